From an optimization exercise on the open Yosys and OpenROAD flow, aimed at small area, a short achievable clock period and few clock cycles per item; shortcuts taken in it are not production practice. At most, simulation tests tie the RTL to the original design; equivalence was not proved. Runs are listed by start time; runs that overlapped did not see each other's results, and the first one shown may already differ from the original design. Not every run is shown, and edits may drop behaviour that the tests do not exercise. Function not checked in runs 2 to 7: the RTL went through the layout flow alone.

### flow/config.mk
export PLATFORM = sky130hd
export DESIGN_NAME = nn_frame_classifier
export DESIGN_NICKNAME = nn_frame_classifier
export VERILOG_FILES = /design/flow/design.v
export SDC_FILE = /design/flow/constraint.sdc
export NUM_CORES = 4
export LEC_CHECK = 0
export CAP_MARGIN = 20
export CORE_AREA = 10 10 710 710
export DIE_AREA = 0 0 720 720
export SLEW_MARGIN = 20
### flow/constraint.sdc
create_clock -name core_clock -period 14.0 [get_ports {clk}]
set_input_delay 2.8000 -clock core_clock [delete_from_list [all_inputs] [get_ports {clk}]]
set_output_delay 2.8000 -clock core_clock [all_outputs]
set_load 0.01 [all_outputs]
### flow/design.v
module nn_frame_classifier #(
    parameter  int ROW_BITS    = 7,
    parameter  int NUM_ROWS    = 28,
    parameter  int NUM_CLASSES = 10,
    parameter  int CLASS_W     = 4,
    parameter  int FCNT_W      = 8,
    localparam int IMG_BITS    = ROW_BITS * NUM_ROWS,
    localparam int SCORE_W     = $clog2(IMG_BITS + 1)
) (
    input  logic                            clk,
    input  logic                            rst,
    input  logic [ROW_BITS-1:0]             row_in,
    input  logic                            row_valid,
    output logic                            row_ready,
    input  logic                            frame_abort,
    input  logic [NUM_CLASSES*IMG_BITS-1:0] templates,
    output logic                            result_valid,
    input  logic                            result_ack,
    output logic [CLASS_W-1:0]              class_out,
    output logic [SCORE_W-1:0]              class_score,
    output logic                            busy,
    output logic [FCNT_W-1:0]               frame_count
);
    localparam int RC_W = (NUM_ROWS > 1) ? $clog2(NUM_ROWS) : 1;
    localparam logic [RC_W-1:0]    LAST_ROW = RC_W'(NUM_ROWS - 1);
    localparam logic [CLASS_W-1:0] LAST_CLS = CLASS_W'(NUM_CLASSES - 1);
    typedef enum logic [1:0] {
        S_LOAD  = 2'd0,
        S_SCORE = 2'd1,
        S_HOLD  = 2'd2
    } state_t;
    state_t state, state_next;
    logic [RC_W-1:0]     row_cnt;
    logic [CLASS_W-1:0]  cls_cnt;
    logic [IMG_BITS-1:0] image;
    logic [CLASS_W-1:0]  best_cls;
    logic [SCORE_W-1:0]  best_score;
    logic [IMG_BITS-1:0] tpl_sel;
    logic [IMG_BITS-1:0] match_bits;
    logic [SCORE_W-1:0]  cur_score;
    logic                take_cur;
    logic [CLASS_W-1:0]  fin_cls;
    logic [SCORE_W-1:0]  fin_score;
    logic                row_accept;
    assign row_ready    = (state == S_LOAD) && !rst;
    assign busy         = (state == S_SCORE);
    assign result_valid = (state == S_HOLD);
    assign row_accept = (state == S_LOAD) && row_valid && !frame_abort;
    always_comb begin
        tpl_sel    = templates[int'(cls_cnt)*IMG_BITS +: IMG_BITS];
        match_bits = ~(image ^ tpl_sel);
        cur_score  = '0;
        for (int i = 0; i < IMG_BITS; i++) begin
            cur_score = cur_score + SCORE_W'(match_bits[i]);
        end
    end
    always_comb begin
        take_cur  = (cls_cnt == '0) || (cur_score > best_score);
        fin_cls   = take_cur ? cls_cnt   : best_cls;
        fin_score = take_cur ? cur_score : best_score;
    end
    always_ff @(posedge clk) begin
        if (rst) begin
            state <= S_LOAD;
        end else begin
            state <= state_next;
        end
    end
    always_comb begin
        state_next = state;
        unique case (state)
            S_LOAD: begin
                if (row_accept && (row_cnt == LAST_ROW)) begin
                    state_next = S_SCORE;
                end
            end
            S_SCORE: begin
                if (cls_cnt == LAST_CLS) begin
                    state_next = S_HOLD;
                end
            end
            S_HOLD: begin
                if (result_ack) begin
                    state_next = S_LOAD;
                end
            end
            default: state_next = S_LOAD;
        endcase
        if (frame_abort) begin
            state_next = S_LOAD;
        end
    end
    always_ff @(posedge clk) begin
        if (!rst && row_accept) begin
            image[int'(row_cnt)*ROW_BITS +: ROW_BITS] <= row_in;
        end
    end
    always_ff @(posedge clk) begin
        if (rst) begin
            row_cnt     <= '0;
            cls_cnt     <= '0;
            best_cls    <= '0;
            best_score  <= '0;
            class_out   <= '0;
            class_score <= '0;
            frame_count <= '0;
        end else if (frame_abort) begin
            row_cnt <= '0;
            cls_cnt <= '0;
        end else begin
            unique case (state)
                S_LOAD: begin
                    if (row_valid) begin
                        if (row_cnt == LAST_ROW) begin
                            row_cnt    <= '0;
                            cls_cnt    <= '0;
                            best_cls   <= '0;
                            best_score <= '0;
                        end else begin
                            row_cnt <= row_cnt + RC_W'(1);
                        end
                    end
                end
                S_SCORE: begin
                    best_cls   <= fin_cls;
                    best_score <= fin_score;
                    if (cls_cnt == LAST_CLS) begin
                        class_out   <= fin_cls;
                        class_score <= fin_score;
                        cls_cnt     <= '0;
                    end else begin
                        cls_cnt <= cls_cnt + CLASS_W'(1);
                    end
                end
                S_HOLD: begin
                    if (result_ack) begin
                        frame_count <= frame_count + FCNT_W'(1);
                    end
                end
                default: ;
            endcase
        end
    end
endmodule
### flow/run.sh
#!/bin/bash
# synth_recipe.tcl (not shown) runs the flow's synth.tcl, then flattens the netlist and writes it again
# the make line also repeats each setting of config.mk as NAME=value (left out here)
make -C /OpenROAD-flow-scripts/flow DESIGN_CONFIG=/design/flow/config.mk WORK_HOME=/design/flow/orfs CLKGATE_MAP_FILE= SYNTH_SCRIPT=/design/flow/synth_recipe.tcl finish
==> results.py, run 1 <==
metrics = {
    "worst_hold_path": {
        "hp-class": "reg -> reg",
    },
    "critical_path": {
        "max_stage_delay_ps": 590,
        "setup.worst_path.end": "best_score[5]",
        "cp-startpoint": "templates[487]",
        "worst_ep_arrival_time_ps": 13860,
        "cp_max_fo": 7,
        "required_ps": 14520,
        "end_kind": "register",
        "ff2ff_setup_slack_ps": 1760,
        "cp-start-kind": "input pin",
        "slowest_stage": "mux4_2",
        "r2r-end": "best_score[5]",
        "cp_common_cell": "fa_1",
        "r2r-start": "cls_cnt[0]",
        "criticalPathCategory": "in -> reg",
        "r2r_cells": 39,
    },
    "die": {
        "die_area_sq_um": 518000,
        "die_y_um": 720,
        "core-area_sq_um": 489000,
        "rows": 257,
        "dieWidth_um": 720,
        "io_pins": 1995,
        "start_util_pct": 6.51,
    },
    "sta": {
        "finalSetupViolCount": 0,
        "grt_setup_unrepaired": "false",
        "worst_pin_slew_ps": 1230,
        "period_share_pct": 95.3,
        "maxClockFrequency_ghz": 0.0749,
        "period_needed_ps": 13350,
        "hold_viol": 0,
        "finClkSkew_ps": 32.6,
        "slew_headroom_pct": 18.2,
        "slew_violations": 0,
    },
    "clocking": {
        "cts_inserted_buffers": 25,
        "cts_max_path_buffers": 3,
        "cts.sinks": 239,
        "path_clk_slew_ps": 60,
        "clock_latency_ps": 600,
        "post_cts_resized": 0,
        "cts_tree": "done",
        "root_buffer": "clkbuf_16",
        "cts-hold-fix-buffers": 0,
        "cts_setup_buffers": 0,
        "htreeDepth": 1,
    },
    "synth": {
        "synthArstFlopShare_pct": 0,
        "avgSynthCellArea_sq_um": 12.8,
        "yosysSeqAreaShare_pct": 21.2,
        "synthDistinctLibCells": 56,
        "synth_area_sq_um": 31800,
        "ys.flop_type": "edfxtp_1",
        "synth_edf_count": 196,
        "syn_nets": 4689,
        "synthCells": 2487,
        "ys_ff_latch": 239,
        "yosys_warnings": 1,
    },
    "final_layout": {
        "drive_above_1_share_pct": 17.2,
        "fin_area_sq_um": 62100,
        "fillers": 55400,
        "seq_area_sq_um": 6760,
        "fin_nets": 6694,
        "mostFrequentLayoutCell": "clkdlybuf4s50_1",
        "final_cell_mix": "clkdlybuf4s50_1 (1987), mux2i_1 (406), mux4_2 (392)",
        "syn_to_final_growth_pct": 94.8,
        "multiInputGateArea_sq_um": 23400,
    },
    "placement": {
        "place_hpwl_um": 419000,
        "place.gp.congestion": 0.989,
        "portBuffers": 1994,
        "dpl-instance-area_sq_um": 60800,
    },
    "routing": {
        "ant_nets": 0,
        "drc_errors": 0,
        "wl_um": 452000,
        "viasPerCell": 3.19,
        "wl_per_cell_um": 40.6,
        "dr.pass1.iters": 5,
        "vias": 35500,
        "first_iter_violations": 3537,
    },
    "global_routing": {
        "grt_usage_pct": 16.5,
        "antenna_found_initial": 570,
        "grt_overflow": 0,
        "grt_pass1_vias": 34900,
        "grt_first_pass_wirelength_um": 528000,
        "grt_max_degree": 94,
    },
    "flow_run": {
        "drv_cap": 0,
    },
    "run_status": {
        "status": "timing/DRC/antenna clean",
    },
}
-- logic make-up after synthesis --
kind of cell / synth area share, %
and+or+nand+nor: 2.45
AOI/OAI and AO/OA: 7.77
DFF: 21.2
xor gates and xnor gates: 5.97
muxes: 44.0
adders and majority gates: 13.3
buffers and inverters: 5.28
-- metal layers --
layer  vias to the layer above  track usage, %  wire, um
met4                       276            5.49     19100
met3                       958            6.91     46400
met5                         -               0      1770
li1                      14000               -         -
met1                     17700            18.5    168000
met2                      2596            28.3    217000
-- cell usage after synthesis, drive strengths merged (14+ instances only) --
| cell | n | area, sq um |
|---|---|---|
| ha | 48 | 601 |
| edfxtp | 196 | 5890 |
| clkbuf | 110 | 413 |
| a22o | 109 | 955 |
| fa | 182 | 3640 |
| o22ai | 198 | 1240 |
| mux2i | 406 | 4060 |
| a21oi | 15 | 75.1 |
| mux2 | 98 | 1130 |
| xor2 | 111 | 972 |
| buf | 122 | 592 |
| and2 | 14 | 90.1 |
| nor2 | 47 | 184 |
| dfxtp | 43 | 861 |
| mux4 | 392 | 8830 |
| xnor2 | 106 | 928 |
| inv | 180 | 676 |
| nand3 | 24 | 125 |
-- layout make-up --
type	instances	area share, %
Antenna cell	147	0.593
Inverter	180	1.09
Clock buffer	30	1.04
Multi-Input combinational cell	1836	37.8
Tap cell	6475	13.1
Timing Repair Buffer	2210	35.1
Clock inverter	16	0.464
Sequential cell	239	10.9
-- metrics by stage --
step | setup WS [ps] | utilization [%] | hold WS (ps) | TNS (ps) | cells
2_1_floorplan | 1750 | - | 442 | 0 | 2487
3_3_place_gp | -135 | 12.4 | 467 | -2440 | 10900
3_5_place_dp | -22.4 | 12.4 | 470 | -110 | 10900
4_1_cts | 580 | 12.6 | 485 | 0 | 11000
5_1_grt | 233 | 12.6 | 504 | 0 | 11100
6_report | 655 | 12.7 | 484 | 0 | 11100
-- worst min path at each step --
stage,from,end,slack (ps),cells past startpoint
after global placement,best_cls[3],class_out[3],470,2
after global routing,best_cls[1],best_cls[1],500,1
after floorplan,best_cls[3],class_out[3],440,2
final,best_cls[3],best_cls[3],480,1
after detailed placement,best_cls[3],best_cls[3],470,1
after CTS,best_cls[3],best_cls[3],490,1
-- sequential cells by signal, indices dropped and copies added, names as in the netlist --
register / flops
best_score: 8
class_score: 8
frame_count: 8
row_cnt: 5
image: 196
best_cls: 4
class_out: 4
cls_cnt: 4
state: 2
-- critical path, delay by kind of cell --
kind            cells  cell delay (ps)
fa+ha+maj          14             6470
buf+inv             9             1190
mux                 2             1060
xor+xnor            2              430
compound gates     10             1920
Testbench counts, summed over its fixed seeds: cycles 12,480, items 320.
Power of run 1 is not shown: the default activity estimate is doubtful for this run.
==> inputs of run 2 (changes only) <==
==> flow/design.v (replaced) <==
module nn_frame_classifier #(
    parameter  int ROW_BITS    = 7,
    parameter  int NUM_ROWS    = 28,
    parameter  int NUM_CLASSES = 10,
    parameter  int CLASS_W     = 4,
    parameter  int FCNT_W      = 8,
    localparam int IMG_BITS    = ROW_BITS * NUM_ROWS,
    localparam int SCORE_W     = $clog2(IMG_BITS + 1)
) (
    input  logic                            clk,
    input  logic                            rst,
    input  logic [ROW_BITS-1:0]             row_in,
    input  logic                            row_valid,
    output logic                            row_ready,
    input  logic                            frame_abort,
    input  logic [NUM_CLASSES*IMG_BITS-1:0] templates,
    output logic                            result_valid,
    input  logic                            result_ack,
    output logic [CLASS_W-1:0]              class_out,
    output logic [SCORE_W-1:0]              class_score,
    output logic                            busy,
    output logic [FCNT_W-1:0]               frame_count
);
    localparam int RC_W = (NUM_ROWS > 1) ? $clog2(NUM_ROWS) : 1;
    localparam logic [RC_W-1:0] LAST_ROW = RC_W'(NUM_ROWS - 1);
    localparam int POP_W = $clog2(ROW_BITS + 1);
    logic                hold;
    logic [RC_W-1:0]     row_cnt;
    logic [SCORE_W-1:0]  acc [NUM_CLASSES];
    logic                row_accept;
    logic [ROW_BITS-1:0] tpl_row [NUM_CLASSES];
    logic [ROW_BITS-1:0] match [NUM_CLASSES];
    logic [POP_W-1:0]    pop [NUM_CLASSES];
    assign row_ready    = !hold && !rst;
    assign result_valid = hold;
    assign busy         = !(row_ready || result_valid);
    assign row_accept = !hold && row_valid && !frame_abort && !rst;
    logic [NUM_ROWS-1:0] tcol [NUM_CLASSES][ROW_BITS];
    always_comb begin
        for (int c = 0; c < NUM_CLASSES; c++) begin
            for (int i = 0; i < ROW_BITS; i++) begin
                for (int r = 0; r < NUM_ROWS; r++) begin
                    tcol[c][i][r] = templates[c*IMG_BITS + r*ROW_BITS + i];
                end
            end
        end
    end
    always_comb begin
        for (int c = 0; c < NUM_CLASSES; c++) begin
            for (int i = 0; i < ROW_BITS; i++) begin
                tpl_row[c][i] = tcol[c][i][row_cnt];
            end
            match[c]   = ~(row_in ^ tpl_row[c]);
            pop[c]     = '0;
            for (int i = 0; i < ROW_BITS; i++) begin
                pop[c] = pop[c] + POP_W'(match[c][i]);
            end
        end
    end
    always_ff @(posedge clk) begin
        if (row_accept) begin
            for (int c = 0; c < NUM_CLASSES; c++) begin
                acc[c] <= ((row_cnt == '0) ? SCORE_W'(0) : acc[c]) + SCORE_W'(pop[c]);
            end
        end
    end
    always_ff @(posedge clk) begin
        if (rst) begin
            hold        <= 1'b0;
            row_cnt     <= '0;
            frame_count <= '0;
        end else if (frame_abort) begin
            hold    <= 1'b0;
            row_cnt <= '0;
        end else if (!hold) begin
            if (row_valid) begin
                if (row_cnt == LAST_ROW) begin
                    row_cnt <= '0;
                    hold    <= 1'b1;
                end else begin
                    row_cnt <= row_cnt + RC_W'(1);
                end
            end
        end else if (result_ack) begin
            hold        <= 1'b0;
            frame_count <= frame_count + FCNT_W'(1);
        end
    end
    logic                   ge [NUM_CLASSES][NUM_CLASSES];
    logic [NUM_CLASSES-1:0] win;
    always_comb begin
        for (int a = 0; a < NUM_CLASSES; a++) begin
            for (int b = 0; b < NUM_CLASSES; b++) begin
                ge[a][b] = (acc[a] >= acc[b]);
            end
        end
        for (int c = 0; c < NUM_CLASSES; c++) begin
            win[c] = 1'b1;
            for (int j = 0; j < NUM_CLASSES; j++) begin
                if (j < c) win[c] = win[c] & !ge[j][c];
                if (j > c) win[c] = win[c] & ge[c][j];
            end
        end
        class_out   = '0;
        class_score = '0;
        for (int c = 0; c < NUM_CLASSES; c++) begin
            class_out   = class_out   | (win[c] ? CLASS_W'(c) : '0);
            class_score = class_score | (win[c] ? acc[c]      : '0);
        end
    end
endmodule
==> results.py, run 2 <==
metrics = {
    "synth": {
        "synthCells": 2670,
        "synth_edf_count": 80,
        "ys_ff_latch": 94,
        "ys.flop_type": "edfxtp_1",
        "yosys.area.top_type": "mux4_2",
        "synth.most_common_cell": "mux4_2",
        "yosysSeqAreaShare_pct": 8.74,
        "synthTopCellsByArea": "mux4_2 (41%), ha_1 (18%), edfxtp_1 (7.8%)",
        "muxShareOfSynthArea_pct": 45.7,
        "synth_top_cell_area_share_pct": 41.1,
        "synthDistinctLibCells": 73,
        "synth_fa_ha_area_share_pct": 20.2,
        "synth_common_cells": "mux4_2 (560), ha_1 (433), inv_1 (168)",
        "synth-xor-area-share_pct": 3.99,
        "synthArstFlopShare_pct": 0,
        "syn_nets": 5115,
        "synth_comb_area_leader": "multiplexers",
        "avgSynthCellArea_sq_um": 11.5,
        "synth-simple-area-share_pct": 7.54,
        "yosys_warnings": 7,
        "synth_compound_gate_area_share_pct": 9.39,
        "synth_area_sq_um": 30700,
    },
    "critical_path": {
        "max_stage_delay_ps": 1020,
        "worst_ep_arrival_time_ps": 5640,
        "crit_buf_inv": 2,
        "required_ps": 11200,
        "criticalPathCategory": "reg -> out",
        "end_kind": "primary output",
        "cp-start-kind": "register",
        "crit_chain": "inv_1 -> ha_1 -> o21a_1 -> nor2_1 -> o311ai_1 -> o21ai_1 -> nor4b_1 -> and3_1 -> a221o_1 -> a2111oi_1 -> o211ai_1 -> clkdlybuf4s50_1",
        "slowest_stage": "clkdlybuf4s50_1",
        "cp_max_fo": 7,
        "path_delay_family": "compound AO/OA/AOI/OAI gates",
    },
    "global_routing": {
        "grt_usage_pct": 12.5,
        "grt_overflow": 0,
        "grt_pass1_vias": 36200,
        "grt_max_degree": 97,
        "antenna_found_initial": 181,
        "grt_first_pass_wirelength_um": 421000,
    },
    "final_layout": {
        "drive_above_1_share_pct": 15.0,
        "mostFrequentLayoutCell": "clkdlybuf4s50_1",
        "final_cell_mix": "clkdlybuf4s50_1 (1992), mux4_2 (560), ha_1 (433)",
        "top_regs": "acc (80), frame_count (8), row_cnt (5)",
        "fin_nets": 7013,
        "syn_to_final_growth_pct": 93.3,
        "largest_register": "acc",
        "instances_no_fill": 11200,
        "largest_reg_flops": 80,
    },
    "clocking": {
        "cts_max_path_buffers": 2,
        "cts_tree": "done",
        "cts.sinks": 94,
        "clock_latency_ps": 440,
        "path_clk_slew_ps": 90,
        "post_cts_resized": 0,
        "cts-hold-fix-buffers": 0,
        "root_buffer": "clkbuf_16",
        "htreeDepth": 3,
        "cts_setup_buffers": 0,
        "cts_inserted_buffers": 9,
    },
    "placement": {
        "dp.cells": 11000,
        "preCtsSetupSlack_ps": 5300,
        "place_hpwl_um": 309000,
        "portBuffers": 1994,
        "place.gp.congestion": 0.913,
    },
    "die": {
        "start_util_pct": 6.28,
        "rows": 257,
        "die_area_sq_um": 518000,
        "io_pins": 1995,
        "die_y_um": 720,
        "dieWidth_um": 720,
        "core-area_sq_um": 489000,
    },
    "sta": {
        "hold_viol": 0,
        "finClkSkew_ps": 12.9,
        "holdWs_ps": 558,
        "setup_slack_ps": 5560,
        "maxClockFrequency_ghz": 0.118,
        "period_needed_ps": 8440,
        "fin_setup_tns_ps": 0,
        "finalSetupViolCount": 0,
        "grt_setup_unrepaired": "false",
        "period_share_pct": 60.3,
        "slew_violations": 0,
        "slew_headroom_pct": 20.9,
        "worst_pin_slew_ps": 1150,
    },
    "routing": {
        "ant_nets": 0,
        "dr.pass1.iters": 6,
        "first_iter_violations": 2623,
        "wl_per_cell_um": 30.7,
        "vias": 34800,
        "drc_errors": 0,
        "viasPerCell": 3.12,
        "wl_um": 343000,
    },
    "run_status": {
        "status": "timing/DRC/antenna clean",
    },
    "worst_hold_path": {
        "hp-class": "reg -> reg",
    },
    "flow_run": {
        "drv_cap": 0,
    },
}
[run 2: changes by cell type after synthesis, sizes merged, moves of 70 or more]
cell    previous run  this run
ha                48       433
mux2i            406       141
o22ai            198         1
mux4             392       560
o21ai              3       157
fa               182        40
nand2             11       151
edfxtp           196        80
a22o             109         0
mux2              98         0
xor2             111        29
nor2              47       123
a21oi             15        85
[run 2: layout make-up]
cell class | count | area [sq um]
multi-input combinational | 2227 | 26700
fill | 55500 | 430000
sequential | 94 | 2700
tap | 6475 | 8100
inverter | 168 | 631
antenna | 111 | 278
clock inverter | 7 | 73.8
timing repair buffer | 2068 | 20600
clock buffer | 9 | 225
[run 2: cells by family (layout without fill, tap and decap cells)]
group                      after synthesis  in the layout
xor gates and xnor gates               140            140
muxes                                  701            701
other                                    0            111
adders and majority gates              473            473
and+or+nand+nor                        473            473
DFF                                     94             94
AOI/OAI and AO/OA                      440            440
buffers and inverters                  349           2252
[run 2: per-stage QoR]
| stage | utilization (%) | cell area [sq um] |
|---|---|---|
| 5_1_grt | 12.1 | 59200 |
| 3_5_place_dp | 12.0 | 58800 |
| 6_report | 12.1 | 59300 |
| 2_1_floorplan | - | 30700 |
| 3_3_place_gp | 12.0 | 58700 |
| 4_1_cts | 12.1 | 59100 |
[run 2: path summary, 6_finish.rpt]
path | start | endpoint | depth (start not counted) | slack (ps)
setup / recovery | acc[4][2] | class_score[3] | 12 | 5560
hold / removal | frame_count[6] | frame_count[6] | 2 | 560
setup reg to reg | row_cnt[1] | acc[4][6] | 19 | 6580
hold reg to reg | frame_count[6] | frame_count[6] | 2 | 560
[run 2: layer usage]
| layer | vias to the layer above | part of all wire [%] | global-route usage (%) |
|---|---|---|---|
| met5 | - | 0.10 | 0 |
| li1 | 14800 | - | - |
| met4 | 56 | 3.2 | 2.91 |
| met3 | 360 | 8.5 | 3.95 |
| met2 | 1951 | 47 | 21.1 |
| met1 | 17700 | 41 | 15.5 |
[run 2: worst reg2reg max path: cells and delay by family, from the launching register on]
kind,cells,cell delay (ps)
flip-flops,1,770
multiplexers,3,1460
AND/OR/NAND/NOR,4,380
adder cells (fa/ha/maj),5,2160
buffers and inverters,4,1740
AO/OA/AOI/OAI,1,90
XOR/XNOR,2,570
Power of run 2 is not shown: the default activity estimate is doubtful for this run.
==> inputs of run 3 (changes only) <==
--- a/flow/design.v
+++ b/flow/design.v
@@ -35,6 +35,10 @@
     assign result_valid = hold;
     assign busy         = !(row_ready || result_valid);
     assign row_accept = !hold && row_valid && !frame_abort && !rst;
+    logic [NUM_ROWS-1:0] row_oh;
+    always_comb begin
+        for (int r = 0; r < NUM_ROWS; r++) row_oh[r] = (row_cnt == RC_W'(r));
+    end
     logic [NUM_ROWS-1:0] tcol [NUM_CLASSES][ROW_BITS];
     always_comb begin
         for (int c = 0; c < NUM_CLASSES; c++) begin
@@ -48,7 +52,7 @@
     always_comb begin
         for (int c = 0; c < NUM_CLASSES; c++) begin
             for (int i = 0; i < ROW_BITS; i++) begin
-                tpl_row[c][i] = tcol[c][i][row_cnt];
+                tpl_row[c][i] = |(tcol[c][i] & row_oh);
             end
             match[c]   = ~(row_in ^ tpl_row[c]);
             pop[c]     = '0;
@@ -86,12 +90,20 @@
             frame_count <= frame_count + FCNT_W'(1);
         end
     end
+    function automatic logic ge_f(input logic [SCORE_W-1:0] a, input logic [SCORE_W-1:0] b);
+        logic r;
+        r = 1'b1;
+        for (int k = 0; k < SCORE_W; k++) begin
+            r = (a[k] & ~b[k]) | (a[k] & r) | (~b[k] & r);
+        end
+        ge_f = r;
+    endfunction
     logic                   ge [NUM_CLASSES][NUM_CLASSES];
     logic [NUM_CLASSES-1:0] win;
     always_comb begin
         for (int a = 0; a < NUM_CLASSES; a++) begin
             for (int b = 0; b < NUM_CLASSES; b++) begin
-                ge[a][b] = (acc[a] >= acc[b]);
+                ge[a][b] = ge_f(acc[a], acc[b]);
             end
         end
         for (int c = 0; c < NUM_CLASSES; c++) begin
==> flow/flow/run.sh (new file) <==
#!/bin/bash
# Standard layout, with the smallest buffer on every port instead of the
# delay cell buffer_ports picks by default.
set -e
export BUFFER_PORTS_ARGS="-buffer_cell sky130_fd_sc_hd__buf_1"
bash standard.sh > standard.log 2>&1
==> flow/standard.sh (new file) <==
#!/bin/bash
# synth_recipe.tcl (not shown) runs the flow's synth.tcl, then flattens the netlist and writes it again
# the make line also repeats each setting of config.mk as NAME=value (left out here)
make -C /OpenROAD-flow-scripts/flow DESIGN_CONFIG=/design/flow/config.mk WORK_HOME=/design/flow/orfs CLKGATE_MAP_FILE= SYNTH_SCRIPT=/design/flow/synth_recipe.tcl "${@:-finish}"
removed: flow/run.sh
==> results.py, run 3 <==
metrics = {
    "global_routing": {
        "grt_overflow": 0,
        "antenna_found_initial": 277,
        "grt_pass1_vias": 41600,
        "grt_max_degree": 69,
        "grt_usage_pct": 17.9,
        "grt_first_pass_wirelength_um": 583000,
    },
    "clocking": {
        "cts.sinks": 94,
        "htreeDepth": 3,
        "cts_max_path_buffers": 2,
        "cts_tree": "done",
        "clock_latency_ps": 430,
        "root_buffer": "clkbuf_16",
        "post_cts_resized": 0,
        "path_clk_slew_ps": 80,
        "cts_inserted_buffers": 9,
        "cts-hold-fix-buffers": 0,
        "cts_setup_buffers": 0,
    },
    "final_layout": {
        "seq_area_sq_um": 2680,
        "largest_register": "acc",
        "drive_above_1_share_pct": 6.91,
        "fillers": 58000,
        "top_regs": "acc (80), frame_count (8), row_cnt (5)",
        "multiInputGateArea_sq_um": 19800,
        "final_cell_mix": "buf_1 (1989), a22oi_1 (572), a22o_1 (219)",
        "mostFrequentLayoutCell": "buf_1",
        "largest_reg_flops": 80,
        "fin_nets": 7163,
        "instances_no_fill": 11800,
        "syn_to_final_growth_pct": 73.4,
    },
    "critical_path": {
        "r2r_cells": 21,
        "r2r-start": "row_cnt[2]",
        "criticalPathCategory": "reg -> out",
        "cp-start-kind": "register",
        "end_kind": "primary output",
        "required_ps": 11200,
        "cp_max_fo": 17,
        "worst_ep_arrival_time_ps": 6150,
        "ff2ff_setup_slack_ps": 6090,
        "r2r-end": "acc[2][6]",
    },
    "sta": {
        "holdWs_ps": 526,
        "finClkSkew_ps": 20.7,
        "period_share_pct": 63.9,
        "finalSetupViolCount": 0,
        "period_needed_ps": 8950,
        "grt_setup_unrepaired": "false",
        "fin_setup_tns_ps": 0,
        "worst_pin_slew_ps": 1330,
        "slew_headroom_pct": 11.4,
        "hold_viol": 0,
        "slew_violations": 0,
        "maxClockFrequency_ghz": 0.112,
        "setup_slack_ps": 5050,
    },
    "synth": {
        "synth_common_cells": "a22oi_1 (575), a221oi_1 (231), clkbuf_1 (229)",
        "ys_ff_latch": 94,
        "synthTopCellsByArea": "a22oi_1 (18%), edfxtp_1 (10%), a221oi_1 (8.5%)",
        "yosys.area.top_type": "a22oi_1",
        "synth_area_sq_um": 23900,
        "synthArstFlopShare_pct": 0,
        "synthCells": 3187,
        "synth.most_common_cell": "a22oi_1",
        "yosys_warnings": 7,
        "synthDistinctLibCells": 86,
        "ys.flop_type": "edfxtp_1",
        "synth_edf_count": 80,
        "avgSynthCellArea_sq_um": 7.49,
        "yosysSeqAreaShare_pct": 11.2,
        "syn_nets": 5275,
        "synth_top_cell_area_share_pct": 18.1,
    },
    "die": {
        "die_area_sq_um": 518000,
        "die_y_um": 720,
        "io_pins": 1995,
        "dieWidth_um": 720,
        "core-area_sq_um": 489000,
        "rows": 257,
        "start_util_pct": 4.88,
    },
    "routing": {
        "wl_um": 494000,
        "wl_met1_um": 194000,
        "drc_errors": 0,
        "dr.pass1.iters": 10,
        "route.met2.wl_um": 223000,
        "ant_nets": 0,
        "first_iter_violations": 6159,
        "met3WireLength_um": 44200,
        "wl_per_cell_um": 42.0,
        "dr.max_layer_used": "met5",
        "viasPerCell": 3.68,
        "vias": 43300,
    },
    "placement": {
        "place.gp.congestion": 1.03,
        "dp.cells": 11500,
        "preCtsSetupSlack_ps": 5120,
        "place_hpwl_um": 436000,
        "portBuffers": 1994,
    },
    "worst_hold_path": {
        "worstHoldStart": "frame_count[7]",
        "min_to": "frame_count[7]",
        "hold_path_depth": 2,
        "hp-class": "reg -> reg",
    },
    "run_status": {
        "status": "timing/DRC/antenna clean",
    },
    "flow_run": {
        "drv_cap": 0,
    },
}
-- run 3: cell count changes after synthesis, sizes merged, moves of 140 or more --
cell,before,now
mux4,560,0
a221oi,2,231
ha,433,76
mux2i,141,1
a22oi,8,575
a22o,0,220
-- run 3: cells by family after synthesis --
logic type	Yosys count	synth area share, %
DFF	94	11.2
AOI/OAI and AO/OA	1451	47.1
and+or+nand+nor	834	18.5
buffers and inverters	485	7.91
adders and majority gates	186	10.3
muxes	1	0.0419
xor gates and xnor gates	136	4.99
-- run 3: area by class of cell --
type	count	area share, %
multi-input cells	2608	47.8
repair buffers	2214	22.8
well taps	6475	19.6
flip-flops and latches	94	6.48
inverters	148	1.34
diodes	209	1.26
clock buffers	9	0.544
clock inverters	7	0.163
-- run 3: through the flow --
| step | util [%] | cell area (sq um) |
|---|---|---|
| finish | 8.46 | 41400 |
| global route | 8.44 | 41300 |
| CTS | 8.35 | 40800 |
| detailed placement | 8.29 | 40500 |
| global placement | 8.27 | 40500 |
| floorplan | - | 23900 |
-- run 3: worst max-delay path by stage --
| stage | startpoint | to | cells after the start |
|---|---|---|---|
| 3_5_place_dp | templates[1939] | acc[9][6] | 19 |
| 2_1_floorplan | frame_abort | acc[0][0] | 3 |
| 3_3_place_gp | templates[462] | acc[2][6] | 19 |
| 4_1_cts | acc[6][3] | class_score[0] | 11 |
| 6_report | acc[6][3] | class_score[4] | 11 |
| 5_1_grt | acc[6][3] | class_score[1] | 11 |
-- run 3: per-layer routing --
layer / GRT usage (%) / up-vias
met5: 0 / -
met4: 8.92 / 116
met3: 5.75 / 950
met2: 29.1 / 3759
met1: 21.2 / 21400
li1: - / 17100
-- run 3: worst max-delay path, stage by stage, from the launching register on --
cell       delay (ps)
edfxtp_1          950
inv_1             360
maj3_1            440
o2111ai_1         120
a32oi_1           150
a311oi_1          950
nand4b_1          430
a211oi_2         1030
a222oi_1          280
nand3_1           170
a221o_1           280
buf_1             520
Power of run 3 is not shown: the default activity estimate is doubtful for this run.
==> inputs of run 4 (changes only) <==
--- a/flow/config.mk
+++ b/flow/config.mk
@@ -8,4 +8,5 @@
 export CAP_MARGIN = 20
 export CORE_AREA = 10 10 710 710
 export DIE_AREA = 0 0 720 720
+export SETUP_SLACK_MARGIN = 5
 export SLEW_MARGIN = 20
==> results.py, run 4 <==
metrics = {
    "run_status": {
        "status": "timing/DRC/antenna clean",
    },
    "routing": {
        "vias": 43300,
        "dr.pass1.iters": 10,
        "ant_nets": 0,
        "viasPerCell": 3.68,
        "wl_per_cell_um": 42.0,
        "wl_um": 494000,
        "drc_errors": 0,
        "first_iter_violations": 6159,
    },
    "die": {
        "rows": 257,
        "dieWidth_um": 720,
        "core-area_sq_um": 489000,
        "io_pins": 1995,
        "die_area_sq_um": 518000,
        "start_util_pct": 4.88,
        "die_y_um": 720,
    },
    "critical_path": {
        "r2r-start": "row_cnt[2]",
        "cp_max_fo": 17,
        "ff2ff_setup_slack_ps": 6090,
        "criticalPathCategory": "reg -> out",
        "r2r-end": "acc[2][6]",
        "required_ps": 11200,
        "cp-start-kind": "register",
        "r2r_cells": 21,
        "end_kind": "primary output",
        "worst_ep_arrival_time_ps": 6150,
    },
    "final_layout": {
        "mostFrequentLayoutCell": "buf_1",
        "drive_above_1_share_pct": 6.91,
        "fin_nets": 7163,
        "fillers": 58000,
        "largest_register": "acc",
        "seq_area_sq_um": 2680,
        "syn_to_final_growth_pct": 73.4,
        "final_cell_mix": "buf_1 (1989), a22oi_1 (572), a22o_1 (219)",
        "largest_reg_flops": 80,
        "top_regs": "acc (80), frame_count (8), row_cnt (5)",
        "multiInputGateArea_sq_um": 19800,
        "instances_no_fill": 11800,
    },
    "sta": {
        "period_share_pct": 63.9,
        "finClkSkew_ps": 20.7,
        "finalSetupViolCount": 0,
        "period_needed_ps": 8950,
        "slew_violations": 0,
        "slew_headroom_pct": 11.4,
        "grt_setup_unrepaired": "false",
        "fin_setup_tns_ps": 0,
        "maxClockFrequency_ghz": 0.112,
        "worst_pin_slew_ps": 1330,
        "hold_viol": 0,
    },
    "synth": {
        "synth-simple-area-share_pct": 18.5,
        "synth_top_cell_area_share_pct": 18.1,
        "muxShareOfSynthArea_pct": 0.0419,
        "yosys.area.top_type": "a22oi_1",
        "synthArstFlopShare_pct": 0,
        "avgSynthCellArea_sq_um": 7.49,
        "syn_nets": 5275,
        "synthTopCellsByArea": "a22oi_1 (18%), edfxtp_1 (10%), a221oi_1 (8.5%)",
        "synth_common_cells": "a22oi_1 (575), a221oi_1 (231), clkbuf_1 (229)",
        "synth.most_common_cell": "a22oi_1",
        "synth_area_sq_um": 23900,
        "synth_compound_gate_area_share_pct": 47.1,
        "synth_comb_area_leader": "compound AO/OA/AOI/OAI gates",
        "yosys_warnings": 7,
        "ys_ff_latch": 94,
        "synth-xor-area-share_pct": 4.99,
        "yosysSeqAreaShare_pct": 11.2,
        "ys.flop_type": "edfxtp_1",
        "synthDistinctLibCells": 86,
        "synth_fa_ha_area_share_pct": 10.3,
        "synth_edf_count": 80,
        "synthCells": 3187,
    },
    "placement": {
        "place_hpwl_um": 436000,
        "dp.cells": 11500,
        "portBuffers": 1994,
        "place.gp.congestion": 1.03,
    },
    "worst_hold_path": {
        "hp-class": "reg -> reg",
        "min_to": "frame_count[7]",
        "worstHoldStart": "frame_count[7]",
        "hold_path_depth": 2,
    },
    "clocking": {
        "post_cts_resized": 0,
        "cts_tree": "done",
        "root_buffer": "clkbuf_16",
        "path_clk_slew_ps": 80,
        "cts.sinks": 94,
        "clock_latency_ps": 430,
        "htreeDepth": 3,
        "cts_max_path_buffers": 2,
        "cts_inserted_buffers": 9,
        "cts-hold-fix-buffers": 0,
        "cts_setup_buffers": 0,
    },
    "global_routing": {
        "grt_max_degree": 69,
        "grt_pass1_vias": 41600,
        "grt_usage_pct": 17.9,
        "grt_overflow": 0,
        "grt_first_pass_wirelength_um": 583000,
        "antenna_found_initial": 277,
    },
    "flow_run": {
        "drv_cap": 0,
    },
}
-- run 4: cell counts after synthesis --
Identical to the previous run, type by type.
-- run 4: cell type report --
type / instances / area share, %
Inverter: 148 / 1.34
Multi-Input combinational cell: 2608 / 47.8
Sequential cell: 94 / 6.48
Timing Repair Buffer: 2214 / 22.8
Clock buffer: 9 / 0.544
Clock inverter: 7 / 0.163
Tap cell: 6475 / 19.6
Antenna cell: 209 / 1.26
-- run 4: how the worst max path moves through the flow --
| stage | endpoint | depth (start not counted) | slack (ps) | from |
|---|---|---|---|---|
| floorplan | acc[0][0] | 3 | 6880 | frame_abort |
| global placement | acc[2][6] | 19 | 3920 | templates[462] |
| detailed placement | acc[9][6] | 19 | 5120 | templates[1939] |
| CTS | class_score[0] | 11 | 5450 | acc[6][3] |
| global route | class_score[1] | 11 | 5260 | acc[6][3] |
| finish | class_score[4] | 11 | 5050 | acc[6][3] |
-- run 4: through the flow --
stage	hold WS, ps	cell area (sq um)	util [%]	worst slack, ps
after global placement	495	40500	8.27	3920
after CTS	527	40800	8.35	5450
after global routing	569	41300	8.44	5260
final	526	41400	8.46	5050
after detailed placement	505	40500	8.29	5120
after floorplan	489	23900	-	6880
-- run 4: kinds of logic (layout without fill, tap and decap cells) --
family,count (synthesis),count (layout)
AOI/OAI and AO/OA,1451,1451
muxes,1,1
and+or+nand+nor,834,834
DFF,94,94
other,0,209
adders and majority gates,186,186
buffers and inverters,485,2378
xor gates and xnor gates,136,136
-- run 4: per-layer routing --
| metal | up-vias | wire, um | track usage [%] |
|---|---|---|---|
| met3 | 950 | 44200 | 5.75 |
| met2 | 3759 | 223000 | 29.1 |
| li1 | 17100 | - | - |
| met1 | 21400 | 194000 | 21.2 |
| met5 | - | 752 | 0 |
| met4 | 116 | 31200 | 8.92 |
-- run 4: critical path: stages, from the launching register on --
cell and delay, ps:
edfxtp_1 950, inv_1 360, maj3_1 440, o2111ai_1 120, a32oi_1 150, a311oi_1 950, nand4b_1 430, a211oi_2 1030
a222oi_1 280, nand3_1 170, a221o_1 280, buf_1 520
Power of run 4 is not shown: the default activity estimate is doubtful for this run.
==> inputs of run 5 (changes only) <==
==> flow/flow/run.sh (replaced) <==
#!/bin/bash
# Standard layout, with the smallest buffer on every port, and timing repair
# aimed at a setup slack well above what the 14 ns clock needs, so that the
# achieved period shrinks. The clock and constraints are unchanged.
set -e
export BUFFER_PORTS_ARGS="-buffer_cell sky130_fd_sc_hd__buf_1"
bash standard.sh SETUP_SLACK_MARGIN=8.5 finish > standard.log 2>&1
--- a/flow/config.mk
+++ b/flow/config.mk
@@ -8,5 +8,4 @@
 export CAP_MARGIN = 20
 export CORE_AREA = 10 10 710 710
 export DIE_AREA = 0 0 720 720
-export SETUP_SLACK_MARGIN = 5
 export SLEW_MARGIN = 20
==> results.py, run 5 <==
metrics = {
    "critical_path": {
        "required_ps": 14200,
        "r2r_cells": 24,
        "crit_chain": "buf_1 -> a22o_1 -> a221oi_2 -> nand4_1 -> nor3_2 -> xnor2_1 -> fa_1 -> fa_1 -> fa_2 -> inv_2 -> ha_4 -> inv_2 -> fa_2 -> nor2b_1 -> o21ai_1 -> nand2b_1 -> nand3_1 -> xnor2_1 -> nor2_1",
        "r2r-start": "row_cnt[1]",
        "cp_max_fo": 12,
        "worst_ep_arrival_time_ps": 7340,
        "cp-start-kind": "input pin",
        "r2r-end": "acc[7][6]",
        "path_delay_family": "adder cells",
        "slowest_stage": "nand4_1",
        "end_kind": "register",
        "crit_buf_inv": 3,
        "criticalPathCategory": "in -> reg",
        "ff2ff_setup_slack_ps": 7040,
        "max_stage_delay_ps": 600,
    },
    "routing": {
        "wl_um": 506000,
        "drc_errors": 0,
        "vias": 45100,
        "wl_per_cell_um": 41.8,
        "first_iter_violations": 6079,
        "dr.pass1.iters": 8,
        "ant_nets": 0,
        "viasPerCell": 3.73,
    },
    "sta": {
        "period_needed_ps": 7130,
        "slew_headroom_pct": 11.9,
        "worst_pin_slew_ps": 1320,
        "grt_setup_unrepaired": "true",
        "period_share_pct": 51.0,
        "fin_setup_tns_ps": 0,
        "slew_violations": 0,
        "maxClockFrequency_ghz": 0.140,
        "hold_viol": 0,
        "finalSetupViolCount": 0,
        "finClkSkew_ps": 20.5,
    },
    "global_routing": {
        "grt_max_degree": 55,
        "grt_first_pass_wirelength_um": 596000,
        "grt_usage_pct": 18.3,
        "antenna_found_initial": 289,
        "grt_overflow": 0,
        "grt_pass1_vias": 43200,
    },
    "final_layout": {
        "final_cell_mix": "buf_1 (1960), a22oi_1 (561), buf_4 (375)",
        "largest_reg_flops": 80,
        "fillers": 57700,
        "largest_register": "acc",
        "drive_above_1_share_pct": 17.3,
        "fin_nets": 7389,
        "top_regs": "acc (80), frame_count (8), row_cnt (5)",
        "syn_to_final_growth_pct": 91.1,
        "mostFrequentLayoutCell": "buf_1",
    },
    "die": {
        "io_pins": 1995,
        "die_area_sq_um": 518000,
        "dieWidth_um": 720,
        "rows": 257,
        "start_util_pct": 4.88,
        "die_y_um": 720,
        "core-area_sq_um": 489000,
    },
    "synth": {
        "avgSynthCellArea_sq_um": 7.49,
        "synthTopCellsByArea": "a22oi_1 (18%), edfxtp_1 (10%), a221oi_1 (8.5%)",
        "synthArstFlopShare_pct": 0,
        "synth.most_common_cell": "a22oi_1",
        "ys.flop_type": "edfxtp_1",
        "syn_nets": 5275,
        "yosys.area.top_type": "a22oi_1",
        "synth_edf_count": 80,
        "synthDistinctLibCells": 86,
        "synthCells": 3187,
        "synth_area_sq_um": 23900,
        "yosys_warnings": 7,
        "yosysSeqAreaShare_pct": 11.2,
        "synth_common_cells": "a22oi_1 (575), a221oi_1 (231), clkbuf_1 (229)",
        "ys_ff_latch": 94,
        "synth_top_cell_area_share_pct": 18.1,
    },
    "clocking": {
        "clock_latency_ps": 460,
        "cts_tree": "done",
        "cts_max_path_buffers": 2,
        "path_clk_slew_ps": 100,
        "htreeDepth": 3,
        "cts_inserted_buffers": 9,
        "cts.sinks": 94,
        "root_buffer": "clkbuf_16",
    },
    "placement": {
        "place.gp.congestion": 1.04,
        "portBuffers": 1994,
        "place_hpwl_um": 440000,
    },
    "worst_hold_path": {
        "min_to": "row_cnt[1]",
        "hp-class": "reg -> reg",
        "hold_path_depth": 2,
        "worstHoldStart": "row_cnt[1]",
    },
    "flow_run": {
        "drv_cap": 0,
    },
    "run_status": {
        "status": "timing/DRC/antenna clean",
    },
}
[run 5: cell types whose count changed in the layout (fill, tap and decap cells not counted), sizes merged]
cell and change:
buf +219, clkbuf +7, clkinv -2, clkinvlp +22, diode +98, inv -20
[run 5: worst max-delay path by stage]
stage / startpoint / to / slack [ps] / cells past startpoint
6_report: templates[1555] / acc[7][6] / 6870 / 19
5_1_grt: templates[554] / acc[2][6] / 6660 / 19
4_1_cts: templates[91] / acc[0][6] / 6730 / 19
3_5_place_dp: templates[540] / acc[2][6] / 5790 / 19
3_3_place_gp: templates[540] / acc[2][6] / 5700 / 19
2_1_floorplan: templates[353] / acc[1][6] / 7540 / 19
[run 5: repair_timing]
action	in CTS	in global routing
hold buffers	0	0
gates resized for setup	255	117
hold endpoints to repair	0	0
setup buffers	191	48
endpoints found under the setup margin	94	94
pin swaps	126	104
[run 5: area by class of cell]
type / instances / area, sq um / area share [%]
multi-input combinational: 2608 / 21500 / 47.1
tap: 6475 / 8100 / 17.8
antenna: 307 / 768 / 1.68
clock buffer: 9 / 225 / 0.494
inverter: 148 / 657 / 1.44
clock inverter: 7 / 67.6 / 0.148
timing repair buffer: 2440 / 11600 / 25.5
sequential: 94 / 2680 / 5.88
[run 5: cells by family (layout without fill, tap and decap cells)]
group / count (synthesis) / after routing / synth area share (%)
compound gates: 1451 / 1451 / 47.1
simple gates: 834 / 834 / 18.5
buf+inv: 485 / 2604 / 7.91
fa+ha+maj: 186 / 186 / 10.3
xor+xnor: 136 / 136 / 4.99
flops: 94 / 94 / 11.2
mux: 1 / 1 / 0.0419
other cells: 0 / 307 / 0
[run 5: worst min-delay path, stage by stage, from the launching register on]
cell	delay, ps
dfxtp_1	390
nand2_1	80
a21oi_1	50
[run 5: layer usage]
layer  global-route usage [%]  part of all wire (%)
met1                     21.4                    39
met3                     6.24                   9.5
met4                     10.7                   7.1
met2                     29.0                    44
met5                  0.00907                  0.24
[run 5: stage by stage]
| stage | instances | hold WS (ps) | worst slack [ps] | util (%) | cell area [sq um] |
|---|---|---|---|---|---|
| after CTS | 11700 | 557 | 6730 | 8.99 | 44000 |
| after global placement | 11500 | 540 | 5700 | 8.37 | 40900 |
| final | 12100 | 566 | 6870 | 9.32 | 45600 |
| after detailed placement | 11500 | 541 | 5790 | 8.39 | 41000 |
| after floorplan | 3187 | 489 | 7540 | - | 24600 |
| after global routing | 12000 | 597 | 6660 | 9.30 | 45500 |
Power of run 5 is not shown: the default activity estimate is doubtful for this run.
==> inputs of run 6 (changes only) <==
==> flow/flow/run.sh (replaced) <==
#!/bin/bash
# Standard layout, with the smallest buffer on every port, pins one track
# apart on a smaller die, and timing repair aimed at a setup slack well above
# what the 14 ns clock needs, so that the achieved period shrinks. The clock
# and constraints are unchanged.
set -e
export BUFFER_PORTS_ARGS="-buffer_cell sky130_fd_sc_hd__buf_1"
export PLACE_PINS_ARGS="-min_distance 1 -min_distance_in_tracks"
bash standard.sh SETUP_SLACK_MARGIN=8.5 finish > standard.log 2>&1
--- a/flow/config.mk
+++ b/flow/config.mk
@@ -6,6 +6,6 @@
 export NUM_CORES = 4
 export LEC_CHECK = 0
 export CAP_MARGIN = 20
-export CORE_AREA = 10 10 710 710
-export DIE_AREA = 0 0 720 720
+export CORE_AREA = 10 10 390 390
+export DIE_AREA = 0 0 400 400
 export SLEW_MARGIN = 20
==> results.py, run 6 <==
metrics = {
    "run_status": {
        "stop_error": "[ERROR GRT-0116] Global routing finished with congestion. Check the congestion regions in the DRC Viewer.",
        "status": "stopped before the end",
        "lastStage": "5_1_grt",
    },
    "clocking": {
        "htreeDepth": 3,
        "cts.sinks": 94,
        "cts_max_path_buffers": 2,
        "root_buffer": "clkbuf_16",
        "cts_inserted_buffers": 9,
    },
    "die": {
        "start_util_pct": 16.6,
        "dieWidth_um": 400,
        "rows": 139,
        "die_y_um": 400,
        "io_pins": 1995,
    },
    "synth": {
        "ys_ff_latch": 94,
        "ys.flop_type": "edfxtp_1",
        "synthDistinctLibCells": 86,
        "yosys.area.top_type": "a22oi_1",
        "synth_common_cells": "a22oi_1 (575), a221oi_1 (231), clkbuf_1 (229)",
        "synth_area_sq_um": 23900,
        "synth_edf_count": 80,
        "yosysSeqAreaShare_pct": 11.2,
        "yosys_warnings": 7,
        "syn_nets": 5275,
        "synthArstFlopShare_pct": 0,
        "synthTopCellsByArea": "a22oi_1 (18%), edfxtp_1 (10%), a221oi_1 (8.5%)",
        "synthCells": 3187,
        "synth_top_cell_area_share_pct": 18.1,
        "synth.most_common_cell": "a22oi_1",
        "avgSynthCellArea_sq_um": 7.49,
    },
    "global_routing": {
        "grt_pass1_vias": 46400,
        "grt_first_pass_wirelength_um": 460000,
        "grt_max_degree": 71,
        "grt_overflow": 22,
        "grt_usage_pct": 43.2,
    },
    "placement": {
        "place.gp.congestion": 1.18,
        "portBuffers": 1994,
        "place_hpwl_um": 274000,
    },
}
[run 6: cell counts after synthesis]
Identical to the previous run, type by type.
[run 6: worst max-delay path by stage]
stage	startpoint	end	slack, ps	cells past startpoint
floorplan	templates[353]	acc[1][6]	7540	19
detailed placement	templates[1723]	acc[8][6]	6250	19
CTS	templates[598]	acc[3][6]	7020	19
global placement	templates[91]	acc[0][6]	6120	19
[run 6: repair_timing]
action | in CTS
setup buffers | 220
setup endpoints to repair | 94
gates cloned | 3
hold buffers | 0
gates resized for setup | 281
pin swaps | 150
[run 6: routing by layer]
metal / GRT usage [%] / GRT overflow
met3: 26.9 / 0
met4: 38.2 / 4
met1: 46.7 / 0
met5: 7.59 / 0
met2: 57.1 / 18
[run 6: stage by stage]
stage	hold WS, ps	setup slack (ps)	cells	util (%)	cell area [sq um]
after floorplan	489	7540	3187	-	24600
after global placement	498	6120	6856	23.9	34200
after detailed placement	504	6250	6860	23.9	34300
after CTS	523	7020	7099	26.2	37600
[run 6: cell families after synthesis]
kind of cell	share of synthesized area, %
AO/OA/AOI/OAI	47.1
AND/OR/NAND/NOR	18.5
buffers and inverters	7.91
adder cells (fa/ha/maj)	10.3
XOR/XNOR	4.99
flip-flops	11.2
multiplexers	0.0419
==> inputs of run 7 (changes only) <==
--- a/flow/design.v
+++ b/flow/design.v
@@ -24,17 +24,19 @@
     localparam int RC_W = (NUM_ROWS > 1) ? $clog2(NUM_ROWS) : 1;
     localparam logic [RC_W-1:0] LAST_ROW = RC_W'(NUM_ROWS - 1);
     localparam int POP_W = $clog2(ROW_BITS + 1);
-    logic                hold;
+    logic                loading;    
+    logic                fin;        
+    logic                hold;       
     logic [RC_W-1:0]     row_cnt;
+    logic                pv;         
+    logic                pfirst;     
+    logic [POP_W-1:0]    pop [NUM_CLASSES];
     logic [SCORE_W-1:0]  acc [NUM_CLASSES];
     logic                row_accept;
-    logic [ROW_BITS-1:0] tpl_row [NUM_CLASSES];
-    logic [ROW_BITS-1:0] match [NUM_CLASSES];
-    logic [POP_W-1:0]    pop [NUM_CLASSES];
-    assign row_ready    = !hold && !rst;
+    assign row_ready    = loading && !rst;
     assign result_valid = hold;
     assign busy         = !(row_ready || result_valid);
-    assign row_accept = !hold && row_valid && !frame_abort && !rst;
+    assign row_accept = loading && row_valid && !frame_abort && !rst;
     logic [NUM_ROWS-1:0] row_oh;
     always_comb begin
         for (int r = 0; r < NUM_ROWS; r++) row_oh[r] = (row_cnt == RC_W'(r));
@@ -49,44 +51,74 @@
             end
         end
     end
+    logic [ROW_BITS-1:0] tpl_row [NUM_CLASSES];
+    logic [ROW_BITS-1:0] match   [NUM_CLASSES];
+    logic [POP_W-1:0]    pop_d   [NUM_CLASSES];
     always_comb begin
         for (int c = 0; c < NUM_CLASSES; c++) begin
             for (int i = 0; i < ROW_BITS; i++) begin
                 tpl_row[c][i] = |(tcol[c][i] & row_oh);
             end
-            match[c]   = ~(row_in ^ tpl_row[c]);
-            pop[c]     = '0;
+            match[c] = ~(row_in ^ tpl_row[c]);
+            pop_d[c] = '0;
             for (int i = 0; i < ROW_BITS; i++) begin
-                pop[c] = pop[c] + POP_W'(match[c][i]);
+                pop_d[c] = pop_d[c] + POP_W'(match[c][i]);
             end
         end
     end
+    logic [SCORE_W-1:0] score [NUM_CLASSES];
+    always_comb begin
+        for (int c = 0; c < NUM_CLASSES; c++) begin
+            score[c] = (pfirst ? SCORE_W'(0) : acc[c]) + SCORE_W'(pop[c]);
+        end
+    end
     always_ff @(posedge clk) begin
-        if (row_accept) begin
+        for (int c = 0; c < NUM_CLASSES; c++) begin
+            pop[c] <= pop_d[c];
+        end
+        if (pv) begin
             for (int c = 0; c < NUM_CLASSES; c++) begin
-                acc[c] <= ((row_cnt == '0) ? SCORE_W'(0) : acc[c]) + SCORE_W'(pop[c]);
+                acc[c] <= score[c];
             end
         end
     end
     always_ff @(posedge clk) begin
         if (rst) begin
+            pv     <= 1'b0;
+            pfirst <= 1'b0;
+        end else begin
+            pv     <= row_accept;
+            pfirst <= (row_cnt == '0);
+        end
+    end
+    always_ff @(posedge clk) begin
+        if (rst) begin
+            loading     <= 1'b1;
+            fin         <= 1'b0;
             hold        <= 1'b0;
             row_cnt     <= '0;
             frame_count <= '0;
         end else if (frame_abort) begin
+            loading <= 1'b1;
+            fin     <= 1'b0;
             hold    <= 1'b0;
             row_cnt <= '0;
-        end else if (!hold) begin
+        end else if (loading) begin
             if (row_valid) begin
                 if (row_cnt == LAST_ROW) begin
                     row_cnt <= '0;
-                    hold    <= 1'b1;
+                    loading <= 1'b0;
+                    fin     <= 1'b1;
                 end else begin
                     row_cnt <= row_cnt + RC_W'(1);
                 end
             end
-        end else if (result_ack) begin
+        end else if (fin) begin
+            fin  <= 1'b0;
+            hold <= 1'b1;
+        end else if (hold && result_ack) begin
             hold        <= 1'b0;
+            loading     <= 1'b1;
             frame_count <= frame_count + FCNT_W'(1);
         end
     end
@@ -100,10 +132,12 @@
     endfunction
     logic                   ge [NUM_CLASSES][NUM_CLASSES];
     logic [NUM_CLASSES-1:0] win;
+    logic [CLASS_W-1:0]     win_cls;
+    logic [SCORE_W-1:0]     win_score;
     always_comb begin
         for (int a = 0; a < NUM_CLASSES; a++) begin
             for (int b = 0; b < NUM_CLASSES; b++) begin
-                ge[a][b] = ge_f(acc[a], acc[b]);
+                ge[a][b] = ge_f(score[a], score[b]);
             end
         end
         for (int c = 0; c < NUM_CLASSES; c++) begin
@@ -113,11 +147,17 @@
                 if (j > c) win[c] = win[c] & ge[c][j];
             end
         end
-        class_out   = '0;
-        class_score = '0;
+        win_cls   = '0;
+        win_score = '0;
         for (int c = 0; c < NUM_CLASSES; c++) begin
-            class_out   = class_out   | (win[c] ? CLASS_W'(c) : '0);
-            class_score = class_score | (win[c] ? acc[c]      : '0);
+            win_cls   = win_cls   | (win[c] ? CLASS_W'(c) : '0);
+            win_score = win_score | (win[c] ? score[c]    : '0);
+        end
+    end
+    always_ff @(posedge clk) begin
+        if (fin) begin
+            class_out   <= win_cls;
+            class_score <= win_score;
         end
     end
 endmodule
--- a/flow/config.mk
+++ b/flow/config.mk
@@ -6,6 +6,6 @@
 export NUM_CORES = 4
 export LEC_CHECK = 0
 export CAP_MARGIN = 20
-export CORE_AREA = 10 10 390 390
-export DIE_AREA = 0 0 400 400
+export CORE_AREA = 10 10 540 540
+export DIE_AREA = 0 0 550 550
 export SLEW_MARGIN = 20
==> results.py, run 7 <==
metrics = {
    "placement": {
        "place_hpwl_um": 304000,
        "portBuffers": 1994,
        "place.gp.congestion": 1.07,
    },
    "flow_run": {
        "drv_cap": 0,
    },
    "sta": {
        "fin_setup_tns_ps": 0,
        "slew_violations": 0,
        "grt_setup_unrepaired": "true",
        "worst_pin_slew_ps": 1160,
        "period_needed_ps": 6130,
        "finalSetupViolCount": 0,
        "slew_headroom_pct": 22.4,
        "period_share_pct": 43.8,
        "hold_viol": 0,
        "maxClockFrequency_ghz": 0.163,
        "finClkSkew_ps": 15.2,
    },
    "synth": {
        "synthArstFlopShare_pct": 0,
        "synth_area_sq_um": 24800,
        "synthCells": 3182,
        "synth.most_common_cell": "a22oi_1",
        "yosys_warnings": 9,
        "synthTopCellsByArea": "a22oi_1 (16%), edfxtp_1 (11%), a221oi_1 (8.9%)",
        "syn_nets": 5239,
        "yosysSeqAreaShare_pct": 15.0,
        "synth_top_cell_area_share_pct": 16.4,
        "yosys.area.top_type": "a22oi_1",
        "avgSynthCellArea_sq_um": 7.78,
        "ys_ff_latch": 140,
        "synth_edf_count": 92,
        "synth_common_cells": "a22oi_1 (542), a221oi_1 (252), clkbuf_1 (235)",
        "synthDistinctLibCells": 97,
        "ys.flop_type": "edfxtp_1",
    },
    "routing": {
        "vias": 44500,
        "first_iter_violations": 6190,
        "viasPerCell": 4.88,
        "wl_um": 361000,
        "wl_per_cell_um": 39.6,
        "dr.pass1.iters": 6,
        "drc_errors": 0,
        "ant_nets": 0,
    },
    "clocking": {
        "clock_latency_ps": 500,
        "root_buffer": "clkbuf_16",
        "cts_tree": "done",
        "cts.sinks": 140,
        "cts-hold-fix-buffers": 0,
        "path_clk_slew_ps": 60,
        "cts_max_path_buffers": 2,
        "htreeDepth": 4,
        "cts_inserted_buffers": 17,
    },
    "global_routing": {
        "grt_max_degree": 63,
        "antenna_found_initial": 276,
        "grt_first_pass_wirelength_um": 447000,
        "grt_overflow": 0,
        "grt_pass1_vias": 42400,
        "grt_usage_pct": 22.3,
    },
    "critical_path": {
        "end_kind": "register",
        "cp-start-kind": "input pin",
        "criticalPathCategory": "in -> reg",
        "cp_max_fo": 1,
        "required_ps": 14360,
        "worst_ep_arrival_time_ps": 6490,
    },
    "final_layout": {
        "final_cell_mix": "buf_1 (1980), a22oi_1 (536), a22o_1 (230)",
        "fillers": 32700,
        "multiInputGateArea_sq_um": 20600,
        "largest_reg_flops": 80,
        "top_regs": "acc (80), pop (30)",
        "seq_area_sq_um": 3730,
        "largest_register": "acc",
        "fin_nets": 7129,
        "drive_above_1_share_pct": 10.1,
        "syn_to_final_growth_pct": 61.9,
        "mostFrequentLayoutCell": "buf_1",
    },
    "worst_hold_path": {
        "hp-class": "reg -> reg",
    },
    "die": {
        "die_y_um": 550,
        "die_area_sq_um": 303000,
        "start_util_pct": 8.86,
        "core-area_sq_um": 279000,
        "dieWidth_um": 550,
        "io_pins": 1995,
        "rows": 194,
    },
    "run_status": {
        "status": "timing/DRC/antenna clean",
    },
}
-- run 7: changes by cell type after synthesis, moves of 13 or more --
cell,previous run,this run
nand2b_1,79,21
xnor2_1,115,66
ha_1,76,35
dfxtp_1,14,48
o21ai_0,87,53
a22oi_1,575,542
nor2_1,155,186
mux2i_1,1,25
a221oi_1,231,252
buf_1,70,49
xor2_1,21,38
a211oi_1,16,32
buf_2,32,18
nand3_1,107,120
-- run 7: kinds of logic after synthesis --
family / synth area share (%)
multiplexers: 1.23
XOR/XNOR: 4.27
adder cells (fa/ha/maj): 8.94
AND/OR/NAND/NOR: 17.6
flip-flops: 15.0
buffers and inverters: 7.07
AO/OA/AOI/OAI: 45.8
-- run 7: metrics by stage --
step	cell area [sq um]	utilization [%]	worst slack (ps)	hold slack, ps	instances
6_report	40100	14.4	7870	490	9117
5_1_grt	39900	14.3	7740	516	9022
4_1_cts	38800	13.9	7830	489	8775
3_5_place_dp	37600	13.5	6840	481	8735
3_3_place_gp	37600	13.5	6780	474	8733
2_1_floorplan	25200	-	8060	495	3182
-- run 7: final cells by class --
cell class                 instances  area share [%]
antenna                          308            1.92
clock buffer                      21            1.15
clock inverter                    11           0.331
inverter                         131            1.34
multi-input combinational       2597            51.5
sequential                       140            9.30
tap                             3724            11.6
timing repair buffer            2185            22.9
-- run 7: worst max-delay path: stages --
cell and delay, ps:
buf_1 100, a22o_1 230, a221oi_4 350, nand4_1 390, nor3_2 460, xnor2_1 280
fa_1 510, fa_1 500, inv_1 70, fa_2 340, fa_1 460
-- run 7: worst paths after layout --
check,slack (ps),start,end,cells past startpoint
setup / recovery,7870,templates[827],pop[4][1],11
hold / removal,490,frame_count[7],frame_count[7],2
setup reg to reg,8120,row_cnt[2],pop[9][1],14
hold reg to reg,490,frame_count[7],frame_count[7],2
-- run 7: timing repair --
action,4_1_cts,5_1_grt
setup endpoints to repair,44,43
gates cloned,0,2
resized for setup,99,56
pin swaps,44,39
setup buffers,8,32
-- run 7: metal layers --
metal / GRT usage, % / share of wire [%] / up-vias
li1: - / - / 17300
met1: 23.1 / 33 / 21200
met2: 34.4 / 44 / 4409
met3: 7.34 / 9.8 / 1527
met4: 23.0 / 12 / 48
met5: 0.860 / 0.083 / -
Power of run 7 is not shown: the default activity estimate is doubtful for this run.
==> inputs of run 8 (changes only) <==
--- a/flow/design.v
+++ b/flow/design.v
@@ -130,28 +130,40 @@
         end
         ge_f = r;
     endfunction
-    logic                   ge [NUM_CLASSES][NUM_CLASSES];
-    logic [NUM_CLASSES-1:0] win;
+    localparam int NUM_GRP = (NUM_CLASSES + 1) / 2;
+    logic [SCORE_W-1:0]     g_score [NUM_GRP];
+    logic [CLASS_W-1:0]     g_cls   [NUM_GRP];
+    logic                   ge [NUM_GRP][NUM_GRP];
+    logic [NUM_GRP-1:0]     win;
     logic [CLASS_W-1:0]     win_cls;
     logic [SCORE_W-1:0]     win_score;
     always_comb begin
-        for (int a = 0; a < NUM_CLASSES; a++) begin
-            for (int b = 0; b < NUM_CLASSES; b++) begin
-                ge[a][b] = ge_f(score[a], score[b]);
+        for (int g = 0; g < NUM_GRP; g++) begin
+            if (2*g + 1 < NUM_CLASSES && !ge_f(score[2*g], score[2*g+1])) begin
+                g_score[g] = score[2*g+1];
+                g_cls[g]   = CLASS_W'(2*g + 1);
+            end else begin
+                g_score[g] = score[2*g];
+                g_cls[g]   = CLASS_W'(2*g);
             end
         end
-        for (int c = 0; c < NUM_CLASSES; c++) begin
+        for (int a = 0; a < NUM_GRP; a++) begin
+            for (int b = 0; b < NUM_GRP; b++) begin
+                ge[a][b] = ge_f(g_score[a], g_score[b]);
+            end
+        end
+        for (int c = 0; c < NUM_GRP; c++) begin
             win[c] = 1'b1;
-            for (int j = 0; j < NUM_CLASSES; j++) begin
+            for (int j = 0; j < NUM_GRP; j++) begin
                 if (j < c) win[c] = win[c] & !ge[j][c];
                 if (j > c) win[c] = win[c] & ge[c][j];
             end
         end
         win_cls   = '0;
         win_score = '0;
-        for (int c = 0; c < NUM_CLASSES; c++) begin
-            win_cls   = win_cls   | (win[c] ? CLASS_W'(c) : '0);
-            win_score = win_score | (win[c] ? score[c]    : '0);
+        for (int c = 0; c < NUM_GRP; c++) begin
+            win_cls   = win_cls   | (win[c] ? g_cls[c]   : '0);
+            win_score = win_score | (win[c] ? g_score[c] : '0);
         end
     end
     always_ff @(posedge clk) begin
==> results.py, run 8 <==
metrics = {
    "placement": {
        "preCtsSetupSlack_ps": 6870,
        "place_hpwl_um": 273000,
        "portBuffers": 1994,
        "place.gp.congestion": 1.04,
    },
    "synth": {
        "synthCells": 2699,
        "avgSynthCellArea_sq_um": 8.06,
        "ys.flop_type": "edfxtp_1",
        "ys_ff_latch": 140,
        "synth_area_sq_um": 21800,
        "synth.most_common_cell": "a22oi_1",
        "syn_nets": 4757,
        "synth_edf_count": 92,
        "synthTopCellsByArea": "a22oi_1 (20%), edfxtp_1 (13%), a221oi_1 (8.8%)",
        "synthArstFlopShare_pct": 0,
        "synth_common_cells": "a22oi_1 (577), a221oi_1 (218), a22o_1 (215)",
        "synth_top_cell_area_share_pct": 19.9,
        "yosys_warnings": 11,
        "yosysSeqAreaShare_pct": 17.1,
        "synthDistinctLibCells": 83,
        "yosys.area.top_type": "a22oi_1",
    },
    "critical_path": {
        "required_ps": 14340,
        "crit_buf_inv": 2,
        "end_kind": "register",
        "crit_chain": "buf_1 -> a22o_1 -> a221oi_2 -> nand4_1 -> nor3_2 -> xnor2_1 -> fa_1 -> fa_1 -> inv_1 -> fa_2 -> fa_1",
        "max_stage_delay_ps": 710,
        "cp_max_fo": 1,
        "slowest_stage": "nand4_1",
        "path_delay_family": "adder cells",
        "criticalPathCategory": "in -> reg",
        "cp_common_cell": "fa_1",
        "worst_ep_arrival_time_ps": 6440,
        "cp-start-kind": "input pin",
    },
    "routing": {
        "viasPerCell": 4.58,
        "wl_per_cell_um": 37.8,
        "vias": 39500,
        "drc_errors": 0,
        "dr.pass1.iters": 8,
        "wl_um": 326000,
        "ant_nets": 0,
        "first_iter_violations": 5096,
    },
    "die": {
        "core-area_sq_um": 279000,
        "die_area_sq_um": 303000,
        "dieWidth_um": 550,
        "start_util_pct": 7.79,
        "rows": 194,
        "die_y_um": 550,
        "io_pins": 1995,
    },
    "clocking": {
        "path_clk_slew_ps": 70,
        "clock_latency_ps": 460,
        "cts-hold-fix-buffers": 0,
        "root_buffer": "clkbuf_16",
        "cts_inserted_buffers": 17,
        "cts_max_path_buffers": 2,
        "cts_tree": "done",
        "htreeDepth": 4,
        "cts.sinks": 140,
    },
    "final_layout": {
        "syn_to_final_growth_pct": 74.5,
        "top_regs": "acc (80), pop (30)",
        "seq_area_sq_um": 3730,
        "final_cell_mix": "buf_1 (1979), a22oi_1 (552), a22o_1 (206)",
        "fillers": 32700,
        "largest_register": "acc",
        "mostFrequentLayoutCell": "buf_1",
        "largest_reg_flops": 80,
        "multiInputGateArea_sq_um": 18800,
        "drive_above_1_share_pct": 12.7,
        "fin_nets": 6720,
    },
    "global_routing": {
        "grt_first_pass_wirelength_um": 400000,
        "grt_usage_pct": 20.0,
        "antenna_found_initial": 241,
        "grt_pass1_vias": 37900,
        "grt_overflow": 0,
        "grt_max_degree": 48,
    },
    "run_status": {
        "status": "timing/DRC/antenna clean",
    },
    "sta": {
        "finalSetupViolCount": 0,
        "slew_violations": 0,
        "period_needed_ps": 6100,
        "setup_slack_ps": 7900,
        "period_share_pct": 43.6,
        "worst_pin_slew_ps": 1150,
        "maxClockFrequency_ghz": 0.164,
        "fin_setup_tns_ps": 0,
        "finClkSkew_ps": 13.2,
        "slew_headroom_pct": 23.4,
        "hold_viol": 0,
        "grt_setup_unrepaired": "true",
    },
    "flow_run": {
        "drv_cap": 0,
    },
    "worst_hold_path": {
        "hp-class": "reg -> reg",
    },
}
## run 8: final timing paths
path / startpoint / end / slack, ps / depth (start not counted)
worst min-delay path: hold / hold / 530 / 2
worst min register to register: hold / hold / 530 / 2
worst max register to register: row_cnt[0] / pop[3][1] / 8050 / 15
worst max-delay path: templates[330] / pop[1][1] / 7900 / 11
## run 8: kinds of logic (layout without fill, tap and decap cells)
group	Yosys count	in the layout	synth area share, %
other	0	215	0
multiplexers	49	49	2.39
adder cells (fa/ha/maj)	111	111	7.86
buffers and inverters	330	2305	5.85
AND/OR/NAND/NOR	682	682	16.6
AO/OA/AOI/OAI	1286	1287	46.2
flip-flops	140	140	17.1
XOR/XNOR	101	101	4.06
## run 8: what timing repair did
item / 4_1_cts / 5_1_grt
gates cloned: 4 / 0
pin swaps: 99 / 81
setup buffers: 59 / 20
endpoints found under the setup margin: 44 / 44
resized for setup: 214 / 92
## run 8: layer usage
metal | up-vias | track usage, % | wire [um]
met1 | 18700 | 21.3 | 114000
met3 | 1353 | 6.78 | 31600
met4 | 58 | 16.3 | 32300
li1 | 15500 | - | -
met5 | - | 0.125 | 372
met2 | 3829 | 32.1 | 148000
## run 8: final cells by class
class	instances	area share [%]
inverter	93	0.919
multi-input combinational	2230	49.6
tap	3724	12.3
sequential	140	9.83
clock inverter	15	0.478
clock buffer	17	1.12
antenna	215	1.42
timing repair buffer	2180	24.4
## run 8: worst register-to-register path: cells and delay by family (launching register included)
family,cells,cell delay [ps]
adders and majority gates,5,2040
and+or+nand+nor,4,1560
AOI/OAI and AO/OA,1,890
buffers and inverters,4,810
DFF,1,450
xor gates and xnor gates,1,160
## run 8: through the flow
| stage | utilization (%) | hold WS [ps] | instances | area [sq um] |
|---|---|---|---|---|
| after floorplan | - | 495 | 2699 | 22300 |
| after global placement | 12.4 | 473 | 8281 | 34500 |
| after detailed placement | 12.4 | 508 | 8284 | 34500 |
| after CTS | 13.2 | 521 | 8379 | 36800 |
| after global routing | 13.5 | 586 | 8523 | 37700 |
| final | 13.6 | 533 | 8614 | 38000 |
Testbench counts for the RTL of run 8, summed over its fixed seeds: cycles 9,600, items 320.
Power of run 8 is not shown: the default activity estimate is doubtful for this run.
==> inputs of run 9 (changes only) <==
--- a/flow/design.v
+++ b/flow/design.v
@@ -51,6 +51,16 @@
             end
         end
     end
+    function automatic logic [2:0] count7(input logic [6:0] m);
+        logic s1, c1, s2, c2, s3, c3;
+        s1 = m[0] ^ m[1] ^ m[2];
+        c1 = (m[0] & m[1]) | (m[0] & m[2]) | (m[1] & m[2]);
+        s2 = m[3] ^ m[4] ^ m[5];
+        c2 = (m[3] & m[4]) | (m[3] & m[5]) | (m[4] & m[5]);
+        s3 = s1 ^ s2 ^ m[6];
+        c3 = (s1 & s2) | (s1 & m[6]) | (s2 & m[6]);
+        count7 = {(c1 & c2) | (c1 & c3) | (c2 & c3), c1 ^ c2 ^ c3, s3};
+    endfunction
     logic [ROW_BITS-1:0] tpl_row [NUM_CLASSES];
     logic [ROW_BITS-1:0] match   [NUM_CLASSES];
     logic [POP_W-1:0]    pop_d   [NUM_CLASSES];
@@ -60,26 +70,21 @@
                 tpl_row[c][i] = |(tcol[c][i] & row_oh);
             end
             match[c] = ~(row_in ^ tpl_row[c]);
-            pop_d[c] = '0;
-            for (int i = 0; i < ROW_BITS; i++) begin
-                pop_d[c] = pop_d[c] + POP_W'(match[c][i]);
-            end
+            pop_d[c] = count7(match[c]);
         end
     end
     logic [SCORE_W-1:0] score [NUM_CLASSES];
     always_comb begin
         for (int c = 0; c < NUM_CLASSES; c++) begin
-            score[c] = (pfirst ? SCORE_W'(0) : acc[c]) + SCORE_W'(pop[c]);
+            score[c] = (pfirst ? SCORE_W'(0) : acc[c]) + SCORE_W'(pv ? pop[c] : '0);
         end
     end
     always_ff @(posedge clk) begin
         for (int c = 0; c < NUM_CLASSES; c++) begin
             pop[c] <= pop_d[c];
         end
-        if (pv) begin
-            for (int c = 0; c < NUM_CLASSES; c++) begin
-                acc[c] <= score[c];
-            end
+        for (int c = 0; c < NUM_CLASSES; c++) begin
+            acc[c] <= score[c];
         end
     end
     always_ff @(posedge clk) begin
@@ -88,7 +93,7 @@
             pfirst <= 1'b0;
         end else begin
             pv     <= row_accept;
-            pfirst <= (row_cnt == '0);
+            pfirst <= row_accept && (row_cnt == '0);
         end
     end
     always_ff @(posedge clk) begin
==> results.py, run 9 <==
metrics = {
    "routing": {
        "met3WireLength_um": 32100,
        "wl_met1_um": 116000,
        "wl_per_cell_um": 37.3,
        "dr.max_layer_used": "met5",
        "viasPerCell": 4.57,
        "first_iter_violations": 5434,
        "dr.pass1.iters": 9,
        "ant_nets": 3,
        "wl_um": 324000,
        "vias": 39700,
        "drc_errors": 0,
        "route.met2.wl_um": 143000,
    },
    "flow_run": {
        "drv_cap": 0,
    },
    "synth": {
        "yosys_warnings": 11,
        "synth-xor-area-share_pct": 4.75,
        "synth_area_sq_um": 21400,
        "synthDistinctLibCells": 100,
        "synth_common_cells": "a22oi_1 (533), a22o_1 (237), a221oi_1 (235)",
        "yosysSeqAreaShare_pct": 13.7,
        "synth_top_cell_area_share_pct": 18.7,
        "ys.flop_type": "dfxtp_1",
        "syn_nets": 4776,
        "muxShareOfSynthArea_pct": 2.61,
        "ys_ff_latch": 140,
        "synthTopCellsByArea": "a22oi_1 (19%), dfxtp_1 (12%), a22o_1 (9.7%)",
        "synthArstFlopShare_pct": 0,
        "synthCells": 2718,
        "synth_fa_ha_area_share_pct": 8.14,
        "synth_comb_area_leader": "compound AO/OA/AOI/OAI gates",
        "synth_edf_count": 12,
        "synth_compound_gate_area_share_pct": 46.7,
        "synth-simple-area-share_pct": 18.3,
        "synth.most_common_cell": "a22oi_1",
        "avgSynthCellArea_sq_um": 7.86,
        "yosys.area.top_type": "a22oi_1",
    },
    "sta": {
        "slew_violations": 0,
        "finalSetupViolCount": 0,
        "period_needed_ps": 6040,
        "finClkSkew_ps": 27.6,
        "grt_setup_unrepaired": "true",
        "maxClockFrequency_ghz": 0.166,
        "fin_setup_tns_ps": 0,
        "period_share_pct": 43.2,
        "hold_viol": 0,
        "slew_headroom_pct": 24.4,
        "holdWs_ps": 534,
        "setup_slack_ps": 7960,
        "worst_pin_slew_ps": 1130,
    },
    "final_layout": {
        "fillers": 32500,
        "top_regs": "acc (80), pop (30)",
        "drive_above_1_share_pct": 15.4,
        "mostFrequentLayoutCell": "buf_1",
        "final_cell_mix": "buf_1 (1985), a22oi_1 (516), a22o_1 (234)",
        "fin_nets": 6802,
        "largest_register": "acc",
        "syn_to_final_growth_pct": 80.1,
        "post-route-util_pct": 13.8,
        "largest_reg_flops": 80,
    },
    "critical_path": {
        "worst_ep_arrival_time_ps": 3240,
        "max_stage_delay_ps": 150,
        "cp-start-kind": "input pin",
        "cp_max_fo": 2,
        "end_kind": "primary output",
        "required_ps": 11200,
        "criticalPathCategory": "in -> out",
        "slowest_stage": "nor2b_4",
        "crit_chain": "buf_12 -> nor2b_4 -> nor2_2 -> buf_6",
    },
    "placement": {
        "place.gp.congestion": 1.06,
        "portBuffers": 1994,
        "place_hpwl_um": 269000,
        "preCtsSetupSlack_ps": 7070,
    },
    "run_status": {
        "so_faults": "antenna rules",
        "status": "complete, but fails checks",
    },
    "clocking": {
        "cts_tree": "done",
        "path_clk_slew_ps": 60,
        "htreeDepth": 4,
        "clock_latency_ps": 480,
        "cts_max_path_buffers": 2,
        "cts_inserted_buffers": 17,
        "cts.sinks": 140,
        "root_buffer": "clkbuf_16",
        "cts-hold-fix-buffers": 0,
    },
    "global_routing": {
        "grt_first_pass_wirelength_um": 397000,
        "antenna_found_initial": 216,
        "grt_usage_pct": 19.8,
        "grt_pass1_vias": 39000,
        "grt_max_degree": 56,
        "grt_overflow": 0,
    },
    "worst_hold_path": {
        "hp-class": "reg -> reg",
    },
    "die": {
        "core-area_sq_um": 279000,
        "die_y_um": 550,
        "io_pins": 1995,
        "die_area_sq_um": 303000,
        "dieWidth_um": 550,
        "rows": 194,
        "start_util_pct": 7.64,
    },
}
==> run 9: final timing paths <==
kind | depth (start not counted) | start | slack (ps) | to
setup / recovery | 4 | rst | 7960 | busy
hold / removal | 2 | frame_count[5] | 530 | frame_count[5]
setup reg to reg | 22 | pfirst | 8470 | class_out[0]
hold reg to reg | 2 | frame_count[5] | 530 | frame_count[5]
==> run 9: through the flow <==
| step | area (sq um) | instances |
|---|---|---|
| after floorplan | 21700 | 2718 |
| after global placement | 34000 | 8313 |
| after detailed placement | 34000 | 8316 |
| after CTS | 36800 | 8433 |
| after global routing | 38300 | 8609 |
| final | 38500 | 8686 |
==> run 9: what timing repair did <==
action | CTS | global route
gates resized for setup | 266 | 147
pin swaps | 105 | 130
setup buffers | 72 | 48
endpoints found under the setup margin | 41 | 34
cloned | 13 | 0
==> run 9: area by class of cell <==
class                      count  area, sq um  share of cell area (%)
antenna                      205          513                    1.33
inverter                      81          308                   0.800
tap                         3724         4660                    12.1
clock buffer                  18          450                    1.17
clock inverter                14          173                   0.449
multi-input combinational   2269        19700                    51.2
timing repair buffer        2235         9740                    25.3
sequential                   140         2930                    7.62
==> run 9: logic make-up after synthesis <==
kind of cell	after synthesis
AO/OA/AOI/OAI	1254
buffers and inverters	316
XOR/XNOR	115
AND/OR/NAND/NOR	731
adder cells (fa/ha/maj)	113
multiplexers	49
flip-flops	140
==> run 9: worst max-delay path: cells and delay by family <==
family | cells | cell delay [ps]
buf+inv | 2 | 230
simple gates | 2 | 210
==> run 9: layer usage <==
| metal | GRT usage (%) | up-vias |
|---|---|---|
| met1 | 21.7 | 18800 |
| li1 | - | 15600 |
| met2 | 30.7 | 3932 |
| met3 | 6.66 | 1337 |
| met4 | 16.7 | 52 |
| met5 | 0.641 | - |
Testbench counts for the RTL of run 9, summed over its fixed seeds: cycles 9,600, items 320.
Power of run 9 is not shown: the default activity estimate is doubtful for this run.
==> inputs of run 10 (changes only) <==
--- a/flow/flow/run.sh
+++ b/flow/flow/run.sh
@@ -6,4 +6,4 @@
 set -e
 export BUFFER_PORTS_ARGS="-buffer_cell sky130_fd_sc_hd__buf_1"
 export PLACE_PINS_ARGS="-min_distance 1 -min_distance_in_tracks"
-bash standard.sh SETUP_SLACK_MARGIN=8.5 finish > standard.log 2>&1
+bash standard.sh SETUP_SLACK_MARGIN=8.0 finish > standard.log 2>&1
==> results.py, run 10 <==
metrics = {
    "run_status": {
        "status": "timing/DRC/antenna clean",
    },
    "critical_path": {
        "required_ps": 11200,
        "crit_chain": "buf_12 -> nor2b_4 -> nor2_4 -> buf_6",
        "worst_ep_arrival_time_ps": 3260,
        "end_kind": "primary output",
        "cp-start-kind": "input pin",
        "r2r-end": "class_score[3]",
        "r2r-start": "pfirst",
        "r2r_cells": 21,
        "cp-startpoint": "rst",
        "setup.worst_path.end": "busy",
        "slowest_stage": "nor2b_4",
        "max_stage_delay_ps": 170,
        "criticalPathCategory": "in -> out",
        "ff2ff_setup_slack_ps": 8140,
        "cp_max_fo": 2,
    },
    "synth": {
        "avgSynthCellArea_sq_um": 7.86,
        "syn_nets": 4776,
        "ys.flop_type": "dfxtp_1",
        "ys_ff_latch": 140,
        "synth_area_sq_um": 21400,
        "synth_top_cell_area_share_pct": 18.7,
        "synthCells": 2718,
        "synth.most_common_cell": "a22oi_1",
        "yosysSeqAreaShare_pct": 13.7,
        "yosys.area.top_type": "a22oi_1",
        "synthDistinctLibCells": 100,
        "synthArstFlopShare_pct": 0,
        "synthTopCellsByArea": "a22oi_1 (19%), dfxtp_1 (12%), a22o_1 (9.7%)",
        "synth_edf_count": 12,
        "yosys_warnings": 11,
        "synth_common_cells": "a22oi_1 (533), a22o_1 (237), a221oi_1 (235)",
    },
    "routing": {
        "first_iter_violations": 5523,
        "drc_errors": 0,
        "dr.pass1.iters": 6,
        "ant_nets": 0,
        "wl_per_cell_um": 37.5,
        "wl_um": 320000,
        "viasPerCell": 4.59,
        "vias": 39200,
    },
    "placement": {
        "dpl-instance-area_sq_um": 33900,
        "place_hpwl_um": 269000,
        "place.gp.congestion": 1.04,
        "portBuffers": 1994,
    },
    "final_layout": {
        "syn_to_final_growth_pct": 66.7,
        "fin_area_sq_um": 35600,
        "largest_reg_flops": 80,
        "fillers": 32800,
        "final_cell_mix": "buf_1 (1985), a22oi_1 (531), a22o_1 (237)",
        "mostFrequentLayoutCell": "buf_1",
        "largest_register": "acc",
        "post-route-util_pct": 12.7,
        "top_regs": "acc (80), pop (30)",
        "drive_above_1_share_pct": 8.09,
        "fin_nets": 6695,
    },
    "clocking": {
        "cts_tree": "done",
        "path_clk_slew_ps": 70,
        "cts.sinks": 140,
        "cts_inserted_buffers": 17,
        "clock_latency_ps": 460,
        "cts_max_path_buffers": 2,
        "root_buffer": "clkbuf_16",
        "htreeDepth": 4,
    },
    "global_routing": {
        "grt_usage_pct": 19.5,
        "grt_overflow": 0,
        "grt_max_degree": 62,
        "grt_pass1_vias": 37700,
        "grt_first_pass_wirelength_um": 391000,
        "antenna_found_initial": 221,
    },
    "die": {
        "io_pins": 1995,
        "core-area_sq_um": 279000,
        "rows": 194,
        "dieWidth_um": 550,
        "start_util_pct": 7.64,
        "die_area_sq_um": 303000,
        "die_y_um": 550,
    },
    "sta": {
        "holdWs_ps": 500,
        "period_needed_ps": 6060,
        "hold_viol": 0,
        "maxClockFrequency_ghz": 0.165,
        "grt_setup_unrepaired": "true",
        "finalSetupViolCount": 0,
        "slew_headroom_pct": 18.1,
        "slew_violations": 0,
        "period_share_pct": 43.3,
        "finClkSkew_ps": 25.7,
        "worst_pin_slew_ps": 1210,
        "fin_setup_tns_ps": 0,
    },
    "worst_hold_path": {
        "hold_path_depth": 2,
        "hp-class": "reg -> reg",
    },
    "flow_run": {
        "drv_cap": 0,
    },
}
run 10: logic make-up after synthesis:
family / after synthesis / share of synthesized area (%)
mux: 49 / 2.61
xor+xnor: 115 / 4.75
simple gates: 731 / 18.3
buf+inv: 316 / 5.79
flops: 140 / 13.7
compound gates: 1254 / 46.7
fa+ha+maj: 113 / 8.14
run 10: repair_timing:
item | CTS | global route
setup buffers | 5 | 20
resized for setup | 44 | 27
cloned | 1 | 4
hold buffers | 0 | 0
pin swaps | 4 | 13
endpoints found under the setup margin | 26 | 17
endpoints found under the hold margin | 0 | 0
run 10: how the worst min path moves through the flow:
stage / start / end
after floorplan: acc[9][7] / acc[9][7]
after global placement: frame_count[7] / frame_count[7]
after detailed placement: frame_count[7] / frame_count[7]
after CTS: frame_count[7] / frame_count[7]
after global routing: frame_count[7] / frame_count[7]
final: frame_count[7] / frame_count[7]
run 10: critical path: cells and delay by family:
family,cells,cell delay [ps]
buf+inv,2,230
simple gates,2,230
run 10: per-layer routing:
| layer | up-vias | routed length, um | GRT usage, % |
|---|---|---|---|
| met5 | - | 510 | 0.203 |
| met4 | 78 | 30300 | 14.8 |
| met3 | 1404 | 30800 | 6.29 |
| met2 | 3981 | 142000 | 31.0 |
| met1 | 18400 | 116000 | 21.6 |
| li1 | 15300 | - | - |
run 10: cell type report:
type	instances	area, sq um	share of cell area, %
well taps	3724	4660	13.1
clock buffers	19	464	1.30
diodes	161	403	1.13
clock inverters	13	168	0.471
inverters	81	308	0.865
flip-flops and latches	140	2930	8.22
multi-input cells	2263	17900	50.3
repair buffers	2133	8740	24.6
repair inverters	1	5.00	0.0141
run 10: metrics by stage:
stage,instances,worst slack (ps)
2_1_floorplan,2718,7970
3_3_place_gp,8308,6780
3_5_place_dp,8312,6830
4_1_cts,8350,7940
5_1_grt,8486,7930
6_report,8535,7940
Power of run 10 is not shown: the default activity estimate is doubtful for this run.
==> inputs of run 11 (changes only) <==
==> flow/flow/run.sh (replaced) <==
#!/bin/bash
# Standard layout with these changes to how it is made (the clock and
# constraints are unchanged):
#  - the smallest buffer on every port;
#  - on a smaller die, each class's template pins kept
#    together and ordered by row-select mux (flow/group_pins.tcl);
#  - timing repair aimed at a setup slack well above what the 14 ns clock
#    needs, so that the achieved period shrinks.
set -e
export BUFFER_PORTS_ARGS="-buffer_cell sky130_fd_sc_hd__buf_1"
export PRE_IO_PLACEMENT_TCL="$(pwd)/flow/group_pins.tcl"
bash standard.sh SETUP_SLACK_MARGIN=8.0 finish > standard.log 2>&1
==> flow/flow/group_pins.tcl (new file) <==
# Keep each class's template pins together on the die edge, ordered so that
# the 28 rows of one template bit (one row-select mux) sit side by side.
for {set c 0} {$c < 10} {incr c} {
  set names {}
  for {set i 0} {$i < 7} {incr i} {
    for {set r 0} {$r < 28} {incr r} {
      lappend names "templates\[[expr {$c*196 + $r*7 + $i}]\]"
    }
  }
  set_io_pin_constraint -pin_names $names -group -order
}
--- a/flow/config.mk
+++ b/flow/config.mk
@@ -6,6 +6,6 @@
 export NUM_CORES = 4
 export LEC_CHECK = 0
 export CAP_MARGIN = 20
-export CORE_AREA = 10 10 540 540
-export DIE_AREA = 0 0 550 550
+export CORE_AREA = 10 10 590 590
+export DIE_AREA = 0 0 600 600
 export SLEW_MARGIN = 20
==> results.py, run 11 <==
metrics = {
    "flow_run": {
        "drv_cap": 0,
    },
    "die": {
        "die_y_um": 600,
        "io_pins": 1995,
        "start_util_pct": 6.39,
        "rows": 212,
        "die_area_sq_um": 360000,
        "core-area_sq_um": 334000,
        "dieWidth_um": 600,
    },
    "synth": {
        "synth_common_cells": "a22oi_1 (533), a22o_1 (237), a221oi_1 (235)",
        "synthDistinctLibCells": 100,
        "synth_fa_ha_area_share_pct": 8.14,
        "ys.flop_type": "dfxtp_1",
        "synth.most_common_cell": "a22oi_1",
        "synth_comb_area_leader": "compound AO/OA/AOI/OAI gates",
        "avgSynthCellArea_sq_um": 7.86,
        "synthTopCellsByArea": "a22oi_1 (19%), dfxtp_1 (12%), a22o_1 (9.7%)",
        "muxShareOfSynthArea_pct": 2.61,
        "ys_ff_latch": 140,
        "yosys.area.top_type": "a22oi_1",
        "synth-xor-area-share_pct": 4.75,
        "yosys_warnings": 11,
        "synth_top_cell_area_share_pct": 18.7,
        "synthCells": 2718,
        "synth_area_sq_um": 21400,
        "yosysSeqAreaShare_pct": 13.7,
        "synthArstFlopShare_pct": 0,
        "syn_nets": 4776,
        "synth_edf_count": 12,
        "synth-simple-area-share_pct": 18.3,
        "synth_compound_gate_area_share_pct": 46.7,
    },
    "global_routing": {
        "grt_max_degree": 50,
        "grt_first_pass_wirelength_um": 269000,
        "grt_pass1_vias": 36600,
        "grt_usage_pct": 10.3,
        "grt_overflow": 0,
        "antenna_found_initial": 13,
    },
    "sta": {
        "grt_setup_unrepaired": "true",
        "maxClockFrequency_ghz": 0.165,
        "finalSetupViolCount": 0,
        "hold_viol": 0,
        "slew_violations": 0,
        "period_share_pct": 43.2,
        "slew_headroom_pct": 30.1,
        "worst_pin_slew_ps": 1040,
        "finClkSkew_ps": 43.8,
        "period_needed_ps": 6040,
        "fin_setup_tns_ps": 0,
    },
    "routing": {
        "vias": 36100,
        "first_iter_violations": 5451,
        "wl_per_cell_um": 22.8,
        "viasPerCell": 3.99,
        "wl_um": 206000,
        "ant_nets": 0,
        "drc_errors": 0,
        "dr.pass1.iters": 9,
    },
    "clocking": {
        "htreeDepth": 4,
        "path_clk_slew_ps": 50,
        "cts_inserted_buffers": 25,
        "cts.sinks": 140,
        "root_buffer": "clkbuf_16",
        "clock_latency_ps": 560,
        "cts_max_path_buffers": 3,
        "cts_tree": "done",
        "cts-hold-fix-buffers": 0,
    },
    "critical_path": {
        "cp-startpoint": "rst",
        "ff2ff_setup_slack_ps": 8190,
        "cp_max_fo": 2,
        "max_stage_delay_ps": 150,
        "criticalPathCategory": "in -> out",
        "worst_ep_arrival_time_ps": 3240,
        "required_ps": 11200,
        "r2r-end": "class_score[3]",
        "slowest_stage": "nor2b_4",
        "cp-start-kind": "input pin",
        "path_delay_family": "buffers and inverters",
        "crit_buf_inv": 2,
        "r2r-start": "pv",
        "crit_chain": "buf_12 -> nor2b_4 -> nor2_4 -> buf_6",
        "end_kind": "primary output",
        "r2r_cells": 20,
    },
    "final_layout": {
        "syn_to_final_growth_pct": 68.1,
        "mostFrequentLayoutCell": "buf_1",
        "top_regs": "acc (80), pop (30)",
        "drive_above_1_share_pct": 7.09,
        "final_cell_mix": "buf_1 (1983), a22oi_1 (532), a22o_1 (237)",
        "largest_reg_flops": 80,
        "largest_register": "acc",
        "fin_nets": 6690,
    },
    "run_status": {
        "status": "timing/DRC/antenna clean",
    },
    "worst_hold_path": {
        "hold_path_depth": 2,
        "min_to": "frame_count[7]",
        "worstHoldStart": "frame_count[7]",
        "hp-class": "reg -> reg",
    },
    "placement": {
        "place_hpwl_um": 164000,
        "place.gp.congestion": 0.899,
        "portBuffers": 1994,
    },
}
[run 11: timing repair]
item / in CTS / in global routing
setup buffers: 6 / 9
hold endpoints to repair: 0 / 0
endpoints found under the setup margin: 14 / 14
gates resized for setup: 19 / 15
pin swaps: 2 / 3
[run 11: per-stage QoR]
stage          worst slack, ps  instances  util, %  instance area (sq um)  hold WS [ps]
2_1_floorplan             7970       2718        -                  21600           491
3_3_place_gp              7240       8977     10.4                  34800           480
3_5_place_dp              7290       8977     10.4                  34800           488
4_1_cts                   7940       9016     10.7                  35700           496
5_1_grt                   7940       9041     10.7                  35900           522
6_report                  7960       9047     10.7                  35900           495
[run 11: worst min-delay path, delay by kind of cell, from the launching register on]
family / cells / cell delay, ps
flops: 1 / 320
compound gates: 2 / 130
[run 11: cell families after synthesis]
kind of cell,count (synthesis)
AO/OA/AOI/OAI,1254
AND/OR/NAND/NOR,731
buffers and inverters,316
flip-flops,140
XOR/XNOR,115
adder cells (fa/ha/maj),113
multiplexers,49
[run 11: layer usage]
layer	track usage (%)	wire (um)	vias up
li1	-	-	15100
met1	11.5	72600	16900
met2	17.1	95600	3476
met3	4.16	26700	655
met4	4.94	11100	2
met5	0	51	-
[run 11: worst max-delay path by stage]
stage | to | slack, ps | cells past startpoint
after global routing | busy | 7940 | 4
after CTS | busy | 7940 | 4
after detailed placement | class_score[3] | 7290 | 20
final | busy | 7960 | 4
after global placement | class_score[3] | 7240 | 20
after floorplan | class_score[3] | 7970 | 28
[run 11: final cells by class]
type                    instances  area, sq um
fillers                     39000       298000
multi-input cells            2262        17700
repair buffers               2122         8760
well taps                    4387         5490
flip-flops and latches        140         2930
clock buffers                  29          671
inverters                      81          304
diodes                         22         55.1
clock inverters                 4         26.3
Power of run 11 is not shown: the default activity estimate is doubtful for this run.
==> inputs of run 12 (changes only) <==
--- a/flow/design.v
+++ b/flow/design.v
@@ -35,7 +35,7 @@
     logic                row_accept;
     assign row_ready    = loading && !rst;
     assign result_valid = hold;
-    assign busy         = !(row_ready || result_valid);
+    assign busy         = fin;
     assign row_accept = loading && row_valid && !frame_abort && !rst;
     logic [NUM_ROWS-1:0] row_oh;
     always_comb begin
==> results.py, run 12 <==
metrics = {
    "global_routing": {
        "grt_pass1_vias": 36400,
        "grt_max_degree": 51,
        "grt_usage_pct": 10.2,
        "grt_overflow": 0,
        "grt_first_pass_wirelength_um": 265000,
        "antenna_found_initial": 14,
    },
    "sta": {
        "grt_setup_unrepaired": "true",
        "period_share_pct": 42.9,
        "hold_viol": 0,
        "period_needed_ps": 6010,
        "fin_setup_tns_ps": 0,
        "slew_headroom_pct": 29.2,
        "worst_pin_slew_ps": 1060,
        "finClkSkew_ps": 46.8,
        "finalSetupViolCount": 0,
        "slew_violations": 0,
        "maxClockFrequency_ghz": 0.166,
    },
    "synth": {
        "synthCells": 2724,
        "synth_top_cell_area_share_pct": 20.2,
        "yosysSeqAreaShare_pct": 13.8,
        "synth_common_cells": "a22oi_1 (570), a22o_1 (214), a221oi_1 (211)",
        "synth_area_sq_um": 21200,
        "synthTopCellsByArea": "a22oi_1 (20%), dfxtp_1 (12%), a22o_1 (8.8%)",
        "synth.most_common_cell": "a22oi_1",
        "syn_nets": 4782,
        "ys_ff_latch": 140,
        "yosys_warnings": 11,
        "synth_edf_count": 12,
        "yosys.area.top_type": "a22oi_1",
        "synthDistinctLibCells": 92,
        "synthArstFlopShare_pct": 0,
        "avgSynthCellArea_sq_um": 7.79,
        "ys.flop_type": "dfxtp_1",
    },
    "routing": {
        "wl_per_cell_um": 22.6,
        "wl_um": 204000,
        "dr.pass1.iters": 8,
        "vias": 36000,
        "viasPerCell": 3.98,
        "first_iter_violations": 5510,
        "ant_nets": 0,
        "drc_errors": 0,
    },
    "final_layout": {
        "final_cell_mix": "buf_1 (1982), a22oi_1 (570), a22o_1 (213)",
        "seq_area_sq_um": 2930,
        "largest_reg_flops": 80,
        "instances_no_fill": 9031,
        "syn_to_final_growth_pct": 68.0,
        "mostFrequentLayoutCell": "buf_1",
        "largest_register": "acc",
        "top_regs": "acc (80), pop (30)",
        "multiInputGateArea_sq_um": 17400,
        "fin_nets": 6692,
        "drive_above_1_share_pct": 6.92,
        "fillers": 39000,
    },
    "placement": {
        "place_hpwl_um": 163000,
        "portBuffers": 1994,
        "dp.cells": 8960,
        "place.gp.congestion": 0.914,
    },
    "worst_hold_path": {
        "hp-class": "reg -> reg",
    },
    "critical_path": {
        "cp_max_fo": 10,
        "worst_ep_arrival_time_ps": 3210,
        "cp-start-kind": "input pin",
        "criticalPathCategory": "in -> out",
        "end_kind": "primary output",
        "required_ps": 11200,
    },
    "die": {
        "io_pins": 1995,
        "dieWidth_um": 600,
        "rows": 212,
        "die_area_sq_um": 360000,
        "core-area_sq_um": 334000,
        "die_y_um": 600,
        "start_util_pct": 6.35,
    },
    "clocking": {
        "clock_latency_ps": 560,
        "root_buffer": "clkbuf_16",
        "htreeDepth": 4,
        "cts-hold-fix-buffers": 0,
        "cts_max_path_buffers": 3,
        "cts_tree": "done",
        "cts_inserted_buffers": 25,
        "cts.sinks": 140,
        "path_clk_slew_ps": 50,
    },
    "flow_run": {
        "drv_cap": 0,
    },
    "run_status": {
        "status": "timing/DRC/antenna clean",
    },
}
[run 12: cell count changes in the layout (fill, tap and decap cells not counted), moves of 8 or more]
cell,delta
a22oi_1,+38
a21oi_1,+16
nand4_1,+18
a22o_1,-24
inv_1,+8
xnor2_1,-9
buf_4,+10
nand3_1,-16
mux2i_1,+8
nor2_1,+10
diode_2,-18
a221oi_1,-24
buf_12,-8
[run 12: per-stage QoR]
| step | util [%] | hold slack, ps | setup slack, ps | cell area, sq um |
|---|---|---|---|---|
| global placement | 10.3 | 471 | 7200 | 34300 |
| CTS | 10.5 | 507 | 8000 | 35300 |
| finish | 10.7 | 496 | 7990 | 35600 |
| global route | 10.7 | 519 | 7960 | 35600 |
| floorplan | - | 488 | 8000 | 21300 |
| detailed placement | 10.3 | 491 | 7300 | 34300 |
[run 12: kinds of logic after synthesis]
| group | count (synthesis) | synth area share (%) |
|---|---|---|
| AO/OA/AOI/OAI | 1256 | 46.4 |
| AND/OR/NAND/NOR | 731 | 18.1 |
| buffers and inverters | 327 | 6.36 |
| flip-flops | 140 | 13.8 |
| adder cells (fa/ha/maj) | 115 | 8.28 |
| XOR/XNOR | 101 | 4.17 |
| multiplexers | 54 | 2.84 |
[run 12: final timing paths]
| kind | start | endpoint | slack, ps | cells after the start |
|---|---|---|---|---|
| min | frame_count[7] | frame_count[7] | 500 | 2 |
| max | rst | row_ready | 7990 | 3 |
| max reg2reg | pfirst | class_score[6] | 8230 | 21 |
| min reg2reg | frame_count[7] | frame_count[7] | 500 | 2 |
[run 12: worst max-delay path, cell delays in order]
cell     delay (ps)
buf_6           140
nor2b_4         110
buf_2           140
[run 12: layout make-up]
type / instances / area share, %
Inverter: 85 / 0.906
Tap cell: 4387 / 15.4
Multi-Input combinational cell: 2257 / 48.9
Timing Repair Buffer: 2125 / 24.5
Antenna cell: 4 / 0.0281
Clock buffer: 31 / 1.90
Sequential cell: 140 / 8.21
Clock inverter: 2 / 0.168
[run 12: timing repair]
item,CTS,global route
cloned,1,2
setup endpoints to repair,13,11
pin swaps,2,12
setup buffers,15,16
gates resized for setup,22,47
[run 12: layer usage]
| metal | GRT usage (%) | part of all wire (%) |
|---|---|---|
| met3 | 3.91 | 13 |
| met4 | 4.15 | 4.7 |
| met1 | 11.2 | 35 |
| met2 | 17.5 | 48 |
| met5 | 0 | 0 |
Testbench counts for the RTL of run 12, summed over its fixed seeds: cycles 9,600, items 320.
Power of run 12 is not shown: the default activity estimate is doubtful for this run.
==> inputs of run 13 (changes only) <==
--- a/flow/config.mk
+++ b/flow/config.mk
@@ -5,7 +5,8 @@
 export SDC_FILE = /design/flow/constraint.sdc
 export NUM_CORES = 4
 export LEC_CHECK = 0
-export CAP_MARGIN = 20
+export CAP_MARGIN = 10
 export CORE_AREA = 10 10 590 590
+export CTS_CLUSTER_SIZE = 30
 export DIE_AREA = 0 0 600 600
-export SLEW_MARGIN = 20
+export SLEW_MARGIN = 10
==> results.py, run 13 <==
metrics = {
    "run_status": {
        "status": "timing/DRC/antenna clean",
    },
    "synth": {
        "synth_area_sq_um": 21200,
        "yosys.area.top_type": "a22oi_1",
        "syn_nets": 4782,
        "yosysSeqAreaShare_pct": 13.8,
        "synthTopCellsByArea": "a22oi_1 (20%), dfxtp_1 (12%), a22o_1 (8.8%)",
        "synth_common_cells": "a22oi_1 (570), a22o_1 (214), a221oi_1 (211)",
        "ys.flop_type": "dfxtp_1",
        "avgSynthCellArea_sq_um": 7.79,
        "synth_edf_count": 12,
        "synthDistinctLibCells": 92,
        "synth_top_cell_area_share_pct": 20.2,
        "ys_ff_latch": 140,
        "synthArstFlopShare_pct": 0,
        "yosys_warnings": 11,
        "synth.most_common_cell": "a22oi_1",
        "synthCells": 2724,
    },
    "final_layout": {
        "mostFrequentLayoutCell": "buf_1",
        "fin_nets": 6687,
        "top_regs": "acc (80), pop (30)",
        "largest_register": "acc",
        "final_cell_mix": "buf_1 (1982), a22oi_1 (570), a22o_1 (214)",
        "syn_to_final_growth_pct": 67.4,
        "largest_reg_flops": 80,
        "drive_above_1_share_pct": 6.76,
    },
    "routing": {
        "vias": 35900,
        "viasPerCell": 3.98,
        "first_iter_violations": 5412,
        "wl_per_cell_um": 22.6,
        "wl_um": 204000,
        "ant_nets": 0,
        "drc_errors": 0,
        "dr.pass1.iters": 8,
    },
    "die": {
        "core-area_sq_um": 334000,
        "die_y_um": 600,
        "start_util_pct": 6.35,
        "io_pins": 1995,
        "rows": 212,
        "die_area_sq_um": 360000,
        "dieWidth_um": 600,
    },
    "critical_path": {
        "end_kind": "primary output",
        "worst_ep_arrival_time_ps": 3200,
        "cp-startpoint": "rst",
        "required_ps": 11200,
        "cp_max_fo": 10,
        "criticalPathCategory": "in -> out",
        "cp-start-kind": "input pin",
        "r2r-start": "pfirst",
    },
    "placement": {
        "portBuffers": 1994,
        "place_hpwl_um": 164000,
        "place.gp.congestion": 0.914,
    },
    "global_routing": {
        "grt_usage_pct": 10.2,
        "grt_pass1_vias": 36200,
        "grt_first_pass_wirelength_um": 265000,
        "grt_overflow": 0,
        "antenna_found_initial": 15,
        "grt_max_degree": 51,
    },
    "sta": {
        "maxClockFrequency_ghz": 0.167,
        "period_needed_ps": 6000,
        "hold_viol": 0,
        "slew_headroom_pct": 29.9,
        "slew_violations": 0,
        "fin_setup_tns_ps": 0,
        "grt_setup_unrepaired": "false",
        "finalSetupViolCount": 0,
        "finClkSkew_ps": 60.6,
        "worst_pin_slew_ps": 1050,
        "period_share_pct": 42.9,
    },
    "clocking": {
        "cts_max_path_buffers": 3,
        "cts.sinks": 140,
        "path_clk_slew_ps": 50,
        "htreeDepth": 4,
        "cts_inserted_buffers": 25,
        "clock_latency_ps": 560,
        "cts_tree": "done",
        "root_buffer": "clkbuf_16",
        "cts-hold-fix-buffers": 0,
    },
    "worst_hold_path": {
        "hp-class": "reg -> reg",
        "worstHoldStart": "frame_count[7]",
    },
    "flow_run": {
        "drv_cap": 0,
    },
}
==> run 13: worst max-delay path, cell delays in order <==
cell and delay [ps]:
buf_8 130, nor2b_4 140, buf_6 120
==> run 13: per-layer routing <==
layer / wire [um] / up-vias / track usage [%]
li1: - / 15000 / -
met5: 59 / - / 0.0529
met2: 98000 / 3393 / 17.5
met3: 25300 / 641 / 3.82
met4: 8890 / 4 / 4.03
met1: 71800 / 16800 / 11.2
==> run 13: final cells by class <==
| class | count | area (sq um) |
|---|---|---|
| Sequential cell | 140 | 2930 |
| Inverter | 85 | 323 |
| Tap cell | 4387 | 5490 |
| Multi-Input combinational cell | 2257 | 17400 |
| Clock inverter | 1 | 7.51 |
| Clock buffer | 30 | 664 |
| Fill cell | 39000 | 299000 |
| Timing Repair Buffer | 2120 | 8700 |
| Antenna cell | 3 | 7.51 |
==> run 13: worst paths after layout <==
kind / end / slack, ps / depth (start not counted)
min reg2reg: frame_count[7] / 500 / 2
min: frame_count[7] / 500 / 2
max reg2reg: class_score[6] / 8220 / 21
max: row_ready / 8000 / 3
==> run 13: kinds of logic after synthesis <==
kind of cell	count (synthesis)	share of synthesized area [%]
AND/OR/NAND/NOR	731	18.1
flip-flops	140	13.8
AO/OA/AOI/OAI	1256	46.4
XOR/XNOR	101	4.17
multiplexers	54	2.84
adder cells (fa/ha/maj)	115	8.28
buffers and inverters	327	6.36
==> run 13: stage by stage <==
stage | hold WS [ps] | utilization, % | cell area, sq um | worst slack [ps] | std cells
5_1_grt | 518 | 10.6 | 35500 | 7970 | 9021
2_1_floorplan | 488 | - | 21300 | 8000 | 2724
6_report | 496 | 10.6 | 35500 | 8000 | 9023
4_1_cts | 506 | 10.5 | 35100 | 7980 | 9001
3_5_place_dp | 498 | 10.3 | 34300 | 7260 | 8960
3_3_place_gp | 471 | 10.3 | 34300 | 7200 | 8960
==> run 13: repair_timing <==
action,CTS,global route
gates cloned,1,2
setup buffers,9,17
resized for setup,24,44
pin swaps,1,11
endpoints found under the setup margin,13,12
Power of run 13 is not shown: the default activity estimate is doubtful for this run.
==> inputs of run 14 (changes only) <==
--- a/flow/config.mk
+++ b/flow/config.mk
@@ -5,8 +5,8 @@
 export SDC_FILE = /design/flow/constraint.sdc
 export NUM_CORES = 4
 export LEC_CHECK = 0
-export CAP_MARGIN = 10
+export CAP_MARGIN = 5
 export CORE_AREA = 10 10 590 590
-export CTS_CLUSTER_SIZE = 30
+export CTS_CLUSTER_SIZE = 50
 export DIE_AREA = 0 0 600 600
-export SLEW_MARGIN = 10
+export SLEW_MARGIN = 5
==> results.py, run 14 <==
metrics = {
    "run_status": {
        "status": "timing/DRC/antenna clean",
    },
    "die": {
        "io_pins": 1995,
        "core-area_sq_um": 334000,
        "dieWidth_um": 600,
        "die_area_sq_um": 360000,
        "die_y_um": 600,
        "start_util_pct": 6.35,
        "rows": 212,
    },
    "synth": {
        "yosys_warnings": 11,
        "yosys.area.top_type": "a22oi_1",
        "avgSynthCellArea_sq_um": 7.79,
        "synthTopCellsByArea": "a22oi_1 (20%), dfxtp_1 (12%), a22o_1 (8.8%)",
        "synthArstFlopShare_pct": 0,
        "synth_common_cells": "a22oi_1 (570), a22o_1 (214), a221oi_1 (211)",
        "synth_area_sq_um": 21200,
        "ys.flop_type": "dfxtp_1",
        "syn_nets": 4782,
        "synthCells": 2724,
        "synth_top_cell_area_share_pct": 20.2,
        "ys_ff_latch": 140,
        "synth.most_common_cell": "a22oi_1",
        "synth_edf_count": 12,
        "synthDistinctLibCells": 92,
        "yosysSeqAreaShare_pct": 13.8,
    },
    "sta": {
        "maxClockFrequency_ghz": 0.167,
        "slew_headroom_pct": 29.9,
        "slew_violations": 0,
        "period_share_pct": 42.9,
        "fin_setup_tns_ps": 0,
        "setup_slack_ps": 8000,
        "finalSetupViolCount": 0,
        "worst_pin_slew_ps": 1050,
        "period_needed_ps": 6000,
        "finClkSkew_ps": 60.6,
        "hold_viol": 0,
        "grt_setup_unrepaired": "false",
    },
    "critical_path": {
        "crit_buf_inv": 2,
        "crit_chain": "buf_8 -> nor2b_4 -> buf_6",
        "cp-start-kind": "input pin",
        "required_ps": 11200,
        "criticalPathCategory": "in -> out",
        "cp_max_fo": 10,
        "path_delay_family": "buffers and inverters",
        "max_stage_delay_ps": 140,
        "slowest_stage": "nor2b_4",
        "end_kind": "primary output",
        "worst_ep_arrival_time_ps": 3200,
    },
    "clocking": {
        "clock_latency_ps": 560,
        "root_buffer": "clkbuf_16",
        "cts.sinks": 140,
        "htreeDepth": 4,
        "path_clk_slew_ps": 50,
        "cts_max_path_buffers": 3,
        "cts-hold-fix-buffers": 0,
        "cts_inserted_buffers": 25,
        "cts_tree": "done",
    },
    "routing": {
        "first_iter_violations": 5412,
        "viasPerCell": 3.98,
        "drc_errors": 0,
        "ant_nets": 0,
        "wl_um": 204000,
        "vias": 35900,
        "wl_per_cell_um": 22.6,
        "dr.pass1.iters": 8,
    },
    "final_layout": {
        "final_cell_mix": "buf_1 (1982), a22oi_1 (570), a22o_1 (214)",
        "mostFrequentLayoutCell": "buf_1",
        "post-route-util_pct": 10.6,
        "drive_above_1_share_pct": 6.76,
        "fin_nets": 6687,
        "largest_register": "acc",
        "largest_reg_flops": 80,
        "top_regs": "acc (80), pop (30)",
        "syn_to_final_growth_pct": 67.4,
    },
    "global_routing": {
        "grt_overflow": 0,
        "grt_usage_pct": 10.2,
        "grt_pass1_vias": 36200,
        "antenna_found_initial": 15,
        "grt_max_degree": 51,
        "grt_first_pass_wirelength_um": 265000,
    },
    "placement": {
        "place_hpwl_um": 164000,
        "place.gp.congestion": 0.914,
        "preCtsSetupSlack_ps": 7260,
        "portBuffers": 1994,
    },
    "worst_hold_path": {
        "hp-class": "reg -> reg",
    },
    "flow_run": {
        "drv_cap": 0,
    },
}
## run 14: what timing repair did
| action | in CTS | in global routing |
|---|---|---|
| gates resized for setup | 24 | 44 |
| pin swaps | 1 | 11 |
| setup buffers | 9 | 17 |
| endpoints found under the setup margin | 13 | 12 |
| gates cloned | 1 | 2 |
## run 14: kinds of logic after synthesis
group	Yosys count	share of synthesized area (%)
compound gates	1256	46.4
fa+ha+maj	115	8.28
simple gates	731	18.1
mux	54	2.84
flops	140	13.8
xor+xnor	101	4.17
buf+inv	327	6.36
## run 14: path summary, 6_finish.rpt
path / depth (start not counted) / slack, ps / to / startpoint
worst min register to register: 2 / 500 / frame_count[7] / frame_count[7]
worst min-delay path: 2 / 500 / frame_count[7] / frame_count[7]
worst max-delay path: 3 / 8000 / row_ready / rst
worst max register to register: 21 / 8220 / class_score[6] / pfirst
## run 14: area by class of cell
type,instances,area [sq um]
timing repair buffer,2120,8700
inverter,85,323
tap,4387,5490
clock inverter,1,7.51
fill,39000,299000
sequential,140,2930
multi-input combinational,2257,17400
antenna,3,7.51
clock buffer,30,664
## run 14: metrics by stage
step	instance area, sq um	std cells	hold WS [ps]
finish	35500	9023	496
global placement	34300	8960	471
CTS	35100	9001	506
detailed placement	34300	8960	498
global route	35500	9021	518
floorplan	21300	2724	488
## run 14: worst min-delay path: cells and delay by family, from the launching register on
kind,cells,cell delay (ps)
flops,1,310
compound gates,2,130
## run 14: layer usage
layer	global-route usage (%)	routed length [um]	part of all wire, %
met3	3.82	25300	12
met4	4.03	8890	4.4
met2	17.5	98000	48
met5	0.0529	59	0.029
met1	11.2	71800	35
Power of run 14 is not shown: the default activity estimate is doubtful for this run.

==> port drivers added, routing unchanged <==
Ports are ideal in the flow. The routed layouts listed here were re-timed in OpenROAD.
Step 1 (the two cells are an assumption about what drives the block):
set clk [get_ports {clk}]
set_driving_cell -lib_cell sky130_fd_sc_hd__clkbuf_16 $clk
set_driving_cell -lib_cell sky130_fd_sc_hd__buf_2 [delete_from_list [all_inputs] $clk]
Step 2 also shifts input and output timing later by t, the mid clock arrival at the registers, as if the neighbouring blocks saw the same clock.
Slacks: ideal / step 1 / step 2; pairs: ideal / step 1.
run | shift t [ns] | slack for setup (ns) | hold WS [ns]
run 1 | 0.663 | 0.655 / 0.696 / 0.033 | 0.484 / 0.484 / 0.484
run 2 | 0.518 | 5.560 / 5.474 / 5.402 | 0.558 / 0.558 / 0.558
run 3 | 0.506 | 5.052 / 4.968 / 5.117 | 0.526 / 0.526 / 0.526
run 4 | 0.506 | 5.052 / 4.968 / 5.117 | 0.526 / 0.526 / 0.526
run 5 | 0.553 | 6.866 / 6.629 / 6.076 | 0.566 / 0.566 / 0.566
run 7 | 0.587 | 7.870 / 7.884 / 7.347 | 0.490 / 0.490 / 0.490
run 8 | 0.526 | 7.896 / 7.892 / 7.366 | 0.533 / 0.533 / 0.533
run 9 | 0.538 | 7.958 / 7.868 / 7.759 | 0.534 / 0.534 / 0.534
run 10 | 0.520 | 7.938 / 7.868 / 7.593 | 0.500 / 0.500 / 0.500
run 11 | 0.607 | 7.955 / 7.825 / 7.825 | 0.495 / 0.495 / 0.495
run 12 | 0.621 | 7.992 / 7.788 / 7.788 | 0.496 / 0.496 / 0.496
run 13 | 0.615 | 7.997 / 7.825 / 7.825 | 0.496 / 0.497 / 0.497
run 14 | 0.615 | 7.997 / 7.825 / 7.825 | 0.496 / 0.497 / 0.497
For run 5, which loses most, drivers alone change the setup slack by -0.237 ns; drivers and shift together by -0.790 ns.
